This design comes from an exercise in tuning for small area on the open sky130 flow, not from production work.
Where RTL was checked, it was by simulation tests only, not by an equivalence proof against the original.
The runs stand in the order in which they began. Some may have run side by side, so a run need not build on the results above it, and the first need not be the original design.
The series may have gaps, and a smaller design here may also do less where the tests do not look.
No functional check of the RTL was part of runs 5 to 10 and 15.
Power and IR drop assume default switching activity.

### config.mk
export PLATFORM = sky130hd
export DESIGN_NAME = cmd_desc_writer
export DESIGN_NICKNAME = cmd_desc_writer
export VERILOG_FILES = /design/flow/design.v
export SDC_FILE = /design/flow/constraint.sdc
export NUM_CORES = 4
export LEC_CHECK = 0
export CAP_MARGIN = 20
export CORE_MARGIN = 2
export CORE_UTILIZATION = 40
export SLEW_MARGIN = 20
### constraint.sdc
create_clock -name core_clock -period 6.0 [get_ports {clk}]
set_input_delay 1.2000 -clock core_clock [delete_from_list [all_inputs] [get_ports {clk}]]
set_output_delay 1.2000 -clock core_clock [all_outputs]
set_load 0.01 [all_outputs]
### design.v
module cmd_desc_writer #(
  parameter int unsigned WIDTH = 32
) (
  input  logic                  clk,
  input  logic                  resetn,
  input  logic                  start,
  input  logic                  abort,
  input  logic [31:0]           header_in,
  input  logic [31:0]           base_addr,
  input  logic [WIDTH*13-1:0]   reg_snapshot,
  input  logic                  wr_ready,
  output logic                  wr_valid,
  output logic [31:0]           wr_addr,
  output logic [WIDTH-1:0]      wr_data,
  output logic                  wr_last,
  output logic                  busy,
  output logic                  done,
  output logic                  aborted,
  output logic [5:0]            beat_cnt
);
  localparam int unsigned NREGS  = 13;
  localparam int unsigned SNAP_W = WIDTH * NREGS;
  typedef enum logic [1:0] {S_IDLE, S_HDR, S_PAYLOAD, S_DONE} state_e;
  state_e              state_q, state_d;
  logic [30:0]         mask_q, mask_d;         
  logic [SNAP_W-1:0]   snap_q, snap_d;
  logic [31:0]         wr_addr_q, wr_addr_d;
  logic [WIDTH-1:0]    wr_data_q, wr_data_d;
  logic                wr_valid_q, wr_valid_d;
  logic                wr_last_q, wr_last_d;
  logic                busy_q, busy_d;
  logic                done_q, done_d;
  logic                aborted_q, aborted_d;
  logic [5:0]          beat_cnt_q, beat_cnt_d;
  logic                hs;
  logic [30:0]         mask_clr;
  function automatic logic [4:0] low_bit(input logic [30:0] m);
    logic [4:0] r;
    r = 5'd0;
    for (int i = 30; i >= 0; i--) begin
      if (m[i]) r = 5'(i + 1);
    end
    low_bit = r;
  endfunction
  function automatic logic [WIDTH-1:0] map_word(input logic [4:0] b,
                                                input logic [SNAP_W-1:0] s);
    logic [WIDTH-1:0] w;
    w = '0;
    case (b)
      5'd2:    w = s[WIDTH*0  +: WIDTH];
      5'd3:    w = s[WIDTH*1  +: WIDTH];
      5'd4:    w = s[WIDTH*2  +: WIDTH];
      5'd6:    w = s[WIDTH*3  +: WIDTH];
      5'd8:    w = s[WIDTH*4  +: WIDTH];
      5'd10:   w = s[WIDTH*5  +: WIDTH];
      5'd11:   w = s[WIDTH*6  +: WIDTH];
      5'd12:   w = s[WIDTH*7  +: WIDTH];
      5'd14:   w = s[WIDTH*8  +: WIDTH];
      5'd19:   w = s[WIDTH*9  +: WIDTH];
      5'd20:   w = s[WIDTH*10 +: WIDTH];
      5'd21:   w = s[WIDTH*11 +: WIDTH];
      5'd30:   w = s[WIDTH*12 +: WIDTH];
      default: w = '0;
    endcase
    map_word = w;
  endfunction
  assign hs       = wr_valid_q & wr_ready;
  assign mask_clr = mask_q & (mask_q - 31'd1);
  always_comb begin
    state_d    = state_q;
    mask_d     = mask_q;
    snap_d     = snap_q;
    wr_addr_d  = wr_addr_q;
    wr_data_d  = wr_data_q;
    wr_valid_d = wr_valid_q;
    wr_last_d  = wr_last_q;
    busy_d     = busy_q;
    beat_cnt_d = beat_cnt_q;
    done_d     = 1'b0;
    aborted_d  = 1'b0;
    case (state_q)
      S_IDLE: begin
        if (start) begin
          state_d    = S_HDR;
          mask_d     = header_in[31:1];
          snap_d     = reg_snapshot;
          wr_addr_d  = {base_addr[31:2], 2'b00};
          wr_data_d  = WIDTH'(header_in);
          wr_valid_d = 1'b1;
          wr_last_d  = (header_in[31:1] == 31'd0);
          busy_d     = 1'b1;
          beat_cnt_d = 6'd0;
        end
      end
      S_HDR: begin
        if (hs) begin
          beat_cnt_d = beat_cnt_q + 6'd1;
          wr_addr_d  = wr_addr_q + 32'd4;
          if (mask_q != 31'd0) begin
            state_d   = S_PAYLOAD;
            wr_data_d = map_word(low_bit(mask_q), snap_q);
            wr_last_d = (mask_clr == 31'd0);
          end else begin
            state_d    = S_DONE;
            wr_valid_d = 1'b0;
            wr_last_d  = 1'b0;
            done_d     = 1'b1;
          end
        end
      end
      S_PAYLOAD: begin
        if (hs) begin
          beat_cnt_d = beat_cnt_q + 6'd1;
          wr_addr_d  = wr_addr_q + 32'd4;
          mask_d     = mask_clr;
          if (mask_clr != 31'd0) begin
            wr_data_d = map_word(low_bit(mask_clr), snap_q);
            wr_last_d = ((mask_clr & (mask_clr - 31'd1)) == 31'd0);
          end else begin
            state_d    = S_DONE;
            wr_valid_d = 1'b0;
            wr_last_d  = 1'b0;
            done_d     = 1'b1;
          end
        end
      end
      S_DONE: begin
        state_d = S_IDLE;
        busy_d  = 1'b0;
      end
      default: state_d = S_IDLE;
    endcase
    if (abort && (state_q != S_IDLE)) begin
      state_d    = S_IDLE;
      wr_valid_d = 1'b0;
      wr_last_d  = 1'b0;
      busy_d     = 1'b0;
      done_d     = 1'b0;
      aborted_d  = 1'b1;
    end
  end
  always_ff @(posedge clk or negedge resetn) begin
    if (!resetn) begin
      state_q    <= S_IDLE;
      mask_q     <= '0;
      snap_q     <= '0;
      wr_addr_q  <= '0;
      wr_data_q  <= '0;
      wr_valid_q <= 1'b0;
      wr_last_q  <= 1'b0;
      busy_q     <= 1'b0;
      done_q     <= 1'b0;
      aborted_q  <= 1'b0;
      beat_cnt_q <= '0;
    end else begin
      state_q    <= state_d;
      mask_q     <= mask_d;
      snap_q     <= snap_d;
      wr_addr_q  <= wr_addr_d;
      wr_data_q  <= wr_data_d;
      wr_valid_q <= wr_valid_d;
      wr_last_q  <= wr_last_d;
      busy_q     <= busy_d;
      done_q     <= done_d;
      aborted_q  <= aborted_d;
      beat_cnt_q <= beat_cnt_d;
    end
  end
  assign wr_valid = wr_valid_q;
  assign wr_addr  = wr_addr_q;
  assign wr_data  = wr_data_q;
  assign wr_last  = wr_last_q;
  assign busy     = busy_q;
  assign done     = done_q;
  assign aborted  = aborted_q;
  assign beat_cnt = beat_cnt_q;
endmodule
### run.sh
#!/bin/bash
# synth_recipe.tcl (not shown) runs the flow's synth.tcl, then flattens the netlist and writes it again
# the make line also repeats each setting of config.mk as NAME=value (left out here)
make -C /OpenROAD-flow-scripts/flow DESIGN_CONFIG=/design/flow/config.mk WORK_HOME=/design/flow/orfs CLKGATE_MAP_FILE= SYNTH_SCRIPT=/design/flow/synth_recipe.tcl finish
==> results of run 1 <==
cell usage after synthesis, types with 7 or more instances:
master	instances	area, um^2
dfrtp_1	522	13060
mux2_2	428	4820
nand2_1	201	754.5
clkbuf_1	152	570.6
nor2_1	121	454.2
o21ai_0	110	550.5
a21oi_1	104	520.5
a22oi_1	80	600.6
mux2i_1	77	770.7
a22o_1	69	604.3
nand3_1	52	260.3
a222oi_1	48	480.5
a221o_1	46	460.4
inv_1	39	146.4
o31ai_1	38	285.3
and3_1	34	212.7
a221oi_1	32	280.3
nor3_1	31	155.2
buf_2	28	140.1
o211ai_1	28	210.2
o22ai_1	27	168.9
a211oi_1	25	187.7
o2bb2ai_1	25	219.0
nor4_1	24	150.1
buf_1	23	86.33
a31oi_1	18	112.6
and2_1	18	112.6
nand4_1	17	106.4
o221ai_1	15	131.4
a21o_1	14	105.1
and4_1	14	122.6
buf_4	12	90.09
a31o_2	11	96.34
a32oi_1	11	96.34
o211a_1	11	110.1
o21a_1	10	75.07
o31a_1	10	87.58
or3_1	10	62.56
or4_1	10	75.07
buf_6	8	90.09
nor2b_1	8	50.05
o2111ai_1	8	70.07
or2_2	8	50.05
ha_1	7	87.58
cell families (layout without fill, tap and decap cells):
family	after synthesis	in the layout	share of synthesized area, %
AOI/OAI and AO/OA	807	807	21.12
and+or+nand+nor	580	580	10.03
DFF	522	522	45.12
muxes	505	505	19.31
buffers and inverters	262	796	3.881
adders and majority gates	10	10	0.4063
xor gates and xnor gates	4	4	0.1210
other	1	27	0.01295
report_power, final:
part,internal [mW],switching (mW)
clock,2.21,1.57
sequential,5.33,2.06
combinational,4.76,6.25
sequential cells by signal (all words and copies together) (netlist names):
name,cells
state_q,2
beat_cnt_q,6
wr_addr_q,30
wr_last_q,1
snap_q,416
busy_q,1
aborted_q,1
mask_q,31
wr_data_q,32
wr_valid_q,1
done_q,1
routing by layer:
layer | part of all wire (%) | global-route usage, % | vias up
met5 | 0.087 | 0 | -
met2 | 45 | 53.14 | 1800
li1 | - | - | 11390
met1 | 40 | 46.31 | 13640
met4 | 4.1 | 15.69 | 14
met3 | 11 | 7.987 | 334
layout make-up:
| cell class | count | area [um^2] |
|---|---|---|
| repair buffers | 651 | 6454 |
| flip-flops and latches | 522 | 13060 |
| fillers | 6337 | 33700 |
| clock buffers | 85 | 1724 |
| clock inverters | 21 | 304.0 |
| multi-input cells | 1908 | 14970 |
| well taps | 950 | 1189 |
| diodes | 25 | 62.56 |
| inverters | 39 | 146.4 |
through the flow:
stage          hold slack (ns)  cell area (um^2)
2_1_floorplan           0.4794             28950
3_3_place_gp            0.4928             35810
3_5_place_dp            0.5037             35810
4_1_cts                 0.5177             37840
5_1_grt                 0.5358             37900
6_report                0.5142             37910
worst paths after layout:
check | start | endpoint | cells past startpoint
min in group asynchronous | resetn | snap_q[67]$_DFFE_PN0P_ | 1
min | snap_q[164]$_DFFE_PN0P_ | snap_q[164]$_DFFE_PN0P_ | 1
max in group asynchronous | resetn | snap_q[19]$_DFFE_PN0P_ | 2
min reg2reg | snap_q[164]$_DFFE_PN0P_ | snap_q[164]$_DFFE_PN0P_ | 1
max reg2reg | mask_q[4]$_DFFE_PN0P_ | wr_data_q[18]$_DFFE_PN0P_ | 13
max | mask_q[4]$_DFFE_PN0P_ | wr_data_q[18]$_DFFE_PN0P_ | 13
==> flow_metrics.py, run 1 <==
metrics = {
    "clocking": {
        "cts_tree": "built",
        "numCtsBuffers": 59,
        "cts_sinks": 522,
        "hold_buffers": 0,
        "post_cts_buffers": 0,
        "cts_max_path_buffers": 3,
        "cts_resized": 0,
        "cts.htree.levels": 2,
        "root_buffer": "clkbuf_16",
        "clk_latency_ns": 0.67,
        "path_clk_slew_ns": 0.07,
    },
    "finish": {
        "final_cells": 4201,
        "area_growth_pct": 30.96,
        "final_common_cell": "clkdlybuf4s50_1",
        "finish.utilization_pct": 52.94,
        "layout_common_cells": "554 x clkdlybuf4s50_1, 522 x dfrtp_1, 428 x mux2_2",
        "layout-drive-gt1-share_pct": 21.73,
        "nets": 3673,
    },
    "logic_synthesis": {
        "avgSynthCellArea_um2": 10.76,
        "synth_seq_cells": 522,
        "yosysSeqAreaShare_pct": 45.12,
        "synth_cells": 2691,
        "yosysUniqueCellTypes": 97,
        "syn-cell-area_um2": 28950,
        "synth_edf_count": 0,
        "ys_warn_count": 1,
        "ys.flop_type": "dfrtp_1",
        "ys_async_sr_fraction_pct": 100.0,
    },
    "min_path": {
        "hold_path_class": "reg2reg",
    },
    "pwr": {
        "total_power_mw": 22.18,
        "powerDensity_nw_per_um2": 585.2,
        "max-vdd-ir-drop_uv": 308.3,
        "p_leak_nw": 15.12,
    },
    "sta": {
        "fmax_mhz": 190.7,
        "tns_ns": 0,
        "setup_viol_count_final": 0,
        "period_share_pct": 87.38,
        "period_needed_ns": 5.243,
        "tightest_slew_ns": 1.108,
        "fin_ws_ns": 0.7571,
        "clock_skew_ns": 0.06785,
        "maxSlewViolCount": 0,
        "hold_viol_final": 0,
        "rsz0062_at_grt": "no",
        "relSlewSlack_pct": 25.89,
    },
    "global_route": {
        "grt_usage_pct": 34.54,
        "grt.overflow.total": 0,
        "grt_pass1_wl_um": 188300,
        "antenna_found_initial": 29,
        "grt_pass1_vias": 26800,
        "grt_max_degree": 158,
    },
    "route": {
        "vias_per_cell": 6.469,
        "wl_per_cell_um": 31.67,
        "drt_iter0_markers": 3688,
        "drt_wl_total_um": 133000,
        "postRouteAntennaNets": 0,
        "dr.pass1.iters": 7,
        "vias": 27180,
        "drc": 0,
    },
    "worst_setup_path": {
        "cpMostUsedCell": "buf_4",
        "slowest_stage": "nor2_4",
        "worst-path-max-fanout": 19,
        "start_kind": "flop",
        "critPathMaxStageDelay_ns": 0.84,
        "arrival_ns": 5.85,
        "regToRegSetupSlack_ns": 0.76,
        "crit_buf_inv": 2,
        "critPathRequiredTime_ns": 6.61,
        "endpoint_kind": "flop",
        "crit_path_cell_trace": "or4_4 > o31a_1 > o41ai_4 > buf_4 > and2_1 > nor2b_1 > nand2_1 > nor2_4 > a222oi_1 > buf_4 > o211a_1 > a31oi_1 > a21o_1",
        "worstSetupPathType": "reg2reg",
        "cp_top_family": "simple AND/OR/NAND/NOR gates",
    },
    "floorplan": {
        "row_count": 98,
        "die-area_um2": 74540,
        "start_util_pct": 40.43,
        "die_y_um": 273.0,
        "dieWidth_um": 273.0,
        "num_io_pins": 560,
        "coreArea_um2": 71610,
    },
    "place": {
        "gp_congestion": 1.013,
        "dp_cells": 4068,
        "dp_hpwl_um": 95400,
        "dp_slack_ns": 1.005,
        "io_buffers": 555,
    },
    "run": {
        "drv_cap": 0,
    },
    "outcome": {
        "status": "no timing/DRC/antenna violations",
    },
}
==> run 2: changes to the inputs <==
==> design.v (replaced) <==
module cmd_desc_writer #(
  parameter int unsigned WIDTH = 32
) (
  input  logic                  clk,
  input  logic                  resetn,
  input  logic                  start,
  input  logic                  abort,
  input  logic [31:0]           header_in,
  input  logic [31:0]           base_addr,
  input  logic [WIDTH*13-1:0]   reg_snapshot,
  input  logic                  wr_ready,
  output logic                  wr_valid,
  output logic [31:0]           wr_addr,
  output logic [WIDTH-1:0]      wr_data,
  output logic                  wr_last,
  output logic                  busy,
  output logic                  done,
  output logic                  aborted,
  output logic [5:0]            beat_cnt
);
  localparam int unsigned NREGS  = 13;
  localparam int unsigned SNAP_W = WIDTH * NREGS;
  function automatic int midx(input int k);
    case (k)
      0: midx = 1;   1: midx = 2;   2: midx = 3;   3: midx = 5;
      4: midx = 7;   5: midx = 9;   6: midx = 10;  7: midx = 11;
      8: midx = 13;  9: midx = 18;  10: midx = 19; 11: midx = 20;
      default: midx = 29;
    endcase
  endfunction
  logic              valid_q, done_q, aborted_q;
  logic [5:0]        cnt_q;
  logic              hdr_q;                   
  logic [30:0]       mask_q;                  
  logic              h0_q;                    
  logic [29:0]       base_q;
  logic [SNAP_W-1:0] snap_q;
  logic              busy_w, acc, hs, ab, last;
  logic [30:0]       below;                   
  logic [30:0]       mask_nx;                 
  logic [WIDTH-1:0]  pay;
  assign busy_w = valid_q | done_q;
  assign acc    = start & ~busy_w;
  assign hs     = valid_q & wr_ready;
  assign ab     = abort & busy_w;
  always_comb begin
    below[0] = 1'b0;
    for (int i = 1; i < 31; i++) below[i] = below[i-1] | mask_q[i-1];
  end
  assign mask_nx = mask_q & below;
  assign last    = hdr_q ? (mask_q == 31'd0) : (mask_nx == 31'd0);
  always_comb begin
    pay = '0;
    for (int k = 0; k < NREGS; k++)
      if (mask_q[midx(k)] & ~below[midx(k)]) pay = pay | snap_q[WIDTH*k +: WIDTH];
  end
  always_ff @(posedge clk or negedge resetn) begin
    if (!resetn) begin
      valid_q   <= 1'b0;
      done_q    <= 1'b0;
      aborted_q <= 1'b0;
      cnt_q     <= '0;
    end else begin
      valid_q   <= acc | (valid_q & ~ab & ~(hs & last));
      done_q    <= hs & last & ~abort;
      aborted_q <= ab;
      if (acc)     cnt_q <= '0;
      else if (hs) cnt_q <= cnt_q + 6'd1;
    end
  end
  always_ff @(posedge clk) begin
    if (acc) begin
      hdr_q  <= 1'b1;
      mask_q <= header_in[31:1];
      h0_q   <= header_in[0];
      base_q <= base_addr[31:2];
      snap_q <= reg_snapshot;
    end else if (hs) begin
      hdr_q  <= 1'b0;
      if (!hdr_q) mask_q <= mask_nx;
    end
  end
  assign wr_valid = valid_q;
  assign wr_addr  = {base_q + 30'(cnt_q), 2'b00};
  assign wr_data  = hdr_q ? WIDTH'({mask_q, h0_q}) : pay;
  assign wr_last  = last;
  assign busy     = busy_w;
  assign done     = done_q;
  assign aborted  = aborted_q;
  assign beat_cnt = cnt_q;
endmodule
==> flow_metrics.py, run 2 <==
metrics = {
    "sta": {
        "maxSlewViolCount": 0,
        "fmax_mhz": 178.0,
        "clock_skew_ns": 0.01132,
        "rsz0062_at_grt": "no",
        "period_needed_ns": 5.618,
        "tightest_slew_ns": 1.053,
        "relSlewSlack_pct": 29.62,
        "setup_viol_count_final": 0,
        "period_share_pct": 93.63,
        "tns_ns": 0,
        "whs_ns": 0.5924,
        "hold_viol_final": 0,
    },
    "floorplan": {
        "row_count": 79,
        "coreArea_um2": 46650,
        "die_y_um": 221.8,
        "die-area_um2": 49200,
        "num_io_pins": 560,
        "start_util_pct": 40.67,
        "dieWidth_um": 221.8,
    },
    "route": {
        "vias_per_cell": 5.456,
        "vias": 12840,
        "postRouteAntennaNets": 0,
        "drt_iter0_markers": 1198,
        "dr.pass1.iters": 18,
        "wl_per_cell_um": 25.83,
        "drc": 0,
        "drt_wl_total_um": 60770,
    },
    "global_route": {
        "grt_max_degree": 123,
        "grt_usage_pct": 24.24,
        "grt.overflow.total": 0,
        "antenna_found_initial": 19,
        "grt_pass1_vias": 13240,
        "grt_pass1_wl_um": 86810,
    },
    "finish": {
        "design_area_um2": 26980,
        "layout_common_cells": "555 x clkdlybuf4s50_1, 478 x edfxtp_1, 93 x a221o_1",
        "top_register": "snap_q",
        "area_growth_pct": 42.20,
        "fill_cells": 3714,
        "reg.largest.list": "snap_q (416), mask_q (31), base_q (30)",
        "final_cells": 2353,
        "seq_area_um2": 14600,
        "layout-drive-gt1-share_pct": 7.266,
        "multi_input_area_um2": 4008,
        "nets": 2187,
        "final_common_cell": "clkdlybuf4s50_1",
        "largest_reg_flops": 416,
    },
    "outcome": {
        "status": "no timing/DRC/antenna violations",
    },
    "pwr": {
        "p_leak_nw": 9.167,
        "total_power_mw": 8.517,
        "max-vdd-ir-drop_uv": 204.0,
        "powerDensity_nw_per_um2": 315.7,
    },
    "clocking": {
        "numCtsBuffers": 53,
        "hold_buffers": 0,
        "post_cts_buffers": 0,
        "cts_resized": 0,
        "cts_tree": "built",
        "clk_latency_ns": 0.58,
        "cts.htree.levels": 2,
        "cts_max_path_buffers": 3,
        "path_clk_slew_ns": 0.06,
        "root_buffer": "clkbuf_16",
        "cts_sinks": 488,
    },
    "place": {
        "gp_congestion": 0.8615,
        "dp_cells": 2246,
        "dp_hpwl_um": 45520,
        "post_dp_cell_area_um2": 25370,
        "io_buffers": 555,
    },
    "logic_synthesis": {
        "yosysMostFrequentCell": "edfxtp_1",
        "yosysSeqAreaShare_pct": 76.94,
        "synthTopCellsByArea": "edfxtp_1 76%, a221o_1 4.9%, a222oi_1 1.6%",
        "ys_warn_count": 1,
        "synth_area_leader_cell": "edfxtp_1",
        "syn-cell-area_um2": 18970,
        "synthTopCellsByCount": "478 x edfxtp_1, 93 x a221o_1, 80 x nand2_1",
        "ys.flop_type": "edfxtp_1",
        "synth_edf_count": 478,
        "ys_async_sr_fraction_pct": 1.844,
        "synth_cells": 1117,
        "yosysUniqueCellTypes": 65,
        "synth_top_area_share_pct": 75.65,
        "avgSynthCellArea_um2": 16.99,
        "synth_seq_cells": 488,
    },
    "worst_setup_path": {
        "worstSetupPathType": "reg2out",
        "critPathRequiredTime_ns": 4.80,
        "critPathMaxStageDelay_ns": 0.66,
        "slowest_stage": "or4_4",
        "endpoint_kind": "output pin",
        "worst-path-max-fanout": 11,
        "arrival_ns": 4.42,
        "crit_path_cell_trace": "or4_4 > nor3_4 > nand4_2 > nor3_2 > and2_2 > a22oi_1 > a32oi_1 > clkdlybuf4s50_1",
        "start_kind": "flop",
    },
    "run": {
        "drv_cap": 0,
    },
    "min_path": {
        "hold_path_class": "reg2reg",
    },
}
run 2: cell count changes in the layout (fill, tap and decap cells not counted), moves of 31 or more:
cell | previous run | this run
mux2i_1 | 77 | 0
nor2_1 | 115 | 26
o21ai_0 | 109 | 21
o31ai_1 | 37 | 6
nand2_1 | 199 | 80
nand3_1 | 52 | 14
mux2_2 | 428 | 0
dfrtp_1 | 522 | 9
a22o_1 | 69 | 1
a21oi_1 | 102 | 8
a221o_1 | 46 | 93
buf_4 | 81 | 24
edfxtp_1 | 0 | 478
a22oi_1 | 80 | 33
run 2: worst max-delay path, delay by kind of cell (launching register included):
| family | cells | cell delay, ns |
|---|---|---|
| AND/OR/NAND/NOR | 5 | 2.02 |
| buffers and inverters | 1 | 0.64 |
| AO/OA/AOI/OAI | 2 | 0.60 |
| flip-flops | 1 | 0.55 |
run 2: cell type report:
| class | count | area share, % |
|---|---|---|
| Inverter | 41 | 0.5982 |
| Tap cell | 607 | 2.815 |
| Clock inverter | 22 | 0.4916 |
| Multi-Input combinational cell | 526 | 14.85 |
| Sequential cell | 488 | 54.12 |
| Timing Repair Buffer | 584 | 21.63 |
| Antenna cell | 12 | 0.1113 |
| Clock buffer | 73 | 5.379 |
run 2: where the power goes:
group / leakage, nW / switching [mW] / internal [mW]
Sequential: 4.65 / 0.161 / 4.08
Combinational: 3.74 / 0.588 / 0.666
Clock: 0.777 / 1.30 / 1.72
Total: 9.17 / 2.04 / 6.47
run 2: final timing paths:
kind / start / end / slack (ns) / cells after the start
max in group asynchronous: resetn / cnt_q[4]$_DFFE_PN0P_ / 4.79 / 1
max: mask_q[1]$_DFFE_PP_ / wr_data[18] / 0.38 / 8
min reg2reg: done_q$_DFF_PN0_ / aborted_q$_DFF_PN0_ / 0.59 / 2
min: done_q$_DFF_PN0_ / aborted_q$_DFF_PN0_ / 0.59 / 2
min in group asynchronous: resetn / done_q$_DFF_PN0_ / 0.92 / 1
max reg2reg: valid_q$_DFF_PN0_ / snap_q[33]$_DFFE_PP_ / 2.75 / 4
run 2: cells by family after synthesis:
group / share of synthesized area [%]
buffers and inverters: 2.361
DFF: 76.94
adders and majority gates: 0.6726
xor gates and xnor gates: 1.477
AOI/OAI and AO/OA: 13.37
and+or+nand+nor: 5.157
other: 0.01976
run 2: per-stage QoR:
stage	worst slack (ns)	util, %
after CTS	0.3338	57.77
after global placement	0.9955	54.37
after floorplan	0.9302	-
after global routing	0.1425	57.81
after detailed placement	0.9783	54.37
final	0.3822	57.83
run 2: metal layers:
metal | track usage (%) | wire length, um
met1 | 28.38 | 22340
met3 | 7.116 | 5403
met2 | 42.80 | 31560
met5 | 0 | 83
met4 | 7.803 | 1383
==> run 3: changes to the inputs <==
==> flow/run.sh (new file) <==
#!/bin/bash
# Standard layout, with the port buffers made from the smallest buffer cell.
export BUFFER_PORTS_ARGS="-buffer_cell sky130_fd_sc_hd__buf_1"
bash standard.sh > standard.log 2>&1
==> standard.sh (new file) <==
#!/bin/bash
# synth_recipe.tcl (not shown) runs the flow's synth.tcl, then flattens the netlist and writes it again
# the make line also repeats each setting of config.mk as NAME=value (left out here)
make -C /OpenROAD-flow-scripts/flow DESIGN_CONFIG=/design/flow/config.mk WORK_HOME=/design/flow/orfs CLKGATE_MAP_FILE= SYNTH_SCRIPT=/design/flow/synth_recipe.tcl "${@:-finish}"
removed: run.sh
==> flow_metrics.py, run 3 <==
metrics = {
    "clocking": {
        "path_clk_slew_ns": 0.06,
        "cts_resized": 0,
        "post_cts_buffers": 0,
        "cts.htree.levels": 2,
        "numCtsBuffers": 52,
        "hold_buffers": 0,
        "cts_tree": "built",
        "cts_sinks": 488,
        "cts_max_path_buffers": 3,
        "clk_latency_ns": 0.59,
        "root_buffer": "clkbuf_16",
    },
    "worst_setup_path": {
        "worstSetupPathType": "reg2out",
        "critPathMaxStageDelay_ns": 0.67,
        "critPathRequiredTime_ns": 4.80,
        "slowest_stage": "or4_4",
        "arrival_ns": 4.26,
        "worst-path-max-fanout": 20,
        "start_kind": "flop",
        "regToRegSetupSlack_ns": 2.69,
        "endpoint_kind": "output pin",
        "crit_path_cell_trace": "or4_4 > nor3_4 > nand4_2 > nor3_2 > and2_2 > buf_4 > a22oi_1 > a32oi_1 > buf_1",
    },
    "route": {
        "drt_iter0_markers": 1102,
        "dr.pass1.iters": 27,
        "postRouteAntennaNets": 0,
        "vias": 12920,
        "drt_wl_total_um": 58240,
        "wl_per_cell_um": 24.70,
        "vias_per_cell": 5.479,
        "drc": 0,
    },
    "floorplan": {
        "num_io_pins": 560,
        "coreArea_um2": 46650,
        "dieWidth_um": 221.8,
        "start_util_pct": 40.67,
        "row_count": 79,
        "die_y_um": 221.8,
        "die-area_um2": 49200,
    },
    "finish": {
        "reg.largest.list": "snap_q (416), mask_q (31), base_q (30)",
        "top_register": "snap_q",
        "layout_common_cells": "555 x buf_1, 478 x edfxtp_1, 93 x a221o_1",
        "layout-drive-gt1-share_pct": 7.361,
        "final_cells": 2358,
        "nets": 2189,
        "largest_reg_flops": 416,
        "finish.utilization_pct": 50.46,
        "area_growth_pct": 24.08,
        "final_common_cell": "buf_1",
    },
    "sta": {
        "tns_ns": 0,
        "maxSlewViolCount": 0,
        "clock_skew_ns": 0.01074,
        "period_needed_ns": 5.458,
        "period_share_pct": 90.96,
        "fmax_mhz": 183.2,
        "rsz0062_at_grt": "no",
        "relSlewSlack_pct": 28.39,
        "fin_ws_ns": 0.5423,
        "setup_viol_count_final": 0,
        "hold_viol_final": 0,
        "tightest_slew_ns": 1.071,
    },
    "logic_synthesis": {
        "ys.flop_type": "edfxtp_1",
        "synthTopCellsByArea": "edfxtp_1 76%, a221o_1 4.9%, a222oi_1 1.6%",
        "synth_area_leader_cell": "edfxtp_1",
        "synth_seq_cells": 488,
        "avgSynthCellArea_um2": 16.99,
        "syn-cell-area_um2": 18970,
        "yosysMostFrequentCell": "edfxtp_1",
        "ys_warn_count": 1,
        "synth_cells": 1117,
        "yosysUniqueCellTypes": 65,
        "synth_edf_count": 478,
        "synthTopCellsByCount": "478 x edfxtp_1, 93 x a221o_1, 80 x nand2_1",
        "synth_top_area_share_pct": 75.65,
        "ys_async_sr_fraction_pct": 1.844,
        "yosysSeqAreaShare_pct": 76.94,
    },
    "place": {
        "dp_hpwl_um": 42570,
        "dp_cells": 2248,
        "io_buffers": 555,
        "dp_slack_ns": 1.144,
        "gp_congestion": 0.8601,
    },
    "global_route": {
        "grt_pass1_vias": 13300,
        "grt_max_degree": 138,
        "grt.overflow.total": 0,
        "grt_pass1_wl_um": 84100,
        "grt_usage_pct": 23.28,
        "antenna_found_initial": 11,
    },
    "pwr": {
        "netSwitchingFraction_pct": 25.06,
        "p_seq_share_pct": 51.7,
        "p_comb_share_pct": 11.5,
        "total_power_mw": 8.211,
        "p_leak_nw": 7.661,
        "powerDensity_nw_per_um2": 348.8,
        "clkPwrFrac_pct": 36.8,
        "max-vdd-ir-drop_uv": 238.2,
        "power.internal_mw": 6.153,
        "switchingPower_mw": 2.058,
    },
    "run": {
        "drv_cap": 0,
    },
    "outcome": {
        "status": "no timing/DRC/antenna violations",
    },
    "min_path": {
        "hold_path_class": "in2async",
    },
}
[run 3: layout make-up]
| cell class | count | area, um^2 |
|---|---|---|
| clock inverters | 27 | 198.9 |
| fillers | 4062 | 23110 |
| flip-flops and latches | 488 | 14600 |
| repair buffers | 587 | 2394 |
| clock buffers | 70 | 1390 |
| diodes | 12 | 30.03 |
| well taps | 607 | 759.5 |
| multi-input cells | 526 | 4006 |
| inverters | 41 | 161.4 |
[run 3: final timing paths]
check                                         from                    to  cells past startpoint
setup / recovery           mask_q[0]$_SDFFCE_PN0P_            wr_data[9]                      9
hold / removal                              resetn   aborted_q$_DFF_PN0_                      1
setup reg to reg                 valid_q$_DFF_PN0_  mask_q[28]$_DFFE_PP_                      6
hold reg to reg               cnt_q[5]$_DFFE_PN0P_  cnt_q[5]$_DFFE_PN0P_                      2
max in group asynchronous                   resetn  cnt_q[5]$_DFFE_PN0P_                      1
min in group core_clock       cnt_q[5]$_DFFE_PN0P_  cnt_q[5]$_DFFE_PN0P_                      2
[run 3: power by group through the flow]
stage	combinational, mW	sequential, mW	clock [mW]
6_report	0.942	4.25	3.02
5_1_grt	1.03	4.27	3.21
4_1_cts	0.944	4.25	3.09
3_5_place_dp	0.939	4.31	0
3_3_place_gp	0.927	4.30	0
2_1_floorplan	0.540	4.27	0
[run 3: stage by stage]
stage                     hold WS, ns  area, um^2
after global placement         0.5625       21900
after CTS                      0.5312       23490
final                          0.5450       23540
after global routing           0.5606       23540
after detailed placement       0.5731       21900
after floorplan                0.5901       18980
[run 3: logic make-up after synthesis]
kind of cell    count (synthesis)  share of synthesized area, %
simple gates                  191                         5.157
fa+ha+maj                      10                        0.6726
buf+inv                       104                         2.361
xor+xnor                       32                         1.477
flops                         488                         76.94
compound gates                291                         13.37
other cells                     1                       0.01976
[run 3: worst max-delay path, delay by kind of cell, from the launching register on]
family          cells  cell delay [ns]
simple gates        5             2.19
flops               1             0.54
buf+inv             2             0.52
compound gates      2             0.40
[run 3: routing by layer]
metal / global-route usage, % / routed length [um] / vias up
met4: 9.241 / 1628 / 2
met5: 0 / 13 / -
met2: 39.82 / 29370 / 602
li1: - / - / 5859
met1: 29.00 / 22500 / 6373
met3: 4.837 / 4724 / 84
==> run 4: changes to the inputs <==
==> flow/run.sh (replaced) <==
#!/bin/bash
# Standard layout, with the port buffers made from the smallest buffer cell
# and a clock tree built from small clock buffers without dummy loads.
export BUFFER_PORTS_ARGS="-buffer_cell sky130_fd_sc_hd__buf_1"
export CTS_ARGS="-sink_clustering_enable -repair_clock_nets -dont_use_dummy_load -buf_list {sky130_fd_sc_hd__clkbuf_4 sky130_fd_sc_hd__clkbuf_8}"
bash standard.sh > standard.log 2>&1
--- a/config.mk
+++ b/config.mk
@@ -9,3 +9,3 @@
 export CORE_MARGIN = 2
-export CORE_UTILIZATION = 40
+export CORE_UTILIZATION = 60
 export SLEW_MARGIN = 20
==> flow_metrics.py, run 4 <==
metrics = {
    "outcome": {
        "status": "no timing/DRC/antenna violations",
    },
    "finish": {
        "largest_reg_flops": 416,
        "design_area_um2": 22680,
        "layout_common_cells": "555 x buf_1, 478 x edfxtp_1, 93 x a221o_1",
        "nets": 2207,
        "final_common_cell": "buf_1",
        "area_growth_pct": 19.53,
        "finish.utilization_pct": 72.43,
        "top_register": "snap_q",
        "layout-drive-gt1-share_pct": 7.535,
        "fill_cells": 2099,
        "reg.largest.list": "snap_q (416), mask_q (31), base_q (30)",
        "final_cells": 2139,
    },
    "worst_setup_path": {
        "cp_top_family": "simple AND/OR/NAND/NOR gates",
        "arrival_ns": 4.27,
        "slowest_stage": "and2_2",
        "crit_path_cell_trace": "or4_4 > nor3_4 > nand4_2 > nor3_2 > and2_2 > a22oi_1 > a32oi_1 > buf_1",
        "crit_buf_inv": 1,
        "worst-path-max-fanout": 31,
        "worstSetupPathType": "reg2out",
        "critPathMaxStageDelay_ns": 0.77,
        "crit_start": "mask_q[0]$_SDFFCE_PN0P_",
        "critPathRequiredTime_ns": 4.80,
        "start_kind": "flop",
        "endpoint_kind": "output pin",
        "rr_startpoint": "valid_q$_DFF_PN0_",
    },
    "logic_synthesis": {
        "synth_edf_count": 478,
        "yosysMostFrequentCell": "edfxtp_1",
        "synth_area_leader_cell": "edfxtp_1",
        "syn-cell-area_um2": 18970,
        "yosysSeqAreaShare_pct": 76.94,
        "avgSynthCellArea_um2": 16.99,
        "synthTopCellsByArea": "edfxtp_1 76%, a221o_1 4.9%, a222oi_1 1.6%",
        "synth_top_area_share_pct": 75.65,
        "ys.flop_type": "edfxtp_1",
        "yosysUniqueCellTypes": 65,
        "ys_async_sr_fraction_pct": 1.844,
        "synthTopCellsByCount": "478 x edfxtp_1, 93 x a221o_1, 80 x nand2_1",
        "synth_seq_cells": 488,
        "synth_cells": 1117,
        "ys_warn_count": 1,
    },
    "route": {
        "postRouteAntennaNets": 0,
        "vias": 13090,
        "drc": 0,
        "vias_per_cell": 6.121,
        "dr.pass1.iters": 6,
        "wl_per_cell_um": 25.44,
        "drt_wl_total_um": 54420,
        "drt_iter0_markers": 1322,
    },
    "sta": {
        "fmax_mhz": 182.9,
        "whs_ns": 0.5845,
        "setup_viol_count_final": 0,
        "relSlewSlack_pct": 28.55,
        "hold_viol_final": 0,
        "fin_ws_ns": 0.5320,
        "period_share_pct": 91.13,
        "clock_skew_ns": 0.05358,
        "tns_ns": 0,
        "tightest_slew_ns": 1.072,
        "maxSlewViolCount": 0,
        "rsz0062_at_grt": "no",
        "period_needed_ns": 5.468,
    },
    "global_route": {
        "grt_max_degree": 163,
        "grt_pass1_wl_um": 77500,
        "grt_pass1_vias": 13050,
        "grt_usage_pct": 32.28,
        "antenna_found_initial": 27,
        "grt.overflow.total": 0,
    },
    "pwr": {
        "p_leak_nw": 7.397,
        "powerDensity_nw_per_um2": 327.2,
        "total_power_mw": 7.420,
        "max-vdd-ir-drop_uv": 249.8,
    },
    "clocking": {
        "post_cts_buffers": 0,
        "clk_latency_ns": 0.61,
        "path_clk_slew_ns": 0.06,
        "cts_tree": "built",
        "hold_buffers": 0,
        "root_buffer": "clkbuf_8",
        "cts.htree.levels": 3,
        "cts_resized": 0,
        "numCtsBuffers": 77,
        "cts_max_path_buffers": 3,
        "cts_sinks": 488,
    },
    "floorplan": {
        "die-area_um2": 33060,
        "die_y_um": 181.8,
        "coreArea_um2": 31310,
        "row_count": 65,
        "dieWidth_um": 181.8,
        "start_util_pct": 60.60,
        "num_io_pins": 560,
    },
    "place": {
        "dp_hpwl_um": 39070,
        "dp_slack_ns": 1.186,
        "gp_congestion": 0.8450,
        "dp_cells": 2037,
        "post_dp_cell_area_um2": 21560,
        "io_buffers": 555,
    },
    "min_path": {
        "hold_path_class": "in2async",
    },
    "run": {
        "drv_cap": 0,
    },
}
-- run 4: cell type report --
class | instances | area [um^2] | area share, %
Sequential cell | 488 | 14600 | 64.39
Inverter | 41 | 161.4 | 0.7117
Tap cell | 402 | 503.0 | 2.218
Clock buffer | 77 | 1060 | 4.673
Multi-Input combinational cell | 526 | 4006 | 17.67
Antenna cell | 25 | 62.56 | 0.2758
Timing Repair Buffer | 580 | 2283 | 10.07
-- run 4: cell families after synthesis --
group | share of synthesized area (%)
xor+xnor | 1.477
other cells | 0.01976
buf+inv | 2.361
fa+ha+maj | 0.6726
simple gates | 5.157
flops | 76.94
compound gates | 13.37
-- run 4: final timing paths --
kind	endpoint	slack, ns	cells past startpoint
worst min-delay path	valid_q$_DFF_PN0_	0.58	1
worst max-delay path	wr_data[16]	0.53	8
max in group asynchronous	cnt_q[2]$_DFFE_PN0P_	5.03	1
worst min register to register	cnt_q[5]$_DFFE_PN0P_	0.60	2
min in group core_clock	cnt_q[5]$_DFFE_PN0P_	0.60	2
worst max register to register	mask_q[4]$_DFFE_PP_	2.58	5
-- run 4: power by group --
part           total (mW)  switching, mW  leakage, nW  internal [mW]
clock network        2.26           1.13        0.554           1.13
logic               0.925          0.584         2.20          0.341
registers            4.24          0.149         4.65           4.09
-- run 4: worst register-to-register path: cells and delay by family, from the launching register on --
family	cells	cell delay, ns
AOI/OAI and AO/OA	1	0.15
buffers and inverters	2	1.74
DFF	1	0.43
and+or+nand+nor	2	0.82
-- run 4: per-layer routing --
layer | track usage [%] | up-vias | share of wire [%] | wire length [um]
met5 | 0 | - | 0.024 | 13
met4 | 15.51 | 2 | 4.4 | 2373
met3 | 10.03 | 140 | 10 | 5686
met2 | 54.28 | 721 | 50 | 26940
met1 | 38.08 | 6380 | 36 | 19400
li1 | - | 5849 | - | -
==> run 5: changes to the inputs <==
--- a/design.v
+++ b/design.v
@@ -41,2 +41,6 @@
   logic [WIDTH-1:0]  pay;
+  logic [29:0]       addr;                    
+  logic [30:0]       ac;
+  logic [5:0]        cnt_inc;                 
+  logic [6:0]        ic;
   assign busy_w = valid_q | done_q;
@@ -54,3 +58,19 @@
     for (int k = 0; k < NREGS; k++)
-      if (mask_q[midx(k)] & ~below[midx(k)]) pay = pay | snap_q[WIDTH*k +: WIDTH];
+      pay = pay | ({WIDTH{mask_q[midx(k)] & ~below[midx(k)] & ~hdr_q}} & snap_q[WIDTH*k +: WIDTH]);
+  end
+  always_comb begin
+    ac[0] = 1'b0;
+    for (int i = 0; i < 6; i++) begin
+      addr[i]  = base_q[i] ^ cnt_q[i] ^ ac[i];
+      ac[i+1]  = (base_q[i] & cnt_q[i]) | (ac[i] & (base_q[i] ^ cnt_q[i]));
+    end
+    for (int i = 6; i < 30; i++) begin
+      addr[i]  = base_q[i] ^ ac[i];
+      ac[i+1]  = base_q[i] & ac[i];
+    end
+    ic[0] = 1'b1;
+    for (int i = 0; i < 6; i++) begin
+      cnt_inc[i] = cnt_q[i] ^ ic[i];
+      ic[i+1]    = cnt_q[i] & ic[i];
+    end
   end
@@ -67,3 +87,3 @@
       if (acc)     cnt_q <= '0;
-      else if (hs) cnt_q <= cnt_q + 6'd1;
+      else if (hs) cnt_q <= cnt_inc;
     end
@@ -83,4 +103,4 @@
   assign wr_valid = valid_q;
-  assign wr_addr  = {base_q + 30'(cnt_q), 2'b00};
-  assign wr_data  = hdr_q ? WIDTH'({mask_q, h0_q}) : pay;
+  assign wr_addr  = {addr, 2'b00};
+  assign wr_data  = ({WIDTH{hdr_q}} & WIDTH'({mask_q, h0_q})) | pay;
   assign wr_last  = last;
==> flow/run.sh (replaced) <==
#!/bin/bash
# Standard layout, with the port buffers made from the smallest buffer cell
# and a clock tree built from large sink clusters without dummy loads.
export BUFFER_PORTS_ARGS="-buffer_cell sky130_fd_sc_hd__buf_1"
export CTS_ARGS="-sink_clustering_enable -repair_clock_nets -dont_use_dummy_load -sink_clustering_size 20 -sink_clustering_max_diameter 60 -buf_list {sky130_fd_sc_hd__clkbuf_4 sky130_fd_sc_hd__clkbuf_8}"
bash standard.sh > standard.log 2>&1
==> flow_metrics.py, run 5 <==
metrics = {
    "route": {
        "dr.pass1.iters": 9,
        "postRouteAntennaNets": 0,
        "drt_wl_total_um": 51530,
        "wl_met3_um": 5086,
        "m1WireLength_um": 18340,
        "drt_iter0_markers": 1692,
        "wl_per_cell_um": 25.11,
        "vias": 12510,
        "wl_met2_um": 26310,
        "routed.top_layer": "met5",
        "vias_per_cell": 6.098,
        "drc": 0,
    },
    "min_path": {
        "min_to": "aborted_q$_DFF_PN0_",
        "hold_path_class": "reg2reg",
        "min_path_cells": 2,
        "min_from": "done_q$_DFF_PN0_",
    },
    "clocking": {
        "hold_buffers": 0,
        "path_clk_slew_ns": 0.07,
        "root_buffer": "clkbuf_8",
        "cts_tree": "built",
        "cts_sinks": 488,
        "numCtsBuffers": 36,
        "cts.htree.levels": 2,
        "cts_max_path_buffers": 3,
        "clk_latency_ns": 0.57,
    },
    "worst_setup_path": {
        "worstRegToRegCells": 7,
        "regToRegSetupSlack_ns": 2.54,
        "worstSetupPathType": "reg2out",
        "critPathRequiredTime_ns": 4.80,
        "cpMostUsedCell": "ha_4",
        "regToRegEndpoint": "valid_q$_DFF_PN0_",
        "arrival_ns": 6.68,
        "critPathMaxStageDelay_ns": 0.39,
        "start_kind": "flop",
        "rr_startpoint": "mask_q[0]$_SDFFCE_PN0P_",
        "slowest_stage": "edfxtp_1",
        "endpoint_kind": "output pin",
        "worst-path-max-fanout": 1,
    },
    "pwr": {
        "total_power_mw": 6.964,
        "p_comb_share_pct": 15.5,
        "netSwitchingFraction_pct": 26.43,
        "switchingPower_mw": 1.840,
        "clkPwrFrac_pct": 21.6,
        "p_seq_share_pct": 62.9,
        "powerDensity_nw_per_um2": 315.2,
        "p_leak_nw": 6.974,
        "max-vdd-ir-drop_uv": 231.0,
        "power.internal_mw": 5.123,
    },
    "finish": {
        "area_growth_pct": 19.32,
        "top_register": "snap_q",
        "fill_cells": 2031,
        "final_common_cell": "buf_1",
        "final_cells": 2052,
        "nets": 2161,
        "largest_reg_flops": 416,
        "seq_area_um2": 14600,
        "layout-drive-gt1-share_pct": 8.592,
        "layout_common_cells": "541 x buf_1, 478 x edfxtp_1, 148 x nand2_1",
        "multi_input_area_um2": 3995,
        "reg.largest.list": "snap_q (416), mask_q (31), base_q (30)",
    },
    "global_route": {
        "grt_max_degree": 162,
        "grt_pass1_wl_um": 75420,
        "antenna_found_initial": 15,
        "grt_usage_pct": 31.49,
        "grt_pass1_vias": 12350,
        "grt.overflow.total": 0,
    },
    "outcome": {
        "violatedChecks": "setup timing",
        "status": "complete, but fails checks",
    },
    "logic_synthesis": {
        "synth_fa_ha_area_share_pct": 2.432,
        "synth-xor-area-share_pct": 0.1419,
        "synth_simple_gate_area_share_pct": 7.520,
        "synthTopCellsByCount": "478 x edfxtp_1, 148 x nand2_1, 92 x a222oi_1",
        "synth_comb_area_leader": "compound AO/OA/AOI/OAI gates",
        "synth_seq_cells": 488,
        "synth_edf_count": 478,
        "synth_area_leader_cell": "edfxtp_1",
        "synthMuxAreaShare_pct": 0.1824,
        "synth_top_area_share_pct": 77.51,
        "synthTopCellsByArea": "edfxtp_1 78%, a222oi_1 5.0%, nand2_1 3.0%",
        "syn-cell-area_um2": 18520,
        "yosysSeqAreaShare_pct": 78.84,
        "ys.flop_type": "edfxtp_1",
        "ys_warn_count": 1,
        "yosysMostFrequentCell": "edfxtp_1",
        "synth_cells": 1088,
        "synth_compound_area_share_pct": 9.236,
        "ys_async_sr_fraction_pct": 1.844,
        "yosysUniqueCellTypes": 57,
        "avgSynthCellArea_um2": 17.02,
    },
    "sta": {
        "rsz0062_at_grt": "yes",
        "clock_skew_ns": 0.05130,
        "period_share_pct": 131.4,
        "setup_viol_count_final": 13,
        "fin_ws_ns": -1.885,
        "maxSlewViolCount": 0,
        "fmax_mhz": 126.8,
        "hold_viol_final": 0,
        "tightest_slew_ns": 1.029,
        "relSlewSlack_pct": 31.39,
        "period_needed_ns": 7.885,
    },
    "run": {
        "drv_cap": 0,
    },
    "floorplan": {
        "dieWidth_um": 179.7,
        "start_util_pct": 60.70,
        "row_count": 64,
        "num_io_pins": 560,
        "coreArea_um2": 30510,
        "die_y_um": 179.7,
        "die-area_um2": 32280,
    },
    "place": {
        "io_buffers": 555,
        "dp_cells": 2000,
        "dp_slack_ns": -1.514,
        "gp_congestion": 0.8521,
        "dp_hpwl_um": 37620,
    },
}
==> run 5: changes by cell type in the layout (fill, tap and decap cells not counted), sizes merged, moves of 31 or more <==
| cell | before | now |
|---|---|---|
| a22oi | 33 | 2 |
| nand3 | 14 | 48 |
| inv | 41 | 5 |
| nand2 | 80 | 148 |
| a221o | 93 | 2 |
| a222oi | 31 | 92 |
| clkbuf | 77 | 36 |
==> run 5: worst max-delay path: cells and delay by family, from the launching register on <==
kind / cells / cell delay, ns
XOR/XNOR: 1 / 0.13
flip-flops: 1 / 0.39
buffers and inverters: 1 / 0.13
adder cells (fa/ha/maj): 29 / 5.48
==> run 5: logic make-up after synthesis <==
logic type               Yosys count
flip-flops                       488
AND/OR/NAND/NOR                  290
AO/OA/AOI/OAI                    196
buffers and inverters             74
adder cells (fa/ha/maj)           33
XOR/XNOR                           3
multiplexers                       3
other                              1
==> run 5: area by class of cell <==
| cell class | count | share of cell area, % |
|---|---|---|
| Clock buffer | 36 | 2.242 |
| Antenna cell | 15 | 0.1699 |
| Inverter | 5 | 0.1189 |
| Multi-Input combinational cell | 527 | 18.08 |
| Timing Repair Buffer | 585 | 11.07 |
| Tap cell | 396 | 2.242 |
| Sequential cell | 488 | 66.08 |
==> run 5: power by group through the flow <==
stage,clock (mW),combinational (mW),sequential (mW)
6_report,1.50,1.08,4.38
5_1_grt,1.65,1.18,4.41
4_1_cts,1.53,1.08,4.37
3_5_place_dp,0,1.06,4.45
3_3_place_gp,0,1.04,4.43
2_1_floorplan,0,0.644,4.42
==> run 5: what timing repair did <==
item	CTS	global route
pin swaps	7	0
resized for setup	27	0
setup buffers	1	0
gates cloned	0	0
endpoints found under the setup margin	15	14
==> run 5: how the worst max path moves through the flow <==
stage	to	slack (ns)	depth (start not counted)	startpoint
floorplan	wr_addr[31]	-1.32	30	cnt_q[0]$_DFFE_PN0P_
global placement	wr_addr[31]	-1.42	31	base_q[0]$_DFFE_PP_
detailed placement	wr_addr[31]	-1.51	31	base_q[0]$_DFFE_PP_
CTS	wr_addr[31]	-1.92	31	base_q[0]$_DFFE_PP_
global route	wr_addr[31]	-2.02	31	cnt_q[0]$_DFFE_PN0P_
finish	wr_addr[31]	-1.88	31	base_q[0]$_DFFE_PP_
==> run 5: per-stage QoR <==
| stage | hold WS, ns | cell area (um^2) | TNS, ns | util, % |
|---|---|---|---|---|
| CTS | 0.5677 | 22060 | -13.95 | 72.30 |
| global route | 0.6032 | 22090 | -15.15 | 72.40 |
| detailed placement | 0.5473 | 21460 | -9.441 | 70.32 |
| finish | 0.5666 | 22090 | -13.44 | 72.42 |
| global placement | 0.5332 | 21460 | -8.393 | 70.32 |
| floorplan | 0.5860 | 18840 | -7.326 | - |
==> run 5: per-layer routing <==
| layer | global-route usage, % | vias to the layer above |
|---|---|---|
| li1 | - | 5592 |
| met1 | 40.31 | 6059 |
| met4 | 12.29 | 2 |
| met2 | 53.09 | 760 |
| met3 | 6.969 | 100 |
| met5 | 0 | - |
==> run 6: changes to the inputs <==
==> flow/run.sh (replaced) <==
#!/bin/bash
# Standard layout, with the port buffers made from the smallest buffer cell
# and a clock tree built from large sink clusters without dummy loads.
export BUFFER_PORTS_ARGS="-buffer_cell sky130_fd_sc_hd__buf_1"
export CTS_ARGS="-sink_clustering_enable -repair_clock_nets -dont_use_dummy_load -sink_clustering_size 30 -sink_clustering_max_diameter 100 -buf_list {sky130_fd_sc_hd__clkbuf_8 sky130_fd_sc_hd__clkbuf_16}"
bash standard.sh > standard.log 2>&1
==> flow_metrics.py, run 6 <==
metrics = {
    "floorplan": {
        "die_y_um": 179.7,
        "row_count": 64,
        "coreArea_um2": 30510,
        "die-area_um2": 32280,
        "num_io_pins": 560,
        "dieWidth_um": 179.7,
        "start_util_pct": 60.70,
    },
    "clocking": {
        "cts_sinks": 488,
        "root_buffer": "clkbuf_16",
        "cts_max_path_buffers": 3,
        "clk_latency_ns": 0.54,
        "cts.htree.levels": 1,
        "cts_tree": "built",
        "numCtsBuffers": 20,
        "path_clk_slew_ns": 0.12,
        "hold_buffers": 0,
    },
    "global_route": {
        "grt_pass1_wl_um": 75220,
        "grt_usage_pct": 31.39,
        "grt.overflow.total": 0,
        "grt_max_degree": 162,
        "grt_use_met3_pct": 6.544,
        "grt_most_used_layer": "met2",
        "use_met2_pct": 53.01,
        "grt_pass1_vias": 12270,
        "met1_usage_pct": 40.20,
        "antenna_found_initial": 15,
    },
    "logic_synthesis": {
        "yosysUniqueCellTypes": 57,
        "ys.flop_type": "edfxtp_1",
        "avgSynthCellArea_um2": 17.02,
        "ys_async_sr_fraction_pct": 1.844,
        "yosysMostFrequentCell": "edfxtp_1",
        "synth_fa_ha_area_share_pct": 2.432,
        "synth_comb_area_leader": "compound AO/OA/AOI/OAI gates",
        "synth_simple_gate_area_share_pct": 7.520,
        "synth_compound_area_share_pct": 9.236,
        "synth_area_leader_cell": "edfxtp_1",
        "synthTopCellsByCount": "478 x edfxtp_1, 148 x nand2_1, 92 x a222oi_1",
        "synth_edf_count": 478,
        "synthMuxAreaShare_pct": 0.1824,
        "yosysSeqAreaShare_pct": 78.84,
        "synth_seq_cells": 488,
        "synth-xor-area-share_pct": 0.1419,
        "ys_warn_count": 1,
        "syn-cell-area_um2": 18520,
        "synthTopCellsByArea": "edfxtp_1 78%, a222oi_1 5.0%, nand2_1 3.0%",
        "synth_top_area_share_pct": 77.51,
        "synth_cells": 1088,
    },
    "place": {
        "gp_congestion": 0.8521,
        "post_dp_cell_area_um2": 21460,
        "dp_hpwl_um": 37620,
        "dp_slack_ns": -1.514,
        "io_buffers": 555,
    },
    "run": {
        "drv_cap": 0,
    },
    "finish": {
        "layout_common_cells": "541 x buf_1, 478 x edfxtp_1, 148 x nand2_1",
        "layout-drive-gt1-share_pct": 7.692,
        "final_common_cell": "buf_1",
        "nets": 2145,
        "area_growth_pct": 19.37,
        "reg.largest.list": "snap_q (416), mask_q (31), base_q (30)",
        "largest_reg_flops": 416,
        "top_register": "snap_q",
        "design_area_um2": 22110,
    },
    "min_path": {
        "min_path_cells": 2,
        "min_to": "aborted_q$_DFF_PN0_",
        "hold_path_class": "reg2reg",
        "min_from": "done_q$_DFF_PN0_",
    },
    "sta": {
        "period_needed_ns": 7.924,
        "fmax_mhz": 126.2,
        "fin_ws_ns": -1.924,
        "rsz0062_at_grt": "yes",
        "tightest_slew_ns": 1.051,
        "clock_skew_ns": 0.05032,
        "hold_viol_final": 0,
        "maxSlewViolCount": 0,
        "relSlewSlack_pct": 29.92,
        "period_share_pct": 132.1,
        "tns_ns": -13.90,
        "setup_viol_count_final": 13,
    },
    "route": {
        "postRouteAntennaNets": 0,
        "wl_per_cell_um": 25.37,
        "dr.pass1.iters": 7,
        "vias": 12470,
        "drt_iter0_markers": 1660,
        "drc": 0,
        "vias_per_cell": 6.120,
        "drt_wl_total_um": 51700,
    },
    "pwr": {
        "p_leak_nw": 6.962,
        "max-vdd-ir-drop_uv": 263.6,
        "powerDensity_nw_per_um2": 317.3,
    },
    "worst_setup_path": {
        "critPathMaxStageDelay_ns": 0.40,
        "regToRegSetupSlack_ns": 2.53,
        "cp_top_family": "adder cells",
        "worstRegToRegCells": 7,
        "worstSetupPathType": "reg2out",
        "regToRegEndpoint": "valid_q$_DFF_PN0_",
        "worst-path-max-fanout": 2,
        "arrival_ns": 6.72,
        "path_depth": 31,
        "start_kind": "flop",
        "crit_buf_inv": 1,
        "endpoint_kind": "output pin",
        "rr_startpoint": "mask_q[0]$_SDFFCE_PN0P_",
        "slowest_stage": "dfrtp_1",
        "critPathRequiredTime_ns": 4.80,
        "cpMostUsedCell": "ha_4",
    },
    "outcome": {
        "status": "complete, but fails checks",
        "violatedChecks": "setup timing",
    },
}
## run 6: power by group
group | internal (mW) | switching, mW
clock network | 0.604 | 0.949
logic | 0.401 | 0.679
registers | 4.18 | 0.201
## run 6: logic make-up (layout without fill, tap and decap cells)
kind of cell    after synthesis  after routing
buf+inv                      74            610
other cells                   1             19
simple gates                290            290
flops                       488            488
compound gates              196            196
mux                           3              3
xor+xnor                      3              3
fa+ha+maj                    33             33
## run 6: repair_timing
action / 4_1_cts / 5_1_grt
gates resized for setup: 27 / 0
endpoints found under the setup margin: 15 / 14
setup buffers: 1 / 0
pin swaps: 7 / 0
## run 6: tightest hold or removal path, delay by kind of cell, from the launching register on
family	cells	cell delay [ns]
simple gates	2	0.18
flops	1	0.36
## run 6: per-layer routing
layer  wire length [um]  vias up
met5                 23        -
li1                   -     5566
met2              25990      695
met1              18560     6106
met3               4970      101
met4               2153        4
## run 6: layout make-up
| cell class | instances | area (um^2) |
|---|---|---|
| Sequential cell | 488 | 14600 |
| Fill cell | 2035 | 8404 |
| Multi-Input combinational cell | 527 | 3995 |
| Timing Repair Buffer | 585 | 2445 |
| Clock buffer | 20 | 500.5 |
| Tap cell | 396 | 495.5 |
| Antenna cell | 17 | 42.54 |
| Inverter | 5 | 26.28 |
## run 6: how the worst max path moves through the flow
stage / startpoint / to / slack (ns)
6_report: cnt_q[0]$_DFFE_PN0P_ / wr_addr[31] / -1.92
5_1_grt: cnt_q[0]$_DFFE_PN0P_ / wr_addr[31] / -2.07
4_1_cts: base_q[0]$_DFFE_PP_ / wr_addr[31] / -1.95
3_5_place_dp: base_q[0]$_DFFE_PP_ / wr_addr[31] / -1.51
3_3_place_gp: base_q[0]$_DFFE_PP_ / wr_addr[31] / -1.42
2_1_floorplan: cnt_q[0]$_DFFE_PN0P_ / wr_addr[31] / -1.32
## run 6: stage by stage
| step | hold WS (ns) | cells | utilization [%] | total power [mW] |
|---|---|---|---|---|
| 2_1_floorplan | 0.5860 | 1089 | - | 5.061 |
| 5_1_grt | 0.6109 | 2035 | 72.43 | 7.284 |
| 3_5_place_dp | 0.5473 | 2000 | 70.32 | 5.513 |
| 6_report | 0.5750 | 2038 | 72.45 | 7.014 |
| 3_3_place_gp | 0.5332 | 2000 | 70.32 | 5.477 |
| 4_1_cts | 0.5773 | 2021 | 72.31 | 7.030 |
==> run 7: changes to the inputs <==
--- a/design.v
+++ b/design.v
@@ -42,3 +42,5 @@
   logic [29:0]       addr;                    
-  logic [30:0]       ac;
+  logic [6:0]        lc;                      
+  logic [23:0]       lp;                      
+  logic [6:0]        gc;                      
   logic [5:0]        cnt_inc;                 
@@ -61,10 +63,13 @@
   always_comb begin
-    ac[0] = 1'b0;
+    lc[0] = 1'b0;
     for (int i = 0; i < 6; i++) begin
-      addr[i]  = base_q[i] ^ cnt_q[i] ^ ac[i];
-      ac[i+1]  = (base_q[i] & cnt_q[i]) | (ac[i] & (base_q[i] ^ cnt_q[i]));
+      addr[i]  = base_q[i] ^ cnt_q[i] ^ lc[i];
+      lc[i+1]  = (base_q[i] & cnt_q[i]) | (lc[i] & (base_q[i] ^ cnt_q[i]));
     end
-    for (int i = 6; i < 30; i++) begin
-      addr[i]  = base_q[i] ^ ac[i];
-      ac[i+1]  = base_q[i] & ac[i];
+    gc[0] = lc[6];
+    for (int g = 0; g < 6; g++) begin
+      lp[4*g] = 1'b1;
+      for (int j = 1; j < 4; j++) lp[4*g+j] = lp[4*g+j-1] & base_q[6+4*g+j-1];
+      for (int j = 0; j < 4; j++) addr[6+4*g+j] = base_q[6+4*g+j] ^ (gc[g] & lp[4*g+j]);
+      gc[g+1] = gc[g] & lp[4*g+3] & base_q[6+4*g+3];
     end
==> flow/run.sh (replaced) <==
#!/bin/bash
# Standard layout, with the port buffers made from the smallest buffer cell
# and a clock tree built from large sink clusters without dummy loads.
export BUFFER_PORTS_ARGS="-buffer_cell sky130_fd_sc_hd__buf_1"
export CTS_ARGS="-sink_clustering_enable -repair_clock_nets -dont_use_dummy_load -sink_clustering_size 16 -sink_clustering_max_diameter 50 -buf_list {sky130_fd_sc_hd__clkbuf_8 sky130_fd_sc_hd__clkbuf_16}"
bash standard.sh > standard.log 2>&1
==> flow_metrics.py, run 7 <==
metrics = {
    "sta": {
        "relSlewSlack_pct": 27.80,
        "maxSlewViolCount": 0,
        "fmax_mhz": 168.9,
        "setup_viol_count_final": 0,
        "fin_ws_ns": 0.07985,
        "period_needed_ns": 5.920,
        "period_share_pct": 98.67,
        "rsz0062_at_grt": "yes",
        "tightest_slew_ns": 1.078,
        "clock_skew_ns": 0.04320,
        "hold_viol_final": 0,
    },
    "finish": {
        "fill_cells": 2067,
        "reg.largest.list": "snap_q (416), mask_q (31), base_q (30)",
        "layout_common_cells": "551 x buf_1, 478 x edfxtp_1, 226 x nand2_1",
        "area_growth_pct": 21.42,
        "seq_area_um2": 14600,
        "layout-drive-gt1-share_pct": 7.648,
        "nets": 2260,
        "final_common_cell": "buf_1",
        "top_register": "snap_q",
        "multi_input_area_um2": 3964,
        "largest_reg_flops": 416,
    },
    "worst_setup_path": {
        "worstSetupPathType": "reg2out",
        "start_kind": "flop",
        "regToRegSetupSlack_ns": 2.54,
        "arrival_ns": 4.72,
        "worstRegToRegCells": 7,
        "regToRegEndpoint": "done_q$_DFF_PN0_",
        "rr_startpoint": "mask_q[0]$_SDFFCE_PN0P_",
        "critPathRequiredTime_ns": 4.80,
        "worst-path-max-fanout": 3,
        "endpoint_kind": "output pin",
    },
    "global_route": {
        "grt_max_degree": 126,
        "antenna_found_initial": 19,
        "grt_pass1_vias": 12550,
        "grt.overflow.total": 0,
        "grt_usage_pct": 30.73,
        "grt_pass1_wl_um": 74760,
    },
    "route": {
        "drc": 0,
        "postRouteAntennaNets": 0,
        "vias": 12920,
        "wl_per_cell_um": 23.85,
        "drt_iter0_markers": 1514,
        "drt_wl_total_um": 51670,
        "vias_per_cell": 5.963,
        "dr.pass1.iters": 9,
    },
    "min_path": {
        "min_to": "aborted_q$_DFF_PN0_",
        "min_path_cells": 2,
        "min_from": "done_q$_DFF_PN0_",
        "hold_path_class": "reg2reg",
    },
    "logic_synthesis": {
        "synthTopCellsByCount": "478 x edfxtp_1, 226 x nand2_1, 89 x nand3_1",
        "synth_top_area_share_pct": 76.77,
        "synth_area_leader_cell": "edfxtp_1",
        "synth_cells": 1178,
        "yosysMostFrequentCell": "edfxtp_1",
        "ys_async_sr_fraction_pct": 1.844,
        "syn-cell-area_um2": 18700,
        "ys.flop_type": "edfxtp_1",
        "ys_warn_count": 1,
        "synth_edf_count": 478,
        "avgSynthCellArea_um2": 15.87,
        "synthTopCellsByArea": "edfxtp_1 77%, nand2_1 4.5%, a222oi_1 3.3%",
        "yosysSeqAreaShare_pct": 78.08,
        "synth_seq_cells": 488,
        "yosysUniqueCellTypes": 57,
    },
    "pwr": {
        "p_comb_share_pct": 10.5,
        "netSwitchingFraction_pct": 23.48,
        "p_leak_nw": 7.513,
        "total_power_mw": 7.431,
        "max-vdd-ir-drop_uv": 279.7,
        "power.internal_mw": 5.686,
        "clkPwrFrac_pct": 32.6,
        "p_seq_share_pct": 56.9,
        "switchingPower_mw": 1.744,
        "powerDensity_nw_per_um2": 327.3,
    },
    "floorplan": {
        "num_io_pins": 560,
        "row_count": 64,
        "start_util_pct": 60.97,
        "coreArea_um2": 30670,
        "die-area_um2": 32590,
        "die_y_um": 180.5,
        "dieWidth_um": 180.5,
    },
    "clocking": {
        "path_clk_slew_ns": 0.05,
        "root_buffer": "clkbuf_16",
        "numCtsBuffers": 45,
        "cts_tree": "built",
        "cts_sinks": 488,
        "cts.htree.levels": 2,
        "clk_latency_ns": 0.55,
        "cts_max_path_buffers": 3,
    },
    "run": {
        "drv_cap": 0,
    },
    "outcome": {
        "status": "no timing/DRC/antenna violations",
    },
    "place": {
        "io_buffers": 555,
        "dp_hpwl_um": 37290,
        "dp_slack_ns": -0.03321,
        "gp_congestion": 0.8727,
    },
}
run 7: cell types whose count changed in the layout (fill, tap and decap cells not counted), moves of 12 or more:
cell and change:
a222oi_1 -30, nand3_1 +37, clkbuf_16 +25, nand4_1 -25
ha_4 -21, buf_6 -12, nand2_1 +78, a221oi_1 +31
run 7: how the worst max path moves through the flow:
stage,start,to,slack [ns],cells after the start
2_1_floorplan,cnt_q[0]$_DFFE_PN0P_,wr_addr[29],0.27,25
3_3_place_gp,cnt_q[0]$_DFFE_PN0P_,wr_addr[29],0.09,26
3_5_place_dp,cnt_q[0]$_DFFE_PN0P_,wr_addr[29],-0.03,26
4_1_cts,base_q[0]$_DFFE_PP_,wr_addr[29],-0.07,26
5_1_grt,cnt_q[0]$_DFFE_PN0P_,wr_addr[29],-0.07,26
6_report,cnt_q[0]$_DFFE_PN0P_,wr_addr[29],0.08,26
run 7: per-stage QoR:
stage	hold WS, ns	std cells	area (um^2)	TNS (ns)	utilization (%)
global placement	0.5516	2092	21330	0	69.55
finish	0.5846	2167	22700	0	74.02
CTS	0.5848	2142	22570	-0.06811	73.60
floorplan	0.5852	1179	18710	0	-
detailed placement	0.5648	2092	21330	-0.03321	69.55
global route	0.6214	2161	22690	-0.08525	73.98
run 7: routing by layer:
layer / track usage [%] / vias to the layer above / wire (um)
li1: - / 5841 / -
met5: 0 / - / 27
met4: 10.52 / 4 / 1531
met3: 6.265 / 86 / 4703
met2: 52.50 / 738 / 26560
met1: 39.68 / 6253 / 18860
run 7: worst max-delay path: stages, from the launching register on:
cell and delay, ns:
dfrtp_1 0.39, ha_2 0.19, inv_2 0.05, fa_2 0.19, inv_2 0.04, fa_2 0.33
fa_2 0.35, fa_2 0.34, fa_2 0.36, nand3_2 0.09, nor2_2 0.04, ha_2 0.18
nand3_2 0.08, nor2_2 0.04, ha_2 0.18, nand3_2 0.09, nor2_2 0.04, ha_2 0.18
nand3_2 0.10, nor2_2 0.04, ha_2 0.20, nand3_4 0.10, nor2_4 0.04, ha_4 0.16
ha_4 0.15, xor2_1 0.12, buf_2 0.15
run 7: layout make-up:
cell class,instances,area share [%]
Sequential cell,488,64.31
Multi-Input combinational cell,612,17.46
Timing Repair Buffer,591,10.58
Clock buffer,45,4.960
Tap cell,396,2.182
Inverter,16,0.2976
Antenna cell,19,0.2094
run 7: power groups by stage:
stage | combinational [mW] | clock (mW) | sequential (mW)
floorplan | 0.446 | 0 | 4.26
global placement | 0.750 | 0 | 4.28
detailed placement | 0.766 | 0 | 4.29
CTS | 0.777 | 2.44 | 4.22
global route | 0.855 | 2.56 | 4.25
finish | 0.779 | 2.42 | 4.23
run 7: logic make-up (layout without fill, tap and decap cells):
logic type      Yosys count  count (layout)  synth area share (%)
fa+ha+maj                23              23                 1.713
xor+xnor                 15              15                0.7026
buf+inv                  79             652                 1.746
flops                   488             488                 78.08
compound gates          188             188                 8.505
simple gates            384             384                 9.234
other cells               1              21               0.02006
run 7: what timing repair did:
item / CTS / global route
setup buffers: 5 / 6
pin swaps: 12 / 11
setup endpoints to repair: 8 / 6
hold buffers: 0 / 0
gates resized for setup: 26 / 7
==> run 8: changes to the inputs <==
==> flow/run.sh (replaced) <==
#!/bin/bash
# Standard layout, with the port buffers made from the smallest buffer cell
# and a clock tree built from large sink clusters without dummy loads.
export BUFFER_PORTS_ARGS="-buffer_cell sky130_fd_sc_hd__buf_1"
export CTS_ARGS="-sink_clustering_enable -repair_clock_nets -dont_use_dummy_load -sink_clustering_size 20 -sink_clustering_max_diameter 60 -buf_list {sky130_fd_sc_hd__clkbuf_8}"
bash standard.sh > standard.log 2>&1
==> flow_metrics.py, run 8 <==
metrics = {
    "outcome": {
        "status": "no timing/DRC/antenna violations",
    },
    "finish": {
        "reg.largest.list": "snap_q (416), mask_q (31), base_q (30)",
        "top_register": "snap_q",
        "final_common_cell": "buf_1",
        "fill_cells": 2141,
        "nets": 2255,
        "area_growth_pct": 18.21,
        "layout_common_cells": "550 x buf_1, 478 x edfxtp_1, 226 x nand2_1",
        "finish.utilization_pct": 72.07,
        "final_cells": 2165,
        "layout-drive-gt1-share_pct": 7.384,
        "largest_reg_flops": 416,
    },
    "floorplan": {
        "num_io_pins": 560,
        "coreArea_um2": 30670,
        "start_util_pct": 60.97,
        "dieWidth_um": 180.5,
        "die_y_um": 180.5,
        "die-area_um2": 32590,
        "row_count": 64,
    },
    "logic_synthesis": {
        "yosysMostFrequentCell": "edfxtp_1",
        "synthTopCellsByArea": "edfxtp_1 77%, nand2_1 4.5%, a222oi_1 3.3%",
        "synth_edf_count": 478,
        "synth_seq_cells": 488,
        "syn-cell-area_um2": 18700,
        "synthTopCellsByCount": "478 x edfxtp_1, 226 x nand2_1, 89 x nand3_1",
        "yosysSeqAreaShare_pct": 78.08,
        "synth_top_area_share_pct": 76.77,
        "yosysUniqueCellTypes": 57,
        "synth_area_leader_cell": "edfxtp_1",
        "ys_async_sr_fraction_pct": 1.844,
        "synth_cells": 1178,
        "ys_warn_count": 1,
        "avgSynthCellArea_um2": 15.87,
        "ys.flop_type": "edfxtp_1",
    },
    "clocking": {
        "cts.htree.levels": 2,
        "numCtsBuffers": 36,
        "clk_latency_ns": 0.58,
        "cts_tree": "built",
        "hold_buffers": 0,
        "cts_sinks": 488,
        "path_clk_slew_ns": 0.08,
        "root_buffer": "clkbuf_8",
        "cts_max_path_buffers": 3,
    },
    "sta": {
        "clock_skew_ns": 0.05681,
        "maxSlewViolCount": 0,
        "rsz0062_at_grt": "yes",
        "fmax_mhz": 169.5,
        "relSlewSlack_pct": 26.49,
        "tightest_slew_ns": 1.098,
        "hold_viol_final": 0,
        "setup_viol_count_final": 0,
        "period_share_pct": 98.33,
        "period_needed_ns": 5.900,
    },
    "route": {
        "drt_iter0_markers": 1522,
        "drt_wl_total_um": 51040,
        "vias": 12850,
        "wl_per_cell_um": 23.57,
        "dr.pass1.iters": 9,
        "drc": 0,
        "vias_per_cell": 5.934,
        "postRouteAntennaNets": 0,
    },
    "global_route": {
        "grt_pass1_wl_um": 74530,
        "grt_usage_pct": 30.69,
        "grt.overflow.total": 0,
        "grt_pass1_vias": 12490,
        "antenna_found_initial": 21,
        "grt_max_degree": 126,
    },
    "place": {
        "io_buffers": 555,
        "dp_cells": 2092,
        "dp_hpwl_um": 37290,
        "gp_congestion": 0.8727,
    },
    "worst_setup_path": {
        "worstSetupPathType": "reg2out",
        "worst-path-max-fanout": 3,
        "endpoint_kind": "output pin",
        "arrival_ns": 4.70,
        "start_kind": "flop",
        "slowest_stage": "dfrtp_1",
        "critPathRequiredTime_ns": 4.80,
        "critPathMaxStageDelay_ns": 0.40,
    },
    "run": {
        "drv_cap": 0,
    },
    "min_path": {
        "hold_path_class": "reg2reg",
    },
    "pwr": {
        "powerDensity_nw_per_um2": 294.4,
        "max-vdd-ir-drop_uv": 215.3,
        "p_leak_nw": 7.232,
        "total_power_mw": 6.507,
    },
}
-- run 8: cell count changes in the layout (fill, tap and decap cells not counted) --
cell       delta
clkbuf_16    -45
clkbuf_8     +36
buf_4         +4
diode_2       +3
buf_1         -1
buf_2         +1
nor2_1        +1
nor2_2        -1
nor3b_2       +1
nor3b_4       -1
-- run 8: what timing repair did --
| item | 4_1_cts | 5_1_grt |
|---|---|---|
| endpoints found under the hold margin | 0 | 0 |
| setup buffers | 11 | 4 |
| resized for setup | 26 | 8 |
| pin swaps | 12 | 9 |
| endpoints found under the setup margin | 8 | 7 |
-- run 8: report_power, final --
part | total [mW] | switching, mW | internal, mW
Sequential | 4.22 | 0.146 | 4.08
Clock | 1.51 | 0.967 | 0.543
Combinational | 0.775 | 0.488 | 0.288
-- run 8: path summary, 6_finish.rpt --
kind / startpoint / end / slack (ns) / depth (start not counted)
max: cnt_q[0]$_DFFE_PN0P_ / wr_addr[29] / 0.10 / 26
min reg2reg: done_q$_DFF_PN0_ / aborted_q$_DFF_PN0_ / 0.56 / 2
max reg2reg: mask_q[1]$_DFFE_PP_ / done_q$_DFF_PN0_ / 2.56 / 7
min in group asynchronous: resetn / cnt_q[5]$_DFFE_PN0P_ / 0.61 / 1
min: done_q$_DFF_PN0_ / aborted_q$_DFF_PN0_ / 0.56 / 2
max in group asynchronous: resetn / cnt_q[3]$_DFFE_PN0P_ / 5.00 / 1
-- run 8: routing by layer --
metal	share of wire [%]	GRT usage, %
met3	8.5	5.901
met2	52	51.86
met4	2.8	11.23
met5	0.10	0
met1	37	40.09
-- run 8: kinds of logic after synthesis --
| group | count (synthesis) | share of synthesized area (%) |
|---|---|---|
| AO/OA/AOI/OAI | 188 | 8.505 |
| XOR/XNOR | 15 | 0.7026 |
| buffers and inverters | 79 | 1.746 |
| adder cells (fa/ha/maj) | 23 | 1.713 |
| other | 1 | 0.02006 |
| flip-flops | 488 | 78.08 |
| AND/OR/NAND/NOR | 384 | 9.234 |
-- run 8: cell type report --
type | instances | area, um^2 | area share (%)
diodes | 22 | 55.05 | 0.2491
flip-flops and latches | 488 | 14600 | 66.06
multi-input cells | 612 | 3955 | 17.89
inverters | 16 | 67.56 | 0.3057
clock buffers | 36 | 495.5 | 2.242
well taps | 396 | 495.5 | 2.242
repair buffers | 595 | 2434 | 11.01
-- run 8: critical path: cells and delay by family (launching register included) --
family        cells  cell delay [ns]
simple gates     10             0.63
flops             1             0.40
buf+inv           3             0.23
fa+ha+maj        12             2.78
xor+xnor          1             0.13
-- run 8: per-stage QoR --
stage | setup WS [ns] | setup TNS (ns) | cell area (um^2) | hold slack (ns)
after floorplan | 0.2663 | 0 | 18710 | 0.5852
after global placement | 0.08768 | 0 | 21330 | 0.5516
after detailed placement | -0.03321 | -0.03321 | 21330 | 0.5648
after CTS | -0.07948 | -0.08081 | 21990 | 0.5564
after global routing | -0.06610 | -0.09311 | 22080 | 0.5945
final | 0.1004 | 0 | 22100 | 0.5638
==> run 9: changes to the inputs <==
==> flow/run.sh (replaced) <==
#!/bin/bash
# Standard layout with three changes:
#  - after the standard synthesis, the combinational logic between the
#    registers is re-mapped by ABC with an area script (the registers, their
#    cells and names are kept as the standard synthesis made them)
#  - the port buffers use the smallest buffer cell
#  - the clock tree uses clkbuf_8 with larger sink clusters and no dummy loads
set -euo pipefail
export BUFFER_PORTS_ARGS="-buffer_cell sky130_fd_sc_hd__buf_1"
export CTS_ARGS="-sink_clustering_enable -repair_clock_nets -dont_use_dummy_load -sink_clustering_size 20 -sink_clustering_max_diameter 60 -buf_list {sky130_fd_sc_hd__clkbuf_8}"

bash standard.sh synth > synth.log 2>&1

RES=orfs/results/$FLOW_PLATFORM/cmd_desc_writer/base
LIB=$FLOW_HOME/platforms/$FLOW_PLATFORM/lib/sky130_fd_sc_hd__tt_025C_1v80.lib
cp $RES/1_2_yosys.v $RES/1_2_yosys_std.v
# the platform's don't-use cells stay unused
DONT=$(grep -oE 'sky130_fd_sc_hd__(lpflow_|probe)\w*' $FLOW_HOME/platforms/$FLOW_PLATFORM/config.mk | sort -u | sed 's/^/-dont_use /' | tr '\n' ' ')
KEEP=$(grep -oE '^\s*sky130_fd_sc_hd__(df|edf|sdf|dl|conb)\w*' $RES/1_2_yosys_std.v | sort -u | tr -d ' ' | tr '\n' ' ')
cat > reabc.ys <<EOY
read_liberty -ignore_miss_func $LIB
read_verilog $RES/1_2_yosys_std.v
hierarchy -top $FLOW_TOP
setattr -mod -set keep_hierarchy 1 $KEEP
flatten
opt_clean
abc -liberty $LIB $DONT -script flow/area.abc
opt_clean -purge
select $FLOW_TOP
write_verilog -noattr -nohex -nodec -selected $RES/1_2_yosys.v
EOY
yosys -s reabc.ys > reabc.log 2>&1
rm -f $RES/1_synth.odb $RES/1_synth.sdc

bash standard.sh > standard.log 2>&1
==> flow/area.abc (new file) <==
strash
dc2
&get -n
&st
&syn2
&dch -f
&nf -R 1000
&st
&syn2
&dch -f
&nf -R 1000
&st
&dch -f
&nf -R 1000
&put
mfs2
&get -n
&st
&dch -f
&nf -R 1000
&put
--- a/config.mk
+++ b/config.mk
@@ -9,3 +9,3 @@
 export CORE_MARGIN = 2
-export CORE_UTILIZATION = 60
+export CORE_UTILIZATION = 40
 export SLEW_MARGIN = 20
==> flow_metrics.py, run 9 <==
metrics = {
    "route": {
        "postRouteAntennaNets": 0,
        "drt_wl_total_um": 59130,
        "drt_iter0_markers": 1255,
        "vias": 13130,
        "drc": 0,
        "wl_per_cell_um": 24.54,
        "dr.pass1.iters": 5,
        "vias_per_cell": 5.449,
    },
    "global_route": {
        "grt.overflow.total": 0,
        "grt_max_degree": 317,
        "grt_usage_pct": 24.07,
        "grt_pass1_vias": 13030,
        "antenna_found_initial": 10,
        "grt_pass1_wl_um": 82350,
    },
    "sta": {
        "tightest_slew_ns": 1.708,
        "setup_viol_count_final": 23,
        "rsz0062_at_grt": "yes",
        "fmax_mhz": 158.8,
        "hold_viol_final": 0,
        "period_needed_ns": 6.296,
        "fin_ws_ns": -0.2956,
        "relSlewSlack_pct": -13.87,
        "period_share_pct": 104.9,
        "clock_skew_ns": 0.1049,
        "tns_ns": -1.125,
        "maxSlewViolCount": 131,
    },
    "place": {
        "dp_slack_ns": 0.03705,
        "io_buffers": 555,
        "dp_hpwl_um": 40750,
        "post_dp_cell_area_um2": 21630,
        "gp_congestion": 0.8622,
    },
    "floorplan": {
        "die-area_um2": 47300,
        "coreArea_um2": 45190,
        "dieWidth_um": 217.5,
        "die_y_um": 217.5,
        "start_util_pct": 40.34,
        "row_count": 78,
        "num_io_pins": 560,
    },
    "clocking": {
        "path_clk_slew_ns": 0.09,
        "hold_buffers": 0,
        "root_buffer": "clkbuf_8",
        "cts_tree": "built",
        "numCtsBuffers": 37,
        "cts_sinks": 488,
        "cts_max_path_buffers": 3,
        "clk_latency_ns": 0.63,
        "cts.htree.levels": 2,
    },
    "min_path": {
        "min_path_cells": 1,
        "hold_path_class": "reg2reg",
    },
    "finish": {
        "design_area_um2": 23050,
        "seq_area_um2": 14600,
        "layout_common_cells": "521 x buf_1, 478 x edfxtp_1, 172 x nand2_1",
        "largest_reg_flops": 416,
        "top_register": "snap_q",
        "finish.utilization_pct": 51.02,
        "nets": 2288,
        "area_growth_pct": 26.47,
        "final_common_cell": "buf_1",
        "reg.largest.list": "snap_q (416), mask_q (31), base_q (30)",
        "fill_cells": 3914,
        "layout-drive-gt1-share_pct": 12.94,
        "multi_input_area_um2": 3919,
    },
    "worst_setup_path": {
        "start_kind": "flop",
        "critPathRequiredTime_ns": 6.28,
        "critPathMaxStageDelay_ns": 0.42,
        "arrival_ns": 6.57,
        "cpMostUsedCell": "buf_4",
        "worstSetupPathType": "reg2reg",
        "slowest_stage": "edfxtp_1",
        "endpoint_kind": "flop",
        "worstRegToRegCells": 42,
        "worst-path-max-fanout": 2,
    },
    "pwr": {
        "max-vdd-ir-drop_uv": 236.1,
        "p_leak_nw": 7.674,
        "powerDensity_nw_per_um2": 289.2,
    },
    "run": {
        "drv_cap": 0,
    },
    "logic_synthesis": {
        "ys_warn_count": 1,
        "syn-cell-area_um2": 18230,
        "avgSynthCellArea_um2": 16.56,
        "synth_cells": 1101,
    },
    "outcome": {
        "status": "complete, but fails checks",
        "violatedChecks": "slew limit, setup timing",
    },
}
-- run 9: worst max-delay path, delay by kind of cell, from the launching register on --
kind	cells	cell delay, ns
buf+inv	30	2.71
simple gates	11	2.77
flops	1	0.42
compound gates	1	0.05
-- run 9: power by group --
group	total [mW]	switching [mW]	internal (mW)
registers	4.24	0.155	4.08
clock network	1.57	1.01	0.556
logic	0.862	0.513	0.348
total	6.67	1.68	4.99
-- run 9: cell type report --
| class | instances | area share, % |
|---|---|---|
| diodes | 8 | 0.08683 |
| flip-flops and latches | 488 | 63.35 |
| clock buffers | 37 | 2.209 |
| inverters | 6 | 0.2117 |
| repair buffers | 662 | 13.89 |
| well taps | 600 | 3.256 |
| multi-input cells | 608 | 17.00 |
-- run 9: final timing paths --
kind	slack (ns)	to	startpoint
hold reg to reg	0.53	cnt_q[5]$_DFFE_PN0P_	cnt_q[5]$_DFFE_PN0P_
setup / recovery	-0.30	mask_q[26]$_DFFE_PP_	mask_q[1]$_DFFE_PP_
hold / removal	0.53	cnt_q[5]$_DFFE_PN0P_	cnt_q[5]$_DFFE_PN0P_
max in group asynchronous	5.08	cnt_q[1]$_DFFE_PN0P_	resetn
setup reg to reg	-0.30	mask_q[26]$_DFFE_PP_	mask_q[1]$_DFFE_PP_
min in group asynchronous	0.55	done_q$_DFF_PN0_	resetn
-- run 9: metrics by stage --
step / hold WS [ns] / std cells / total power [mW]
after floorplan: 0.5354 / 1102 / 4.736
after global placement: 0.5157 / 2302 / 5.111
after detailed placement: 0.5251 / 2302 / 5.134
after CTS: 0.4982 / 2395 / 6.701
after global routing: 0.5418 / 2405 / 6.933
final: 0.5338 / 2409 / 6.667
-- run 9: layer usage --
layer,vias to the layer above,wire length (um),track usage (%)
met5,-,69,0
met4,10,1699,8.881
met3,105,5455,6.248
met2,628,29700,41.27
met1,6507,22200,29.27
li1,5877,-,-
-- run 9: what timing repair did --
item	CTS	global route
pin swaps	10	8
setup endpoints to repair	38	39
gates resized for setup	70	45
gates cloned	4	1
endpoints found under the hold margin	0	0
setup buffers	53	4
==> run 10: changes to the inputs <==
==> flow/run.sh (replaced) <==
#!/bin/bash
# Standard layout, with the port buffers made from the smallest buffer cell
# and a clock tree built from large sink clusters without dummy loads.
export BUFFER_PORTS_ARGS="-buffer_cell sky130_fd_sc_hd__buf_1"
export CTS_ARGS="-sink_clustering_enable -repair_clock_nets -dont_use_dummy_load -sink_clustering_size 16 -sink_clustering_max_diameter 50 -buf_list {sky130_fd_sc_hd__clkbuf_8}"
bash standard.sh > standard.log 2>&1
--- a/config.mk
+++ b/config.mk
@@ -9,3 +9,3 @@
 export CORE_MARGIN = 2
-export CORE_UTILIZATION = 40
+export CORE_UTILIZATION = 60
 export SLEW_MARGIN = 20
removed: flow/area.abc
==> flow_metrics.py, run 10 <==
metrics = {
    "worst_setup_path": {
        "start_kind": "flop",
        "endpoint_kind": "output pin",
        "arrival_ns": 4.75,
        "worstSetupPathType": "reg2out",
        "worst-path-max-fanout": 3,
        "critPathRequiredTime_ns": 4.80,
    },
    "finish": {
        "largest_reg_flops": 416,
        "nets": 2264,
        "top_register": "snap_q",
        "fill_cells": 2124,
        "layout_common_cells": "550 x buf_1, 478 x edfxtp_1, 226 x nand2_1",
        "final_common_cell": "buf_1",
        "layout-drive-gt1-share_pct": 7.916,
        "reg.largest.list": "snap_q (416), mask_q (31), base_q (30)",
        "design_area_um2": 22240,
        "area_growth_pct": 18.92,
    },
    "logic_synthesis": {
        "avgSynthCellArea_um2": 15.87,
        "synth_top_area_share_pct": 76.77,
        "synth_seq_cells": 488,
        "yosysUniqueCellTypes": 57,
        "syn-cell-area_um2": 18700,
        "yosysSeqAreaShare_pct": 78.08,
        "ys.flop_type": "edfxtp_1",
        "synth_edf_count": 478,
        "yosysMostFrequentCell": "edfxtp_1",
        "synth_area_leader_cell": "edfxtp_1",
        "ys_async_sr_fraction_pct": 1.844,
        "synthTopCellsByArea": "edfxtp_1 77%, nand2_1 4.5%, a222oi_1 3.3%",
        "synthTopCellsByCount": "478 x edfxtp_1, 226 x nand2_1, 89 x nand3_1",
        "synth_cells": 1178,
        "ys_warn_count": 1,
    },
    "clocking": {
        "cts_tree": "built",
        "cts_max_path_buffers": 3,
        "cts_sinks": 488,
        "numCtsBuffers": 45,
        "path_clk_slew_ns": 0.09,
        "cts.htree.levels": 2,
        "root_buffer": "clkbuf_8",
        "hold_buffers": 0,
        "clk_latency_ns": 0.58,
    },
    "outcome": {
        "status": "no timing/DRC/antenna violations",
    },
    "floorplan": {
        "num_io_pins": 560,
        "dieWidth_um": 180.5,
        "start_util_pct": 60.97,
        "die-area_um2": 32590,
        "coreArea_um2": 30670,
        "die_y_um": 180.5,
        "row_count": 64,
    },
    "global_route": {
        "grt_usage_pct": 30.83,
        "grt.overflow.total": 0,
        "grt_pass1_vias": 12570,
        "antenna_found_initial": 21,
        "grt_max_degree": 126,
        "grt_pass1_wl_um": 74740,
    },
    "sta": {
        "maxSlewViolCount": 0,
        "fin_ws_ns": 0.04681,
        "period_share_pct": 99.22,
        "rsz0062_at_grt": "yes",
        "fmax_mhz": 168.0,
        "hold_viol_final": 0,
        "setup_viol_count_final": 0,
        "relSlewSlack_pct": 24.34,
        "tightest_slew_ns": 1.130,
        "clock_skew_ns": 0.05616,
        "period_needed_ns": 5.953,
    },
    "route": {
        "vias": 12880,
        "drt_wl_total_um": 51390,
        "vias_per_cell": 5.925,
        "drc": 0,
        "drt_iter0_markers": 1548,
        "wl_per_cell_um": 23.64,
        "dr.pass1.iters": 9,
        "postRouteAntennaNets": 0,
    },
    "pwr": {
        "total_power_mw": 6.681,
        "max-vdd-ir-drop_uv": 211.2,
        "powerDensity_nw_per_um2": 300.5,
        "p_leak_nw": 7.297,
    },
    "place": {
        "io_buffers": 555,
        "gp_congestion": 0.8727,
        "dp_slack_ns": -0.03321,
        "post_dp_cell_area_um2": 21330,
        "dp_hpwl_um": 37290,
    },
    "run": {
        "drv_cap": 0,
    },
    "min_path": {
        "hold_path_class": "in2async",
    },
}
-- run 10: area by class of cell --
cell class              count  area, um^2  share of cell area, %
diodes                     22       55.05                 0.2476
clock buffers              45       619.3                  2.785
inverters                  16       67.56                 0.3038
multi-input cells         612        3965                  17.83
flip-flops and latches    488       14600                  65.66
well taps                 396       495.5                  2.228
repair buffers            595        2434                  10.94
-- run 10: worst max-delay path: stages (launching register included) --
cell and delay [ns]:
edfxtp_1 0.39, ha_2 0.18, inv_2 0.05, fa_2 0.19, inv_2 0.04, fa_2 0.33, fa_2 0.34, fa_2 0.34
fa_2 0.36, nand3_2 0.09, nor2_2 0.04, ha_2 0.18, nand3_2 0.08, nor2_2 0.04, ha_2 0.18, nand3_2 0.09
nor2_2 0.04, ha_2 0.20, nand3_4 0.07, nor2_2 0.05, ha_2 0.20, nand3_4 0.10, nor2_4 0.04, ha_4 0.16
ha_4 0.15, xor2_1 0.13, buf_2 0.14
-- run 10: stage by stage --
step / hold WS [ns] / util (%) / setup TNS, ns / instances
2_1_floorplan: 0.5852 / - / 0 / 1179
3_3_place_gp: 0.5516 / 69.55 / 0 / 2092
3_5_place_dp: 0.5648 / 69.55 / -0.03321 / 2092
4_1_cts: 0.5922 / 72.09 / -0.1841 / 2148
5_1_grt: 0.6250 / 72.44 / -0.2817 / 2166
6_report: 0.5893 / 72.50 / 0 / 2174
-- run 10: logic make-up after synthesis --
group | Yosys count | synth area share (%)
compound gates | 188 | 8.505
xor+xnor | 15 | 0.7026
fa+ha+maj | 23 | 1.713
buf+inv | 79 | 1.746
flops | 488 | 78.08
other cells | 1 | 0.02006
simple gates | 384 | 9.234
-- run 10: report_power, final --
| group | internal (mW) | switching (mW) |
|---|---|---|
| logic | 0.288 | 0.488 |
| clock network | 0.669 | 1.01 |
| registers | 4.08 | 0.147 |
-- run 10: final timing paths --
check	startpoint	to	slack (ns)	cells after the start
max reg2reg	mask_q[0]$_SDFFCE_PN0P_	done_q$_DFF_PN0_	2.56	7
min	resetn	valid_q$_DFF_PN0_	0.59	1
min reg2reg	cnt_q[1]$_DFFE_PN0P_	cnt_q[1]$_DFFE_PN0P_	0.59	2
min in group core_clock	cnt_q[1]$_DFFE_PN0P_	cnt_q[1]$_DFFE_PN0P_	0.59	2
max	base_q[0]$_DFFE_PP_	wr_addr[29]	0.05	26
max in group asynchronous	resetn	cnt_q[0]$_DFFE_PN0P_	5.02	1
-- run 10: timing repair --
item | 4_1_cts | 5_1_grt
gates cloned | 0 | 0
endpoints found under the setup margin | 8 | 7
setup buffers | 11 | 4
gates resized for setup | 26 | 10
pin swaps | 13 | 12
-- run 10: per-layer routing --
| metal | share of wire (%) | vias to the layer above | GRT usage [%] |
|---|---|---|---|
| met5 | 0.11 | - | 0 |
| li1 | - | 5836 | - |
| met3 | 8.8 | 87 | 6.508 |
| met2 | 52 | 633 | 52.15 |
| met1 | 37 | 6318 | 39.76 |
| met4 | 2.6 | 8 | 11.42 |
==> run 11: changes to the inputs <==
--- a/design.v
+++ b/design.v
@@ -43,2 +43,3 @@
   logic [6:0]        lc;                      
+  logic              c6_q;                    
   logic [23:0]       lp;                      
@@ -68,3 +69,3 @@
     end
-    gc[0] = lc[6];
+    gc[0] = c6_q;
     for (int g = 0; g < 6; g++) begin
@@ -96,2 +97,6 @@
   always_ff @(posedge clk) begin
+    if (acc)                         c6_q <= 1'b0;
+    else if (hs && addr[5:0] == '1)  c6_q <= 1'b1;
+  end
+  always_ff @(posedge clk) begin
     if (acc) begin
==> flow/run.sh (replaced) <==
#!/bin/bash
# Standard layout, with the port buffers made from the smallest buffer cell
# and a clock tree built from large sink clusters without dummy loads.
export BUFFER_PORTS_ARGS="-buffer_cell sky130_fd_sc_hd__buf_1"
export CTS_ARGS="-sink_clustering_enable -repair_clock_nets -dont_use_dummy_load -sink_clustering_size 20 -sink_clustering_max_diameter 60 -buf_list {sky130_fd_sc_hd__clkbuf_8}"
bash standard.sh > standard.log 2>&1
--- a/config.mk
+++ b/config.mk
@@ -9,3 +9,3 @@
 export CORE_MARGIN = 2
-export CORE_UTILIZATION = 60
+export CORE_UTILIZATION = 70
 export SLEW_MARGIN = 20
==> flow_metrics.py, run 11 <==
metrics = {
    "worst_setup_path": {
        "worstSetupPathType": "reg2out",
        "crit_path_cell_trace": "or4_4 > nor3_2 > nand3_1 > nor3b_2 > buf_4 > a222oi_1 > nand3_1 > a221o_1 > buf_1",
        "slowest_stage": "or4_4",
        "arrival_ns": 4.08,
        "critPathMaxStageDelay_ns": 0.62,
        "cpMostUsedCell": "nand3_1",
        "start_kind": "flop",
        "worst-path-max-fanout": 27,
        "endpoint_kind": "output pin",
        "cp_top_family": "simple AND/OR/NAND/NOR gates",
        "crit_buf_inv": 2,
        "regToRegSetupSlack_ns": 2.42,
        "critPathRequiredTime_ns": 4.80,
    },
    "place": {
        "dp_hpwl_um": 38430,
        "post_dp_cell_area_um2": 21160,
        "io_buffers": 555,
        "dp_slack_ns": 1.314,
        "gp_congestion": 0.8792,
    },
    "logic_synthesis": {
        "yosysMostFrequentCell": "edfxtp_1",
        "avgSynthCellArea_um2": 16.22,
        "synthTopCellsByCount": "478 x edfxtp_1, 185 x nand2_1, 60 x a222oi_1, 60 x nand4_1, 55 x clkbuf_1",
        "synth_edf_count": 478,
        "ys.flop_type": "edfxtp_1",
        "synth_cells": 1146,
        "yosysUniqueCellTypes": 56,
        "syn-cell-area_um2": 18590,
        "ys_async_sr_fraction_pct": 1.840,
        "yosysSeqAreaShare_pct": 78.65,
        "ys_warn_count": 1,
        "synth_area_leader_cell": "edfxtp_1",
        "synthTopCellsByArea": "edfxtp_1 77%, nand2_1 3.7%, a222oi_1 3.2%",
        "synth_seq_cells": 489,
        "synth_top_area_share_pct": 77.22,
    },
    "sta": {
        "rsz0062_at_grt": "no",
        "setup_viol_count_final": 0,
        "fmax_mhz": 189.5,
        "whs_ns": 0.5448,
        "fin_ws_ns": 0.7233,
        "maxSlewViolCount": 0,
        "period_needed_ns": 5.277,
        "clock_skew_ns": 0.05574,
        "period_share_pct": 87.95,
        "relSlewSlack_pct": 25.44,
        "tns_ns": 0,
        "hold_viol_final": 0,
        "tightest_slew_ns": 1.115,
    },
    "clocking": {
        "root_buffer": "clkbuf_8",
        "numCtsBuffers": 35,
        "clk_latency_ns": 0.58,
        "cts_sinks": 489,
        "hold_buffers": 0,
        "cts.htree.levels": 2,
        "cts_tree": "built",
        "cts_resized": 0,
        "path_clk_slew_ns": 0.09,
        "cts_max_path_buffers": 3,
        "post_cts_buffers": 0,
    },
    "finish": {
        "design_area_um2": 21700,
        "layout-drive-gt1-share_pct": 5.050,
        "top_register": "snap_q",
        "largest_reg_flops": 416,
        "layout_common_cells": "555 x buf_1, 478 x edfxtp_1, 185 x nand2_1",
        "reg.largest.list": "snap_q (416), mask_q (31), base_q (30)",
        "area_growth_pct": 16.74,
        "nets": 2210,
        "final_common_cell": "buf_1",
    },
    "global_route": {
        "grt_max_degree": 155,
        "grt_usage_pct": 36.86,
        "grt.overflow.total": 0,
        "grt_pass1_vias": 12610,
        "antenna_found_initial": 19,
        "grt_pass1_wl_um": 75130,
    },
    "floorplan": {
        "die-area_um2": 27870,
        "row_count": 59,
        "num_io_pins": 560,
        "dieWidth_um": 167.0,
        "die_y_um": 167.0,
        "start_util_pct": 71.33,
        "coreArea_um2": 26060,
    },
    "run": {
        "drv_cap": 0,
    },
    "route": {
        "wl_per_cell_um": 25.47,
        "drc": 0,
        "vias": 13110,
        "dr.pass1.iters": 8,
        "drt_iter0_markers": 2034,
        "drt_wl_total_um": 52460,
        "postRouteAntennaNets": 0,
        "vias_per_cell": 6.363,
    },
    "outcome": {
        "status": "no timing/DRC/antenna violations",
    },
    "pwr": {
        "powerDensity_nw_per_um2": 299.1,
        "max-vdd-ir-drop_uv": 279.5,
        "p_leak_nw": 6.925,
    },
    "min_path": {
        "hold_path_class": "reg2reg",
    },
}
-- run 11: cell types whose count changed in the layout (fill, tap and decap cells not counted), sizes merged, moves of 10 or more --
cell	delta
nand3	-61
nand4	+56
nand2	-41
a22oi	+32
a221oi	-29
buf	-14
clkbuf	-10
-- run 11: worst register-to-register path: cells and delay by family, from the launching register on --
kind             cells  cell delay, ns
AO/OA/AOI/OAI        4            1.51
flip-flops           1            0.58
AND/OR/NAND/NOR      4            1.42
-- run 11: power by group --
part           internal (mW)  switching (mW)  leakage [nW]
Combinational          0.279           0.512          2.02
Clock                  0.528           0.953         0.252
Sequential              4.08           0.134          4.65
Total                   4.89            1.60          6.93
-- run 11: logic make-up after synthesis --
family,after synthesis,synth area share [%]
buffers and inverters,82,1.737
AOI/OAI and AO/OA,191,8.293
and+or+nand+nor,344,8.885
adders and majority gates,22,1.616
xor gates and xnor gates,17,0.8011
other,1,0.02017
DFF,489,78.65
-- run 11: metrics by stage --
step / instances / total power, mW / util [%]
floorplan: 1147 / 4.718 / -
global placement: 2003 / 5.030 / 81.21
detailed placement: 2003 / 5.069 / 81.21
CTS: 2038 / 6.474 / 83.06
global route: 2052 / 6.691 / 83.19
finish: 2060 / 6.491 / 83.27
-- run 11: worst paths after layout --
check,start,endpoint,cells after the start
setup / recovery,mask_q[0]$_SDFFCE_PN0P_,wr_data[3],9
hold / removal,c6_q$_SDFFE_PP0P_,c6_q$_SDFFE_PP0P_,2
setup reg to reg,mask_q[0]$_SDFFCE_PN0P_,done_q$_DFF_PN0_,8
hold reg to reg,c6_q$_SDFFE_PP0P_,c6_q$_SDFFE_PP0P_,2
max in group asynchronous,resetn,valid_q$_DFF_PN0_,1
min in group asynchronous,resetn,cnt_q[0]$_DFFE_PN0P_,1
-- run 11: metal layers --
metal	vias to the layer above	GRT usage [%]	routed length (um)
li1	5709	-	-
met1	6252	45.00	16760
met2	980	62.07	26520
met3	162	9.316	6421
met4	4	18.14	2741
met5	-	0	27
-- run 11: layout make-up --
class                   count  area [um^2]
inverters                  22        90.09
flip-flops and latches    489        14620
fillers                  1382         4359
clock buffers              35        481.7
multi-input cells         576         3730
diodes                     22        55.05
well taps                 335        419.2
repair buffers            581         2303
==> run 12: changes to the inputs <==
--- a/design.v
+++ b/design.v
@@ -40,3 +40,3 @@
   logic [30:0]       mask_nx;                 
-  logic [WIDTH-1:0]  pay;
+  logic [WIDTH-1:0]  pay;                     
   logic [29:0]       addr;                    
@@ -58,6 +58,20 @@
   assign last    = hdr_q ? (mask_q == 31'd0) : (mask_nx == 31'd0);
+  logic [NREGS:0]    sel;
   always_comb begin
-    pay = '0;
-    for (int k = 0; k < NREGS; k++)
-      pay = pay | ({WIDTH{mask_q[midx(k)] & ~below[midx(k)] & ~hdr_q}} & snap_q[WIDTH*k +: WIDTH]);
+    for (int k = 0; k < NREGS; k++) sel[k] = mask_q[midx(k)] & ~below[midx(k)] & ~hdr_q;
+    sel[NREGS] = hdr_q;
+  end
+  for (genvar j = 0; j < WIDTH; j++) begin : g_slice
+    logic [NREGS:0] d;
+    for (genvar k = 0; k < NREGS; k++) begin : g_src
+      assign d[k] = snap_q[WIDTH*k + j];
+    end
+    if (j == 0) begin : g_h0
+      assign d[NREGS] = h0_q;
+    end else if (j < 32) begin : g_hm
+      assign d[NREGS] = mask_q[j-1];
+    end else begin : g_hz
+      assign d[NREGS] = 1'b0;
+    end
+    cmd_desc_writer_andor #(.N(NREGS+1)) u_ao (.sel(sel), .d(d), .y(pay[j]));
   end
@@ -114,3 +128,3 @@
   assign wr_addr  = {addr, 2'b00};
-  assign wr_data  = ({WIDTH{hdr_q}} & WIDTH'({mask_q, h0_q})) | pay;
+  assign wr_data  = pay;
   assign wr_last  = last;
@@ -121 +135,10 @@
 endmodule
+module cmd_desc_writer_andor #(
+  parameter int N = 14
+) (
+  input  logic [N-1:0] sel,
+  input  logic [N-1:0] d,
+  output logic         y
+);
+  assign y = |(sel & d);
+endmodule
==> flow/run.sh (replaced) <==
#!/bin/bash
# Standard layout with three changes:
#  - the RTL's one-hot AND-OR slices (module cmd_desc_writer_andor) are given
#    to synthesis already mapped to cells (flow/andor_cells.v); everything
#    else, registers included, goes through the standard synthesis
#  - the port buffers use the smallest buffer cell
#  - the clock tree uses clkbuf_8 with larger sink clusters and no dummy loads
set -euo pipefail
export BUFFER_PORTS_ARGS="-buffer_cell sky130_fd_sc_hd__buf_1"
export CTS_ARGS="-sink_clustering_enable -repair_clock_nets -dont_use_dummy_load -sink_clustering_size 16 -sink_clustering_max_diameter 40 -buf_list {sky130_fd_sc_hd__clkbuf_8}"

python3 - <<'EOP'
s = open('design.v').read()
i = s.index('module cmd_desc_writer_andor')
j = s.index('endmodule', i) + len('endmodule')
s = s[:i] + s[j:] + '\n' + open('flow/andor_cells.v').read()
open('design_mapped.v', 'w').write(s)
EOP

bash standard.sh VERILOG_FILES=$PWD/design_mapped.v > standard.log 2>&1
==> flow/andor_cells.v (new file) <==
// Hand-mapped one-hot AND-OR slice for sky130hd, used in place of the RTL's
// cmd_desc_writer_andor (N = 14): y = |(sel & d).
// Four a222oi cover terms 0..11, a nand4 ORs them, and an a221o adds terms
// 12 and 13.
module cmd_desc_writer_andor #(
  parameter int N = 14
) (
  input  [N-1:0] sel,
  input  [N-1:0] d,
  output         y
);
  wire n0, n1, n2, n3, x;
  sky130_fd_sc_hd__a222oi_1 u_t0 (.A1(sel[0]),  .A2(d[0]),  .B1(sel[1]),  .B2(d[1]),  .C1(sel[2]),  .C2(d[2]),  .Y(n0));
  sky130_fd_sc_hd__a222oi_1 u_t1 (.A1(sel[3]),  .A2(d[3]),  .B1(sel[4]),  .B2(d[4]),  .C1(sel[5]),  .C2(d[5]),  .Y(n1));
  sky130_fd_sc_hd__a222oi_1 u_t2 (.A1(sel[6]),  .A2(d[6]),  .B1(sel[7]),  .B2(d[7]),  .C1(sel[8]),  .C2(d[8]),  .Y(n2));
  sky130_fd_sc_hd__a222oi_1 u_t3 (.A1(sel[9]),  .A2(d[9]),  .B1(sel[10]), .B2(d[10]), .C1(sel[11]), .C2(d[11]), .Y(n3));
  sky130_fd_sc_hd__nand4_1  u_or (.A(n0), .B(n1), .C(n2), .D(n3), .Y(x));
  sky130_fd_sc_hd__a221o_1  u_y  (.A1(sel[12]), .A2(d[12]), .B1(sel[13]), .B2(d[13]), .C1(x), .X(y));
endmodule
--- a/config.mk
+++ b/config.mk
@@ -9,3 +9,3 @@
 export CORE_MARGIN = 2
-export CORE_UTILIZATION = 70
+export CORE_UTILIZATION = 60
 export SLEW_MARGIN = 20
==> flow_metrics.py, run 12 <==
metrics = {
    "floorplan": {
        "dieWidth_um": 179.2,
        "row_count": 64,
        "die-area_um2": 32110,
        "start_util_pct": 60.51,
        "num_io_pins": 560,
        "coreArea_um2": 30430,
        "die_y_um": 179.2,
    },
    "finish": {
        "final_common_cell": "buf_1",
        "top_register": "snap_q",
        "seq_area_um2": 14620,
        "layout_common_cells": "555 x buf_1, 478 x edfxtp_1, 128 x a222oi_1",
        "multi_input_area_um2": 3482,
        "area_growth_pct": 18.14,
        "largest_reg_flops": 416,
        "nets": 2089,
        "fill_cells": 2098,
        "layout-drive-gt1-share_pct": 6.574,
        "finish.utilization_pct": 71.49,
        "reg.largest.list": "snap_q (416), mask_q (31), base_q (30)",
    },
    "worst_setup_path": {
        "regToRegEndpoint": "valid_q$_DFF_PN0_",
        "regToRegSetupSlack_ns": 2.88,
        "crit_start": "mask_q[1]$_DFFE_PP_",
        "worstRegToRegCells": 7,
        "critPathRequiredTime_ns": 4.80,
        "endpoint_kind": "output pin",
        "rr_startpoint": "mask_q[1]$_DFFE_PP_",
        "worst-path-max-fanout": 18,
        "worstSetupPathType": "reg2out",
        "start_kind": "flop",
        "arrival_ns": 3.83,
    },
    "sta": {
        "period_share_pct": 83.79,
        "setup_viol_count_final": 0,
        "hold_viol_final": 0,
        "maxSlewViolCount": 0,
        "tns_ns": 0,
        "rsz0062_at_grt": "no",
        "relSlewSlack_pct": 27.38,
        "period_needed_ns": 5.027,
        "fin_ws_ns": 0.9727,
        "fmax_mhz": 198.9,
        "clock_skew_ns": 0.05572,
        "tightest_slew_ns": 1.089,
    },
    "route": {
        "drt_wl_total_um": 53510,
        "drt_iter0_markers": 1589,
        "vias_per_cell": 6.194,
        "postRouteAntennaNets": 0,
        "wl_per_cell_um": 26.85,
        "vias": 12350,
        "dr.pass1.iters": 12,
        "drc": 0,
    },
    "global_route": {
        "antenna_found_initial": 18,
        "grt_pass1_wl_um": 73200,
        "grt_usage_pct": 32.43,
        "grt.overflow.total": 0,
        "grt_max_degree": 163,
        "grt_pass1_vias": 12090,
    },
    "logic_synthesis": {
        "synthTopCellsByCount": "478 x edfxtp_1, 128 x a222oi_1, 58 x nand2_1",
        "synthTopCellsByArea": "edfxtp_1 78%, a222oi_1 7.0%, a221o_1 1.7%",
        "ys_async_sr_fraction_pct": 1.840,
        "synth_top_area_share_pct": 77.95,
        "yosysMostFrequentCell": "edfxtp_1",
        "syn-cell-area_um2": 18410,
        "avgSynthCellArea_um2": 18.53,
        "ys.flop_type": "edfxtp_1",
        "ys_warn_count": 1,
        "yosysUniqueCellTypes": 54,
        "synth_edf_count": 478,
        "synth_cells": 994,
        "yosysSeqAreaShare_pct": 79.39,
        "synth_seq_cells": 489,
        "synth_area_leader_cell": "edfxtp_1",
    },
    "clocking": {
        "cts.htree.levels": 2,
        "clk_latency_ns": 0.62,
        "root_buffer": "clkbuf_8",
        "path_clk_slew_ns": 0.07,
        "cts_max_path_buffers": 3,
        "cts_sinks": 489,
        "post_cts_buffers": 0,
        "hold_buffers": 0,
        "cts_resized": 0,
        "cts_tree": "built",
        "numCtsBuffers": 52,
    },
    "pwr": {
        "max-vdd-ir-drop_uv": 227.5,
        "netSwitchingFraction_pct": 24.26,
        "powerDensity_nw_per_um2": 309.1,
        "p_leak_nw": 7.056,
        "p_seq_share_pct": 63.1,
        "switchingPower_mw": 1.631,
        "clkPwrFrac_pct": 26.8,
        "p_comb_share_pct": 10.1,
        "power.internal_mw": 5.093,
    },
    "place": {
        "io_buffers": 555,
        "gp_congestion": 0.8205,
        "dp_slack_ns": 1.587,
        "dp_hpwl_um": 37850,
    },
    "run": {
        "drv_cap": 0,
    },
    "min_path": {
        "hold_path_class": "reg2reg",
        "min_from": "c6_q$_SDFFE_PP0P_",
        "min_path_cells": 2,
        "min_to": "c6_q$_SDFFE_PP0P_",
    },
    "outcome": {
        "status": "no timing/DRC/antenna violations",
    },
}
[run 12: changes by cell type in the layout (fill, tap and decap cells not counted), sizes merged, moves of 7 or more]
cell / delta
a221o: +30
a222oi: +68
a22oi: -36
a21oi: -8
nand3: -8
nand4: -25
nand2: -126
a221oi: -34
diode: -7
clkbuf: +17
[run 12: metal layers]
layer | up-vias | global-route usage (%) | wire (um)
met2 | 771 | 54.79 | 26940
met3 | 136 | 9.796 | 6435
li1 | 5466 | - | -
met1 | 5960 | 38.61 | 17940
met4 | 12 | 14.38 | 2101
met5 | - | 0 | 88
[run 12: cell type report]
cell class	count	area share [%]
Inverter	21	0.3969
Clock buffer	52	3.290
Sequential cell	489	67.21
Antenna cell	15	0.1726
Multi-Input combinational cell	439	16.01
Tap cell	396	2.278
Timing Repair Buffer	581	10.65
[run 12: stage by stage]
step           instances  power, mW  cell area [um^2]  hold WS (ns)
3_3_place_gp        1926      4.968             21000        0.5043
4_1_cts             1978      6.748             21720        0.5389
5_1_grt             1985      6.965             21730        0.5602
3_5_place_dp        1926      4.998             21000        0.5305
6_report            1993      6.725             21750        0.5300
2_1_floorplan        995      4.719             18420        0.4620
[run 12: how the worst max path moves through the flow]
stage | endpoint | depth (start not counted) | slack, ns
3_5_place_dp | wr_data[14] | 8 | 1.59
4_1_cts | wr_data[14] | 8 | 0.92
2_1_floorplan | wr_data[0] | 8 | 0.28
5_1_grt | wr_data[4] | 8 | 0.80
6_report | wr_data[14] | 8 | 0.97
3_3_place_gp | wr_data[5] | 6 | 1.61
[run 12: logic make-up (layout without fill, tap and decap cells)]
family / Yosys count / after routing / synth area share, %
other cells: 1 / 17 / 0.02037
fa+ha+maj: 24 / 24 / 1.740
xor+xnor: 17 / 17 / 0.8086
buf+inv: 67 / 654 / 2.066
compound gates: 220 / 220 / 10.75
flops: 489 / 489 / 79.39
simple gates: 176 / 176 / 5.225
[run 12: worst max-delay path: stages, from the launching register on]
cell and delay [ns]:
edfxtp_1 0.57, nor4_4 0.40, nand4_2 0.20, or4_4 0.60
or4_4 0.47, nor3b_2 0.24, buf_4 0.30, a221o_1 0.20
buf_1 0.25
[run 12: power by group through the flow]
stage                     clock network [mW]  registers (mW)  logic [mW]
after floorplan                            0            4.28       0.435
after global placement                     0            4.31       0.662
after detailed placement                   0            4.32       0.678
after CTS                               1.82            4.24       0.680
after global routing                    1.95            4.27       0.740
final                                   1.80            4.25       0.679
==> run 13: changes to the inputs <==
--- a/flow/run.sh
+++ b/flow/run.sh
@@ -9,3 +9,3 @@
 export BUFFER_PORTS_ARGS="-buffer_cell sky130_fd_sc_hd__buf_1"
-export CTS_ARGS="-sink_clustering_enable -repair_clock_nets -dont_use_dummy_load -sink_clustering_size 16 -sink_clustering_max_diameter 40 -buf_list {sky130_fd_sc_hd__clkbuf_8}"
+export CTS_ARGS="-sink_clustering_enable -repair_clock_nets -dont_use_dummy_load -sink_clustering_size 16 -sink_clustering_max_diameter 50 -buf_list {sky130_fd_sc_hd__clkbuf_8}"
 
--- a/config.mk
+++ b/config.mk
@@ -9,3 +9,3 @@
 export CORE_MARGIN = 2
-export CORE_UTILIZATION = 60
+export CORE_UTILIZATION = 70
 export SLEW_MARGIN = 20
==> flow_metrics.py, run 13 <==
metrics = {
    "route": {
        "drt_wl_total_um": 54820,
        "wl_per_cell_um": 28.54,
        "vias": 12860,
        "postRouteAntennaNets": 0,
        "m1WireLength_um": 16740,
        "vias_per_cell": 6.693,
        "drt_iter0_markers": 2262,
        "wl_met2_um": 27390,
        "dr.pass1.iters": 10,
        "wl_met3_um": 7073,
        "drc": 0,
        "routed.top_layer": "met5",
    },
    "finish": {
        "reg.largest.list": "snap_q (416), mask_q (31), base_q (30)",
        "final_common_cell": "buf_1",
        "top_register": "snap_q",
        "largest_reg_flops": 416,
        "layout_common_cells": "555 x buf_1, 478 x edfxtp_1, 128 x a222oi_1",
        "layout-drive-gt1-share_pct": 5.800,
        "nets": 2076,
        "finish.utilization_pct": 82.89,
        "multi_input_area_um2": 3482,
        "seq_area_um2": 14620,
        "fill_cells": 1366,
        "area_growth_pct": 16.64,
        "final_cells": 1921,
    },
    "min_path": {
        "min_path_cells": 2,
        "hold_path_class": "reg2reg",
    },
    "outcome": {
        "status": "no timing/DRC/antenna violations",
    },
    "clocking": {
        "cts_resized": 0,
        "cts.htree.levels": 2,
        "hold_buffers": 0,
        "root_buffer": "clkbuf_8",
        "cts_max_path_buffers": 3,
        "post_cts_buffers": 0,
        "numCtsBuffers": 39,
        "clk_latency_ns": 0.58,
        "cts_sinks": 489,
        "path_clk_slew_ns": 0.10,
        "cts_tree": "built",
    },
    "sta": {
        "tns_ns": 0,
        "fin_ws_ns": 0.8368,
        "fmax_mhz": 193.7,
        "period_share_pct": 86.05,
        "tightest_slew_ns": 1.087,
        "relSlewSlack_pct": 27.50,
        "period_needed_ns": 5.163,
        "clock_skew_ns": 0.04790,
        "maxSlewViolCount": 0,
        "rsz0062_at_grt": "no",
        "whs_ns": 0.5380,
        "hold_viol_final": 0,
        "setup_viol_count_final": 0,
    },
    "global_route": {
        "grt_usage_pct": 38.92,
        "grt_max_degree": 172,
        "grt_pass1_vias": 12800,
        "grt_pass1_wl_um": 77790,
        "grt.overflow.total": 0,
        "antenna_found_initial": 14,
    },
    "worst_setup_path": {
        "endpoint_kind": "output pin",
        "worstRegToRegCells": 5,
        "worst-path-max-fanout": 32,
        "regToRegSetupSlack_ns": 2.69,
        "critPathRequiredTime_ns": 4.80,
        "arrival_ns": 3.96,
        "start_kind": "flop",
        "worstSetupPathType": "reg2out",
    },
    "pwr": {
        "powerDensity_nw_per_um2": 303.6,
        "max-vdd-ir-drop_uv": 275.1,
        "p_leak_nw": 6.952,
    },
    "logic_synthesis": {
        "yosysSeqAreaShare_pct": 79.39,
        "synth_edf_count": 478,
        "avgSynthCellArea_um2": 18.53,
        "ys.flop_type": "edfxtp_1",
        "yosysMostFrequentCell": "edfxtp_1",
        "ys_async_sr_fraction_pct": 1.840,
        "synth_cells": 994,
        "synthTopCellsByCount": "478 x edfxtp_1, 128 x a222oi_1, 58 x nand2_1",
        "yosysUniqueCellTypes": 54,
        "synth_top_area_share_pct": 77.95,
        "synthTopCellsByArea": "edfxtp_1 78%, a222oi_1 7.0%, a221o_1 1.7%",
        "synth_seq_cells": 489,
        "ys_warn_count": 1,
        "synth_area_leader_cell": "edfxtp_1",
        "syn-cell-area_um2": 18410,
    },
    "place": {
        "dp_hpwl_um": 38270,
        "gp_congestion": 0.8942,
        "dp_cells": 1865,
        "dp_slack_ns": 1.523,
        "io_buffers": 555,
    },
    "floorplan": {
        "start_util_pct": 71.07,
        "coreArea_um2": 25910,
        "die-area_um2": 27620,
        "die_y_um": 166.2,
        "row_count": 59,
        "num_io_pins": 560,
        "dieWidth_um": 166.2,
    },
    "run": {
        "drv_cap": 0,
    },
}
-- run 13: cell counts after synthesis --
No cell type changed its count.
-- run 13: report_power, final --
| part | switching [mW] | internal [mW] | leakage (nW) | total (mW) |
|---|---|---|---|---|
| clock network | 0.986 | 0.585 | 0.281 | 1.57 |
| registers | 0.148 | 4.08 | 4.65 | 4.23 |
| logic | 0.473 | 0.244 | 2.02 | 0.717 |
| total | 1.61 | 4.91 | 6.95 | 6.52 |
-- run 13: logic make-up (layout without fill, tap and decap cells) --
logic type                 after synthesis  count (layout)  share of synthesized area [%]
xor gates and xnor gates                17              17                         0.8086
DFF                                    489             489                          79.39
and+or+nand+nor                        176             176                          5.225
other                                    1              19                        0.02037
adders and majority gates               24              24                          1.740
AOI/OAI and AO/OA                      220             220                          10.75
buffers and inverters                   67             641                          2.066
-- run 13: worst paths after layout --
kind	end	startpoint
worst max-delay path	wr_data[21]	mask_q[3]$_DFFE_PP_
worst min-delay path	c6_q$_SDFFE_PP0P_	c6_q$_SDFFE_PP0P_
worst max register to register	mask_q[10]$_DFFE_PP_	valid_q$_DFF_PN0_
worst min register to register	c6_q$_SDFFE_PP0P_	c6_q$_SDFFE_PP0P_
max in group asynchronous	done_q$_DFF_PN0_	resetn
min in group asynchronous	aborted_q$_DFF_PN0_	resetn
-- run 13: per-layer routing --
metal	up-vias	track usage [%]
met5	-	0
met4	4	24.01
met3	218	10.37
met2	1093	64.87
met1	6103	45.60
li1	5440	-
-- run 13: layout make-up --
type | instances | area share (%)
clock buffers | 39 | 2.499
diodes | 17 | 0.1981
flip-flops and latches | 489 | 68.07
well taps | 335 | 1.952
multi-input cells | 439 | 16.21
repair buffers | 581 | 10.67
inverters | 21 | 0.4020
-- run 13: critical path: stages (launching register included) --
cell and delay (ns):
edfxtp_1 0.54, nor4_4 0.45, nand4_2 0.21, or4_4 0.59
or4_4 0.46, nor3b_2 0.20, buf_4 0.40, a221o_1 0.25
buf_1 0.27
-- run 13: metrics by stage --
step / instance area [um^2] / total power, mW
6_report: 21480 / 6.520
5_1_grt: 21460 / 6.696
4_1_cts: 21440 / 6.503
3_5_place_dp: 20900 / 5.009
3_3_place_gp: 20900 / 4.960
2_1_floorplan: 18420 / 4.719
==> run 14: changes to the inputs <==
--- a/flow/run.sh
+++ b/flow/run.sh
@@ -6,6 +6,6 @@
 #  - the port buffers use the smallest buffer cell
-#  - the clock tree uses clkbuf_8 with larger sink clusters and no dummy loads
+#  - the clock tree uses clkbuf_4 with its own sink clusters and no dummy loads
 set -euo pipefail
 export BUFFER_PORTS_ARGS="-buffer_cell sky130_fd_sc_hd__buf_1"
-export CTS_ARGS="-sink_clustering_enable -repair_clock_nets -dont_use_dummy_load -sink_clustering_size 16 -sink_clustering_max_diameter 50 -buf_list {sky130_fd_sc_hd__clkbuf_8}"
+export CTS_ARGS="-sink_clustering_enable -repair_clock_nets -dont_use_dummy_load -sink_clustering_size 10 -sink_clustering_max_diameter 30 -buf_list {sky130_fd_sc_hd__clkbuf_4}"
 
--- a/config.mk
+++ b/config.mk
@@ -9,3 +9,3 @@
 export CORE_MARGIN = 2
-export CORE_UTILIZATION = 70
+export CORE_UTILIZATION = 60
 export SLEW_MARGIN = 20
==> flow_metrics.py, run 14 <==
metrics = {
    "worst_setup_path": {
        "crit_path_cell_trace": "nor4_4 > nand4_2 > or4_4 > or4_4 > nor3b_2 > buf_4 > a221o_1 > buf_1",
        "start_kind": "flop",
        "slowest_stage": "or4_4",
        "worstRegToRegCells": 7,
        "arrival_ns": 3.96,
        "critPathRequiredTime_ns": 4.80,
        "worstSetupPathType": "reg2out",
        "worst-path-max-fanout": 18,
        "rr_startpoint": "mask_q[1]$_DFFE_PP_",
        "critPathMaxStageDelay_ns": 0.60,
        "crit_start": "mask_q[1]$_DFFE_PP_",
        "cpMostUsedCell": "or4_4",
        "endpoint_kind": "output pin",
    },
    "logic_synthesis": {
        "synth_top_area_share_pct": 77.95,
        "avgSynthCellArea_um2": 18.53,
        "yosysSeqAreaShare_pct": 79.39,
        "synth_seq_cells": 489,
        "yosysUniqueCellTypes": 54,
        "ys_warn_count": 1,
        "yosysMostFrequentCell": "edfxtp_1",
        "synthTopCellsByCount": "478 x edfxtp_1, 128 x a222oi_1, 58 x nand2_1",
        "syn-cell-area_um2": 18410,
        "synth_cells": 994,
        "synth_area_leader_cell": "edfxtp_1",
        "ys_async_sr_fraction_pct": 1.840,
        "synthTopCellsByArea": "edfxtp_1 78%, a222oi_1 7.0%, a221o_1 1.7%",
        "ys.flop_type": "edfxtp_1",
        "synth_edf_count": 478,
    },
    "finish": {
        "multi_input_area_um2": 3482,
        "layout-drive-gt1-share_pct": 8.765,
        "fill_cells": 2140,
        "top_register": "snap_q",
        "final_common_cell": "buf_1",
        "reg.largest.list": "snap_q (416), mask_q (31), base_q (30)",
        "nets": 2127,
        "final_cells": 2030,
        "seq_area_um2": 14620,
        "largest_reg_flops": 416,
        "layout_common_cells": "555 x buf_1, 478 x edfxtp_1, 128 x a222oi_1",
        "area_growth_pct": 17.90,
    },
    "sta": {
        "tightest_slew_ns": 1.083,
        "fin_ws_ns": 0.8415,
        "period_share_pct": 85.98,
        "clock_skew_ns": 0.08331,
        "period_needed_ns": 5.159,
        "hold_viol_final": 0,
        "maxSlewViolCount": 0,
        "setup_viol_count_final": 0,
        "relSlewSlack_pct": 27.79,
        "tns_ns": 0,
        "fmax_mhz": 193.9,
        "rsz0062_at_grt": "no",
    },
    "route": {
        "vias_per_cell": 6.181,
        "dr.pass1.iters": 10,
        "drt_wl_total_um": 53770,
        "vias": 12550,
        "postRouteAntennaNets": 0,
        "wl_per_cell_um": 26.49,
        "drc": 0,
        "drt_iter0_markers": 1748,
    },
    "global_route": {
        "antenna_found_initial": 17,
        "grt_pass1_wl_um": 73660,
        "grt_pass1_vias": 12390,
        "grt_max_degree": 163,
        "grt.overflow.total": 0,
        "grt_usage_pct": 32.70,
    },
    "floorplan": {
        "num_io_pins": 560,
        "dieWidth_um": 179.2,
        "row_count": 64,
        "die-area_um2": 32110,
        "die_y_um": 179.2,
        "coreArea_um2": 30430,
        "start_util_pct": 60.51,
    },
    "outcome": {
        "status": "no timing/DRC/antenna violations",
    },
    "place": {
        "io_buffers": 555,
        "dp_slack_ns": 1.587,
        "dp_cells": 1926,
        "dp_hpwl_um": 37850,
        "gp_congestion": 0.8205,
    },
    "clocking": {
        "hold_buffers": 0,
        "root_buffer": "clkbuf_4",
        "clk_latency_ns": 0.73,
        "cts_max_path_buffers": 3,
        "path_clk_slew_ns": 0.09,
        "numCtsBuffers": 90,
        "cts_resized": 0,
        "post_cts_buffers": 0,
        "cts.htree.levels": 3,
        "cts_tree": "built",
        "cts_sinks": 489,
    },
    "pwr": {
        "p_leak_nw": 7.096,
        "max-vdd-ir-drop_uv": 200.8,
        "total_power_mw": 6.652,
        "powerDensity_nw_per_um2": 306.4,
    },
    "run": {
        "drv_cap": 0,
    },
    "min_path": {
        "hold_path_class": "in2async",
    },
}
==> run 14: path summary, 6_finish.rpt <==
check | to | slack [ns]
hold reg to reg | c6_q$_SDFFE_PP0P_ | 0.54
min in group core_clock | c6_q$_SDFFE_PP0P_ | 0.54
setup / recovery | wr_data[4] | 0.84
hold / removal | cnt_q[2]$_DFFE_PN0P_ | 0.42
max in group asynchronous | cnt_q[5]$_DFFE_PN0P_ | 5.19
setup reg to reg | valid_q$_DFF_PN0_ | 2.91
==> run 14: cell type report <==
class | instances | area share [%]
Clock buffer | 90 | 3.112
Tap cell | 396 | 2.282
Antenna cell | 14 | 0.1614
Sequential cell | 489 | 67.34
Multi-Input combinational cell | 439 | 16.04
Timing Repair Buffer | 581 | 10.67
Inverter | 21 | 0.3976
==> run 14: cell families after synthesis <==
family	synth area share, %
flip-flops	79.39
AO/OA/AOI/OAI	10.75
AND/OR/NAND/NOR	5.225
buffers and inverters	2.066
adder cells (fa/ha/maj)	1.740
XOR/XNOR	0.8086
other	0.02037
==> run 14: stage by stage <==
stage | utilization, % | hold WS [ns] | instance area (um^2)
global route | 71.27 | 0.4053 | 21690
detailed placement | 69.01 | 0.5305 | 21000
floorplan | - | 0.4620 | 18420
global placement | 69.01 | 0.5043 | 21000
finish | 71.35 | 0.4248 | 21710
CTS | 71.23 | 0.3888 | 21680
==> run 14: where the power goes <==
part	internal [mW]	total [mW]	switching, mW
Combinational	0.240	0.680	0.440
Clock	0.684	1.73	1.04
Sequential	4.09	4.25	0.159
==> run 14: critical path, delay by kind of cell (launching register included) <==
family                 cells  cell delay, ns
buffers and inverters      2            0.56
flip-flops                 1            0.57
AND/OR/NAND/NOR            5            1.91
AO/OA/AOI/OAI              1            0.21
==> run 14: routing by layer <==
layer | vias to the layer above | global-route usage (%) | share of wire (%)
li1 | 5575 | - | -
met1 | 6045 | 38.48 | 33
met2 | 790 | 55.11 | 50
met3 | 125 | 10.50 | 12
met4 | 12 | 14.82 | 3.8
met5 | - | 0 | 0.17
==> run 15: changes to the inputs <==
--- a/design.v
+++ b/design.v
@@ -118,5 +118,2 @@
       mask_q <= header_in[31:1];
-      h0_q   <= header_in[0];
-      base_q <= base_addr[31:2];
-      snap_q <= reg_snapshot;
     end else if (hs) begin
@@ -125,2 +122,7 @@
     end
+  end
+  always_ff @(posedge clk) begin
+    h0_q   <= (acc & header_in[0]) | (valid_q & h0_q);
+    base_q <= ({30{acc}} & base_addr[31:2]) | ({30{valid_q}} & base_q);
+    snap_q <= ({SNAP_W{acc}} & reg_snapshot) | ({SNAP_W{valid_q}} & snap_q);
   end
--- a/flow/run.sh
+++ b/flow/run.sh
@@ -6,6 +6,6 @@
 #  - the port buffers use the smallest buffer cell
-#  - the clock tree uses clkbuf_4 with its own sink clusters and no dummy loads
+#  - the clock tree uses clkbuf_8 with larger sink clusters and no dummy loads
 set -euo pipefail
 export BUFFER_PORTS_ARGS="-buffer_cell sky130_fd_sc_hd__buf_1"
-export CTS_ARGS="-sink_clustering_enable -repair_clock_nets -dont_use_dummy_load -sink_clustering_size 10 -sink_clustering_max_diameter 30 -buf_list {sky130_fd_sc_hd__clkbuf_4}"
+export CTS_ARGS="-sink_clustering_enable -repair_clock_nets -dont_use_dummy_load -sink_clustering_size 16 -sink_clustering_max_diameter 40 -buf_list {sky130_fd_sc_hd__clkbuf_8}"
 
==> flow_metrics.py, run 15 <==
metrics = {
    "worst_setup_path": {
        "critPathRequiredTime_ns": 4.80,
        "slowest_stage": "nor4_2",
        "rr_startpoint": "valid_q$_DFF_PN0_",
        "worstRegToRegCells": 4,
        "regToRegSetupSlack_ns": 2.94,
        "cpMostUsedCell": "nand4_1",
        "regToRegEndpoint": "snap_q[329]$_DFF_P_",
        "start_kind": "flop",
        "worstSetupPathType": "reg2out",
        "crit_path_cell_trace": "nor4_2 > nand4_1 > or3b_1 > nor4b_2 > buf_4 > a222oi_1 > nand4_1 > a221o_1 > buf_1",
        "endpoint_kind": "output pin",
        "critPathMaxStageDelay_ns": 0.58,
        "worst-path-max-fanout": 32,
        "arrival_ns": 4.14,
    },
    "finish": {
        "layout-drive-gt1-share_pct": 5.328,
        "area_growth_pct": 15.90,
        "nets": 2534,
        "design_area_um2": 21220,
        "reg.largest.list": "snap_q (416), mask_q (31), base_q (30)",
        "final_common_cell": "buf_1",
        "top_register": "snap_q",
        "largest_reg_flops": 416,
        "layout_common_cells": "555 x buf_1, 448 x dfxtp_1, 447 x a22o_1",
    },
    "logic_synthesis": {
        "synthTopCellsByArea": "dfxtp_1 49%, a22o_1 21%, a222oi_1 7.0%",
        "synthTopCellsByCount": "449 x dfxtp_1, 447 x a22o_1, 128 x a222oi_1",
        "ys.flop_type": "dfxtp_1",
        "synth_edf_count": 31,
        "synth-xor-area-share_pct": 0.8131,
        "synth_top_area_share_pct": 49.09,
        "synth_fa_ha_area_share_pct": 1.701,
        "synthMuxAreaShare_pct": 0.1230,
        "yosysUniqueCellTypes": 64,
        "synth_simple_gate_area_share_pct": 5.733,
        "synth_area_leader_cell": "dfxtp_1",
        "synth_compound_area_share_pct": 31.98,
        "yosysSeqAreaShare_pct": 55.40,
        "synth_comb_area_leader": "compound AO/OA/AOI/OAI gates",
        "yosysMostFrequentCell": "dfxtp_1",
        "avgSynthCellArea_um2": 11.83,
        "synth_cells": 1548,
        "ys_async_sr_fraction_pct": 1.840,
        "synth_seq_cells": 489,
        "syn-cell-area_um2": 18310,
        "ys_warn_count": 1,
    },
    "pwr": {
        "max-vdd-ir-drop_uv": 230.3,
        "powerDensity_nw_per_um2": 337.7,
        "p_leak_nw": 8.204,
        "total_power_mw": 7.166,
    },
    "run": {
        "drv_cap": 0,
    },
    "route": {
        "postRouteAntennaNets": 0,
        "wl_per_cell_um": 26.69,
        "vias_per_cell": 6.711,
        "drt_wl_total_um": 65250,
        "vias": 16410,
        "dr.pass1.iters": 10,
        "drc": 0,
        "drt_iter0_markers": 2445,
    },
    "sta": {
        "fin_ws_ns": 0.6589,
        "hold_viol_final": 0,
        "tns_ns": 0,
        "relSlewSlack_pct": 26.65,
        "setup_viol_count_final": 0,
        "maxSlewViolCount": 0,
        "fmax_mhz": 187.2,
        "tightest_slew_ns": 1.100,
        "clock_skew_ns": 0.04194,
        "period_needed_ns": 5.341,
        "period_share_pct": 89.02,
        "whs_ns": 0.4845,
        "rsz0062_at_grt": "no",
    },
    "floorplan": {
        "die-area_um2": 31930,
        "num_io_pins": 560,
        "coreArea_um2": 29870,
        "start_util_pct": 61.29,
        "die_y_um": 178.7,
        "dieWidth_um": 178.7,
        "row_count": 63,
    },
    "global_route": {
        "antenna_found_initial": 24,
        "grt_pass1_wl_um": 92880,
        "grt_pass1_vias": 15400,
        "grt.overflow.total": 0,
        "grt_usage_pct": 38.98,
        "grt_max_degree": 255,
    },
    "min_path": {
        "hold_path_class": "reg2reg",
        "min_to": "snap_q[279]$_DFF_P_",
        "min_path_cells": 1,
        "min_from": "snap_q[279]$_DFF_P_",
    },
    "clocking": {
        "cts_sinks": 489,
        "cts_tree": "built",
        "cts.htree.levels": 2,
        "root_buffer": "clkbuf_8",
        "cts_resized": 0,
        "clk_latency_ns": 0.58,
        "hold_buffers": 0,
        "numCtsBuffers": 50,
        "path_clk_slew_ns": 0.08,
        "cts_max_path_buffers": 3,
        "post_cts_buffers": 0,
    },
    "outcome": {
        "status": "no timing/DRC/antenna violations",
    },
    "place": {
        "dp_slack_ns": 1.431,
        "io_buffers": 555,
        "dp_hpwl_um": 46980,
        "post_dp_cell_area_um2": 20460,
        "gp_congestion": 0.9338,
    },
}
[run 15: how the worst max path moves through the flow]
stage	from	to	slack, ns	cells past startpoint
4_1_cts	mask_q[2]$_DFFE_PP_	wr_data[9]	0.79	9
6_report	mask_q[2]$_DFFE_PP_	wr_data[9]	0.66	9
2_1_floorplan	mask_q[2]$_DFFE_PP_	wr_data[0]	0.18	8
3_3_place_gp	mask_q[2]$_DFFE_PP_	wr_data[9]	1.47	9
5_1_grt	mask_q[2]$_DFFE_PP_	wr_data[9]	0.53	9
3_5_place_dp	mask_q[2]$_DFFE_PP_	wr_data[9]	1.43	9
[run 15: power breakdown]
part           switching (mW)  total (mW)  internal, mW
clock                    1.05        1.79         0.740
combinational           0.668        1.24         0.570
sequential              0.358        4.14          3.78
total                    2.08        7.17          5.09
[run 15: metrics by stage]
stage | cells | utilization (%)
floorplan | 1549 | -
global placement | 2367 | 68.50
detailed placement | 2367 | 68.50
CTS | 2417 | 70.80
global route | 2435 | 70.96
finish | 2445 | 71.04
[run 15: per-layer routing]
layer / track usage, % / wire (um) / up-vias
met2: 59.31 / 29170 / 1006
li1: - / - / 7279
met1: 51.40 / 24970 / 7926
met3: 9.372 / 7311 / 189
met4: 21.04 / 3737 / 8
met5: 0 / 60 / -
[run 15: area by class of cell]
class | count | area, um^2
well taps | 390 | 488.0
clock buffers | 50 | 688.2
diodes | 28 | 70.07
multi-input cells | 892 | 7473
fillers | 2362 | 8652
repair buffers | 576 | 2278
flip-flops and latches | 489 | 10150
inverters | 20 | 75.07
[run 15: logic make-up (layout without fill, tap and decap cells)]
group           after synthesis  after routing
mux                           2              2
flops                       489            489
xor+xnor                     17             17
other cells                   1             30
fa+ha+maj                    23             23
buf+inv                     168            646
compound gates              655            655
simple gates                193            193
[run 15: critical path, delay by kind of cell (launching register included)]
kind            cells  cell delay [ns]
compound gates      2             0.46
buf+inv             2             0.57
simple gates        5             1.94
flops               1             0.54
==> run 16: changes to the inputs <==
--- a/design.v
+++ b/design.v
@@ -115,9 +115,6 @@
   always_ff @(posedge clk) begin
-    if (acc) begin
-      hdr_q  <= 1'b1;
-      mask_q <= header_in[31:1];
-    end else if (hs) begin
-      hdr_q  <= 1'b0;
-      if (!hdr_q) mask_q <= mask_nx;
-    end
+    if (acc)     hdr_q <= 1'b1;
+    else if (hs) hdr_q <= 1'b0;
+    mask_q <= ({31{acc}} & header_in[31:1]) |
+              (mask_q & {31{valid_q}} & (below | {31{~(hs & ~hdr_q)}}));
   end
==> flow_metrics.py, run 16 <==
metrics = {
    "outcome": {
        "status": "no timing/DRC/antenna violations",
    },
    "route": {
        "vias": 16350,
        "vias_per_cell": 6.695,
        "m1WireLength_um": 24010,
        "drt_iter0_markers": 2168,
        "dr.pass1.iters": 10,
        "postRouteAntennaNets": 0,
        "routed.top_layer": "met5",
        "drt_wl_total_um": 62980,
        "wl_met2_um": 29100,
        "wl_per_cell_um": 25.79,
        "wl_met3_um": 6756,
        "drc": 0,
    },
    "min_path": {
        "hold_path_class": "reg2reg",
        "min_path_cells": 1,
        "min_from": "snap_q[257]$_DFF_P_",
        "min_to": "snap_q[257]$_DFF_P_",
    },
    "logic_synthesis": {
        "synthTopCellsByArea": "dfxtp_1 53%, a22o_1 21%, a222oi_1 7.1%",
        "ys_warn_count": 1,
        "synth_area_leader_cell": "dfxtp_1",
        "ys.flop_type": "dfxtp_1",
        "yosysMostFrequentCell": "dfxtp_1",
        "synth_edf_count": 0,
        "ys_async_sr_fraction_pct": 1.840,
        "syn-cell-area_um2": 18070,
        "yosysSeqAreaShare_pct": 54.41,
        "synth_cells": 1553,
        "synth_seq_cells": 489,
        "yosysUniqueCellTypes": 55,
        "avgSynthCellArea_um2": 11.64,
        "synthTopCellsByCount": "480 x dfxtp_1, 439 x a22o_1, 128 x a222oi_1",
        "synth_top_area_share_pct": 53.17,
    },
    "worst_setup_path": {
        "arrival_ns": 4.34,
        "regToRegEndpoint": "mask_q[22]$_DFF_P_",
        "start_kind": "flop",
        "rr_startpoint": "mask_q[0]$_DFF_P_",
        "regToRegSetupSlack_ns": 3.02,
        "worst-path-max-fanout": 20,
        "endpoint_kind": "output pin",
        "critPathRequiredTime_ns": 4.80,
        "worstSetupPathType": "reg2out",
        "worstRegToRegCells": 7,
    },
    "clocking": {
        "cts_tree": "built",
        "root_buffer": "clkbuf_8",
        "clk_latency_ns": 0.60,
        "numCtsBuffers": 53,
        "cts_resized": 0,
        "cts.htree.levels": 2,
        "cts_sinks": 489,
        "path_clk_slew_ns": 0.07,
        "post_cts_buffers": 0,
        "cts_max_path_buffers": 3,
        "hold_buffers": 0,
    },
    "finish": {
        "reg.largest.list": "snap_q (416), mask_q (31), base_q (30)",
        "nets": 2542,
        "largest_reg_flops": 416,
        "final_common_cell": "buf_1",
        "layout-drive-gt1-share_pct": 4.619,
        "final_cells": 2442,
        "area_growth_pct": 16.04,
        "fill_cells": 2389,
        "layout_common_cells": "555 x buf_1, 479 x dfxtp_1, 439 x a22o_1",
        "top_register": "snap_q",
    },
    "pwr": {
        "powerDensity_nw_per_um2": 345.7,
        "max-vdd-ir-drop_uv": 215.1,
        "power.internal_mw": 5.127,
        "p_comb_share_pct": 18.2,
        "total_power_mw": 7.251,
        "p_leak_nw": 8.125,
        "clkPwrFrac_pct": 25.3,
        "switchingPower_mw": 2.124,
        "p_seq_share_pct": 56.5,
        "netSwitchingFraction_pct": 29.29,
    },
    "floorplan": {
        "coreArea_um2": 29640,
        "row_count": 63,
        "die_y_um": 177.6,
        "die-area_um2": 31530,
        "start_util_pct": 60.98,
        "dieWidth_um": 177.6,
        "num_io_pins": 560,
    },
    "global_route": {
        "antenna_found_initial": 16,
        "grt_usage_pct": 37.59,
        "grt_pass1_wl_um": 90060,
        "grt.overflow.total": 0,
        "grt_pass1_vias": 15000,
        "grt_max_degree": 248,
    },
    "sta": {
        "clock_skew_ns": 0.04734,
        "relSlewSlack_pct": 21.41,
        "tightest_slew_ns": 1.179,
        "fmax_mhz": 180.4,
        "period_needed_ns": 5.544,
        "maxSlewViolCount": 0,
        "setup_viol_count_final": 0,
        "hold_viol_final": 0,
        "tns_ns": 0,
        "period_share_pct": 92.40,
        "rsz0062_at_grt": "no",
    },
    "place": {
        "dp_cells": 2371,
        "dp_hpwl_um": 45300,
        "gp_congestion": 0.8855,
        "io_buffers": 555,
    },
    "run": {
        "drv_cap": 0,
    },
}
## run 16: kinds of logic after synthesis
group / share of synthesized area (%)
other cells: 0.02075
fa+ha+maj: 1.661
simple gates: 5.427
flops: 54.41
xor+xnor: 0.8239
buf+inv: 4.403
compound gates: 33.25
## run 16: worst max-delay path by stage
stage	slack (ns)	startpoint	cells past startpoint	endpoint
final	0.46	mask_q[0]$_DFF_P_	9	wr_data[10]
after global routing	0.42	mask_q[1]$_DFF_P_	9	wr_data[10]
after CTS	0.62	mask_q[0]$_DFF_P_	9	wr_data[10]
after detailed placement	1.21	mask_q[0]$_DFF_P_	9	wr_data[5]
after global placement	1.31	mask_q[0]$_DFF_P_	10	wr_data[2]
after floorplan	0.31	mask_q[5]$_DFF_P_	9	wr_data[0]
## run 16: layer usage
layer | track usage (%) | up-vias
met5 | 0 | -
met4 | 17.73 | 4
met3 | 10.39 | 159
met2 | 59.96 | 926
met1 | 47.18 | 7937
li1 | - | 7324
## run 16: layout make-up
class	instances	area (um^2)	share of cell area, %
diodes	17	42.54	0.2028
clock buffers	53	729.5	3.478
inverters	21	78.83	0.3759
multi-input cells	894	7477	35.65
flip-flops and latches	489	9839	46.92
well taps	390	488.0	2.327
repair buffers	578	2317	11.05
## run 16: power by group through the flow
stage / clock network (mW) / registers, mW / logic, mW
final: 1.84 / 4.10 / 1.32
after global routing: 1.99 / 4.15 / 1.42
after CTS: 1.86 / 4.10 / 1.27
after detailed placement: 0 / 4.17 / 1.27
after global placement: 0 / 4.15 / 1.24
after floorplan: 0 / 4.04 / 0.989
## run 16: critical path: stages, from the launching register on
cell      delay, ns
dfxtp_1        0.39
nor4_1         0.63
nand3_1        0.43
or2_1          0.37
nor2_1         0.12
and2_1         0.74
a222oi_1       0.50
nand4_1        0.24
a221o_1        0.14
buf_1          0.18
## run 16: through the flow
stage	worst slack, ns	utilization, %	area [um^2]	hold WS (ns)
final	0.4562	70.76	20970	0.4859
after global routing	0.4162	70.73	20960	0.4911
after CTS	0.6183	70.51	20900	0.4874
after detailed placement	1.209	68.05	20170	0.4698
after global placement	1.310	68.05	20170	0.4654
after floorplan	0.3076	-	18080	0.4504

-- re-timing with driven ports --
How much do the figures lean on ideal ports? The routed layouts below were timed once more, with nothing changed but the port constraints. Step 1 sets driving cells, clkbuf_16 on the clock port and buf_2 on the other inputs (assumed; they add their load-dependent delay and slew). Step 2 also shifts input and output timing later by t, the mid clock arrival at the registers, as if the neighbouring blocks saw the same clock. a / b / c = ideal ports / drivers / drivers and shift; a / b = the first two.
run	t (ns)	slack for setup (ns)	latest minus earliest clock arrival (ns)
run 1	0.703	0.757 / 0.757 / 0.757	0.068 / 0.068
run 2	0.637	0.382 / 0.324 / 0.962	0.016 / 0.015
run 3	0.645	0.542 / 0.483 / 1.129	0.015 / 0.015
run 4	0.627	0.532 / 0.482 / 1.108	0.062 / 0.063
run 5	0.593	-1.885 / -1.936 / -1.342	0.059 / 0.059
run 6	0.572	-1.924 / -1.979 / -1.407	0.058 / 0.057
run 7	0.577	0.080 / 0.025 / 0.602	0.064 / 0.064
run 8	0.595	0.100 / 0.052 / 0.646	0.069 / 0.069
run 9	0.633	-0.296 / -0.296 / -0.296	0.111 / 0.111
run 10	0.623	0.047 / -0.006 / 0.617	0.085 / 0.085
run 11	0.594	0.723 / 0.676 / 1.270	0.066 / 0.066
run 12	0.631	0.973 / 0.922 / 1.554	0.078 / 0.077
run 13	0.602	0.837 / 0.789 / 1.391	0.048 / 0.048
run 14	0.742	0.841 / 0.790 / 1.532	0.088 / 0.088
run 15	0.625	0.659 / 0.607 / 1.233	0.063 / 0.063
run 16	0.645	0.456 / 0.403 / 1.047	0.073 / 0.073
